Background: an optimization exercise with open tools, aiming at small area, a short achievable clock period and few clock cycles per item. Do not read the settings as production practice.
RTL that was checked went through simulation tests only; none was proved equivalent to the original.
Runs are listed by start time; runs that overlapped did not see each other's results, and the first one shown may already differ from the original design.
Not every run is shown, and edits may drop behaviour that the tests do not exercise.
Only the layout flow was run in runs 2, 5, 6 and 8 to 11; the RTL was not checked for function there.

**flow/config.mk**
```make
export PLATFORM = sky130hd
export DESIGN_NAME = neuron_mac_seq
export DESIGN_NICKNAME = neuron_mac_seq
export VERILOG_FILES = /design/flow/design.v
export SDC_FILE = /design/flow/constraint.sdc
export NUM_CORES = 4
export LEC_CHECK = 0
export CAP_MARGIN = 20
export CORE_MARGIN = 2
export CORE_UTILIZATION = 40
export SLEW_MARGIN = 20
```
**flow/constraint.sdc**
```tcl
create_clock -name core_clock -period 15.0 [get_ports {clk}]
set_input_delay 3.0000 -clock core_clock [delete_from_list [all_inputs] [get_ports {clk}]]
set_output_delay 3.0000 -clock core_clock [all_outputs]
set_load 0.01 [all_outputs]
```
**flow/design.v**
```verilog
package neuron_pkg;
   typedef enum logic [1:0] {
      IDLE  = 2'd0,
      ACCUM = 2'd1,
      FLUSH = 2'd2,
      OUT   = 2'd3
   } mac_state_t;
   localparam logic [31:0] FP_POS_ZERO = 32'h0000_0000;
   localparam logic [31:0] FP_QNAN     = 32'h7FC0_0000;
   function automatic logic [31:0] fp_relu(input logic [31:0] v);
      fp_relu = v[31] ? FP_POS_ZERO : v;
   endfunction
endpackage
module spfp_multiplier
(
   input  logic [31:0] a_i,
   input  logic [31:0] b_i,
   output logic [31:0] p_o
);
   logic        s;
   logic [7:0]  ea, eb;
   logic [47:0] prod;
   logic [22:0] mn;
   logic        g, st;
   logic [9:0]  e, ef;
   logic [23:0] rnd;
   logic        nan;
   always_comb begin
      s    = a_i[31] ^ b_i[31];
      ea   = a_i[30:23];
      eb   = b_i[30:23];
      prod = {24'd0, 1'b1, a_i[22:0]} * {24'd0, 1'b1, b_i[22:0]};
      if (prod[47]) begin
         mn = prod[46:24];
         g  = prod[23];
         st = |prod[22:0];
      end else begin
         mn = prod[45:23];
         g  = prod[22];
         st = |prod[21:0];
      end
      e   = {2'd0, ea} + {2'd0, eb} - 10'd127 + {9'd0, prod[47]};
      rnd = {1'b0, mn} + {23'd0, g & (st | mn[0])};
      ef  = e + {9'd0, rnd[23]};
      nan = (ea == 8'hFF && a_i[22:0] != 23'd0) || (eb == 8'hFF && b_i[22:0] != 23'd0) ||
            (ea == 8'hFF && eb == 8'd0) || (eb == 8'hFF && ea == 8'd0);
      if (nan)                          p_o = neuron_pkg::FP_QNAN;
      else if (ea == 8'hFF || eb == 8'hFF) p_o = {s, 8'hFF, 23'd0};
      else if (ea == 8'd0 || eb == 8'd0)   p_o = {s, 31'd0};
      else if (ef[9] || ef == 10'd0)       p_o = {s, 31'd0};
      else if (ef >= 10'd255)              p_o = {s, 8'hFF, 23'd0};
      else                                 p_o = {s, ef[7:0], rnd[22:0]};
   end
endmodule
module spfp_adder_subtractor
(
   input  logic [31:0] a_i,
   input  logic [31:0] b_i,
   input  logic        sub_i,
   output logic [31:0] y_o
);
   function automatic logic [4:0] lzc27(input logic [26:0] v);
      logic [4:0] n;
      n = 5'd27;
      for (int i = 0; i < 27; i++)
         if (v[i]) n = 5'(26 - i);
      lzc27 = n;
   endfunction
   logic        sa, sb, sl, ss, swap, up, nan;
   logic [7:0]  ea, eb, el, d;
   logic [4:0]  sh, lz;
   logic [26:0] ml, ms, ms_al, norm;
   logic [53:0] al;
   logic [27:0] sum;
   logic [9:0]  e_n, e_f;
   logic [24:0] rnd;
   logic [22:0] mant;
   always_comb begin
      sa    = a_i[31];
      sb    = b_i[31] ^ sub_i;
      ea    = a_i[30:23];
      eb    = b_i[30:23];
      swap  = b_i[30:0] > a_i[30:0];
      sl    = swap ? sb : sa;
      ss    = swap ? sa : sb;
      el    = swap ? eb : ea;
      d     = swap ? (eb - ea) : (ea - eb);
      ml    = {1'b1, swap ? b_i[22:0] : a_i[22:0], 3'b000};
      ms    = {1'b1, swap ? a_i[22:0] : b_i[22:0], 3'b000};
      sh    = (d > 8'd27) ? 5'd27 : d[4:0];
      al    = {ms, 27'd0} >> sh;
      ms_al = al[53:27] | {26'd0, |al[26:0]};
      sum   = (sl == ss) ? ({1'b0, ml} + {1'b0, ms_al}) : ({1'b0, ml} - {1'b0, ms_al});
      lz    = lzc27(sum[26:0]);
      if (sum[27]) begin
         norm = {sum[27:2], |sum[1:0]};
         e_n  = {2'd0, el} + 10'd1;
      end else begin
         norm = sum[26:0] << lz;
         e_n  = {2'd0, el} - {5'd0, lz};
      end
      up   = norm[2] & ((|norm[1:0]) | norm[3]);
      rnd  = {1'b0, norm[26:3]} + {24'd0, up};
      e_f  = e_n + {9'd0, rnd[24]};
      mant = rnd[24] ? rnd[23:1] : rnd[22:0];
      nan  = (ea == 8'hFF && a_i[22:0] != 23'd0) || (eb == 8'hFF && b_i[22:0] != 23'd0) ||
             (ea == 8'hFF && eb == 8'hFF && sa != sb);
      if (sum == 28'd0)                y_o = neuron_pkg::FP_POS_ZERO;
      else if (e_f[9] || e_f == 10'd0) y_o = {sl, 31'd0};
      else if (e_f >= 10'd255)         y_o = {sl, 8'hFF, 23'd0};
      else                             y_o = {sl, e_f[7:0], mant};
      if (ea == 8'd0 && eb == 8'd0) y_o = {sa & sb, 31'd0};
      else if (ea == 8'd0)          y_o = {sb, b_i[30:0]};
      else if (eb == 8'd0)          y_o = a_i;
      if (nan)                 y_o = neuron_pkg::FP_QNAN;
      else if (ea == 8'hFF)    y_o = a_i;
      else if (eb == 8'hFF)    y_o = {sb, b_i[30:0]};
   end
endmodule
module ReLU
(
   input  logic [31:0] x_i,
   output logic [31:0] y_o
);
   assign y_o = neuron_pkg::fp_relu(x_i);
endmodule
module neuron_mac_seq_ctrl
#(
   parameter  int N_INPUTS = 64,
   localparam int CNT_W    = $clog2(N_INPUTS + 1)
) (
   input  logic             clk,
   input  logic             rst,
   input  logic             start_i,
   input  logic [CNT_W-1:0] len_i,
   input  logic             in_valid_i,
   input  logic             out_ready_i,
   output logic             in_ready_o,
   output logic             out_valid_o,
   output logic             busy_o,
   output logic             load_o,
   output logic             accept_o,
   output logic             flush_o
);
   neuron_pkg::mac_state_t       state_q, state_d;
   logic [CNT_W-1:0] cnt_q, cnt_d, len_q, len_d, len_clamp;
   logic             out_valid_q, out_valid_d;
   assign len_clamp = (len_i > CNT_W'(N_INPUTS)) ? CNT_W'(N_INPUTS) : len_i;
   always_ff @(posedge clk or posedge rst) begin
      if (rst) begin
         state_q     <= neuron_pkg::IDLE;
         cnt_q       <= '0;
         len_q       <= '0;
         out_valid_q <= 1'b0;
      end else begin
         state_q     <= state_d;
         cnt_q       <= cnt_d;
         len_q       <= len_d;
         out_valid_q <= out_valid_d;
      end
   end
   always_comb begin
      state_d = state_q;
      case (state_q)
         neuron_pkg::IDLE:    if (start_i) state_d = (len_clamp == '0) ? neuron_pkg::FLUSH : neuron_pkg::ACCUM;
         neuron_pkg::ACCUM:   if (accept_o && (cnt_q + CNT_W'(1) == len_q)) state_d = neuron_pkg::FLUSH;
         neuron_pkg::FLUSH:   state_d = neuron_pkg::OUT;
         neuron_pkg::OUT:     if (out_ready_i) state_d = neuron_pkg::IDLE;
         default: state_d = neuron_pkg::IDLE;
      endcase
   end
   always_comb begin
      in_ready_o  = (state_q == neuron_pkg::ACCUM);
      busy_o      = (state_q != neuron_pkg::IDLE);
      load_o      = (state_q == neuron_pkg::IDLE) && start_i;
      accept_o    = in_ready_o && in_valid_i;
      flush_o     = (state_q == neuron_pkg::FLUSH);
      out_valid_o = out_valid_q;
      cnt_d       = cnt_q;
      len_d       = len_q;
      out_valid_d = out_valid_q;
      if (load_o) begin
         cnt_d = '0;
         len_d = len_clamp;
      end
      if (accept_o) cnt_d = cnt_q + CNT_W'(1);
      if (flush_o) out_valid_d = 1'b1;
      else if (out_valid_q && out_ready_i) out_valid_d = 1'b0;
   end
endmodule
module neuron_mac_seq
#(
   parameter  int N_INPUTS = 64,
   localparam int CNT_W    = $clog2(N_INPUTS + 1)
) (
   input  logic             clk,
   input  logic             rst,
   input  logic             start,
   input  logic [CNT_W-1:0] len,
   input  logic [31:0]      bias,
   input  logic             act_en,
   output logic             busy,
   input  logic             in_valid,
   output logic             in_ready,
   input  logic [31:0]      in_x,
   input  logic [31:0]      in_w,
   output logic             out_valid,
   input  logic             out_ready,
   output logic [31:0]      out_data
);
   logic        load, accept, flush;
   logic [31:0] acc_q, acc_d, prod_q, prod_d, out_data_q, out_data_d;
   logic        prod_v_q, prod_v_d, act_en_q, act_en_d;
   logic [31:0] mul_p, add_b, add_s, relu_s;
   neuron_mac_seq_ctrl #(.N_INPUTS(N_INPUTS)) u_ctrl (
      .clk         (clk),
      .rst         (rst),
      .start_i     (start),
      .len_i       (len),
      .in_valid_i  (in_valid),
      .out_ready_i (out_ready),
      .in_ready_o  (in_ready),
      .out_valid_o (out_valid),
      .busy_o      (busy),
      .load_o      (load),
      .accept_o    (accept),
      .flush_o     (flush)
   );
   spfp_multiplier u_mul (.a_i(in_x), .b_i(in_w), .p_o(mul_p));
   assign add_b = prod_v_q ? prod_q : neuron_pkg::FP_POS_ZERO;
   spfp_adder_subtractor u_add (.a_i(acc_q), .b_i(add_b), .sub_i(1'b0), .y_o(add_s));
   ReLU u_relu (.x_i(add_s), .y_o(relu_s));
   always_comb begin
      acc_d      = acc_q;
      act_en_d   = act_en_q;
      prod_d     = accept ? mul_p : prod_q;
      prod_v_d   = accept;
      out_data_d = out_data_q;
      if (load) begin
         acc_d    = bias;
         act_en_d = act_en;
      end else if (prod_v_q) begin
         acc_d = add_s;
      end
      if (flush) out_data_d = act_en_q ? relu_s : add_s;
   end
   always_ff @(posedge clk or posedge rst) begin
      if (rst) begin
         acc_q      <= '0;
         prod_q     <= '0;
         prod_v_q   <= 1'b0;
         act_en_q   <= 1'b0;
         out_data_q <= '0;
      end else begin
         acc_q      <= acc_d;
         prod_q     <= prod_d;
         prod_v_q   <= prod_v_d;
         act_en_q   <= act_en_d;
         out_data_q <= out_data_d;
      end
   end
   assign out_data = out_data_q;
endmodule
```
**flow/run.sh**
```bash
#!/bin/bash
# synth_recipe.tcl (not shown) runs the flow's synth.tcl, then flattens the netlist and writes it again
# the make line also repeats each setting of config.mk as NAME=value (left out here)
make -C /OpenROAD-flow-scripts/flow DESIGN_CONFIG=/design/flow/config.mk WORK_HOME=/design/flow/orfs CLKGATE_MAP_FILE= SYNTH_SCRIPT=/design/flow/synth_recipe.tcl finish
```
==> out/metrics.csv, run 1 <==
metric;value;unit
I/O pin count;144;
Die ar.;99700;um2
WP data arrival;14800;ps
Layout Nets;6549;
total CTS buffers;17;
Synth async-reset ratio;1.00;
final hold vios;0;
htree depth;4;
Area growth syn-to-layout;22.4;%
status;complete, no violations;
Iter 0 DRT Violations;3403;
Fill cells;9531;
row count;114;
Die X-Extent;316;um
worst-path maximum fanout;14;
Detail Route Antenna Nets;0;
Max-Slew Margin vs Limit;0.263;
synthesized area;38900;um2
global routing's busiest layer;met2;
vias in the first global route;40300;
# clock sinks;115;
Hold WC Path Type;reg2reg;
worst hold slack;471;ps
routed wire length per instance;21.8;um
Antenna diodes;0;
final worst path period need;14460;ps
Total GRT Usage;0.303;
CP max-delay cell;dfrtp_4;
crit end category;flip-flop;
final setup vio count;0;
met3 usage;0.0289;
Reg clk slew, reported paths;60;ps
final critical-path share of the clock period;0.964;
Final Max Tran Viols;0;
initial antenna violation count;0;
Crit path required time;15340;ps
Yosys reg bits;115;
clk latency of the worst-skew pair;420;ps
sequential share of the synthesized area;0.0740;
first-pass GRT wire length;235000;um
DR vias;40100;
DP HPWL;126000;um
clock tree buffer depth;2;
GR Util met2;0.523;
die height;316;um
RSZ-0062 raised after global routing;true;
clk_skew;11.1;ps
worst-margin pin slew;1100;ps
CTS tree;done;
slowest stage delay, CP;580;ps
CP Class;reg2reg;
RD Place Congestion;1.02;
Remaining Overflow, GRT;0;
Via density;5.76;
Max Cap Viol;0;
Mapped Nets;5920;
Routed Wire Length;152000;um
core area;96600;um2
starting density of the core;0.403;
post-synthesis cell count;5042;
Pre-Repair DR Iteration Count;6;
CP Launch Type;flip-flop;
pin count of the biggest net entering global routing;67;
Post-synth EDFFs;0;
Root Buffer;clkbuf_16;
met1 Use GR;0.385;
drt drc;0;
Avg Inst Size Synth;7.71;um2
fmax;69.2;MHz
Main synth FF type;dfrtp_1;
Yosys cell types;121;
Core Util, Final;0.493;
share of cells above drive strength 1;0.169;
number of port buffers;143;
most frequent CP cell;a21o_1;
synth warn;5;
registers in the layout (all words and copies together), names as in the netlist:
register and count:
u_ctrl.state_q 2, act_en_q 1, acc_q 32, u_ctrl.out_valid_q 1
u_ctrl.cnt_q 7, prod_v_q 1, u_ctrl.len_q 7, prod_q 32
out_data_q 32
routing by layer:
metal  up-vias  wire (um)  share of wire
li1      18400          -              -
met1     19700      61300           0.40
met2      1621      73400           0.48
met3       391       9610          0.063
met4         0       7530          0.050
met5         -          0              0
kinds of logic after synthesis:
kind of cell             after synthesis  synth area share
AO/OA/AOI/OAI                       1196             0.213
buffers and inverters                983            0.0984
AND/OR/NAND/NOR                     1771             0.223
adder cells (fa/ha/maj)              772             0.343
multiplexers                          66            0.0177
XOR/XNOR                             139            0.0313
flip-flops                           115            0.0740
per-stage QoR:
step | std cells | TNS, ps | area, um2 | setup WS [ps]
detailed placement | 6920 | -6500 | 46500 | -315
CTS | 6952 | 0 | 47200 | 111
global route | 6960 | -651 | 47600 | -68.6
floorplan | 5042 | 0 | 38900 | 447
finish | 6960 | 0 | 47600 | 545
global placement | 6920 | -592 | 46500 | -62.4
layout by cell type, fill, tap and decap left out, types with 100 or more instances in the layout:
cell and instances:
inv_1 693, buf_4 731, nand3_1 121, ha_1 280, and2_1 264, o21ai_0 237, nor2_1 266, dfrtp_1 114
a21oi_1 258, nor3_1 100, clkdlybuf4s50_1 143, nand2_1 680, fa_1 487
path summary, 6_finish.rpt:
path                            start              end  slack, ps  cells after the start
min                        prod_q[23]       prod_q[23]        470                      2
max in group asynchronous         rst         acc_q[7]      10680                      3
min in group asynchronous         rst  u_ctrl.len_q[2]       2990                      2
min reg2reg                prod_q[23]       prod_q[23]        470                      2
max reg2reg                  prod_v_q    out_data_q[9]        540                     63
max                          prod_v_q    out_data_q[9]        540                     63
worst max-delay path, delay by kind of cell (launching register included):
kind	cells	cell delay [ps]
AO/OA/AOI/OAI	29	6410
AND/OR/NAND/NOR	17	3900
adder cells (fa/ha/maj)	5	1270
buffers and inverters	8	1190
multiplexers	3	840
flip-flops	1	580
XOR/XNOR	1	160
synthesized netlist by cell type (29+ instances only):
library cell / n / area (um2)
nand2b_1: 34 / 213
nor4_1: 51 / 319
nand2_1: 686 / 2570
fa_1: 488 / 9770
clkbuf_1: 219 / 822
a21o_1: 50 / 375
nor2_1: 267 / 1000
xor2_1: 49 / 429
o21ai_0: 244 / 1220
o31ai_1: 29 / 218
ha_1: 281 / 3520
mux2i_1: 43 / 430
dfrtp_1: 115 / 2880
o211ai_1: 60 / 450
nand4_1: 47 / 294
a31oi_1: 57 / 357
and2_1: 264 / 1650
a21oi_1: 266 / 1330
nand3_1: 121 / 606
xnor2_1: 90 / 788
inv_1: 694 / 2610
nor3_1: 107 / 536
and3_1: 38 / 238
a211oi_1: 39 / 293
final cells by class:
cell class / count / area [um2] / area share
inverter: 698 / 2620 / 0.0551
sequential: 115 / 2880 / 0.0606
timing repair buffer: 895 / 7310 / 0.154
tap: 1276 / 1600 / 0.0336
multi-input combinational: 3944 / 32500 / 0.683
clock buffer: 17 / 425 / 0.00894
clock inverter: 15 / 240 / 0.00505
what timing repair did:
item                                    4_1_cts  5_1_grt
setup buffers                                 0        8
hold endpoints to repair                      0        0
hold buffers                                  0        0
endpoints found under the setup margin        0       93
resized for setup                             0       71
Testbench counts, summed over its fixed seeds: cycles 8,599, items 7,831.
Power of run 1 is left out: the tool's default activity adds up to more than one toggle a clock period on the data nets, which glitch-free logic cannot reach.
==> inputs of run 2 (changes only) <==
==> flow/design.v (replaced) <==
package neuron_pkg;
   typedef enum logic [1:0] {
      IDLE  = 2'd0,
      ACCUM = 2'd1,
      FLUSH = 2'd2,
      OUT   = 2'd3
   } mac_state_t;
   localparam logic [31:0] FP_POS_ZERO = 32'h0000_0000;
   localparam logic [31:0] FP_QNAN     = 32'h7FC0_0000;
   function automatic logic [31:0] fp_relu(input logic [31:0] v);
      fp_relu = v[31] ? FP_POS_ZERO : v;
   endfunction
endpackage
module spfp_mul_core
(
   input  logic [31:0] a_i,
   input  logic [31:0] b_i,
   output logic [25:0] ph_o,     
   output logic        st_o,     
   output logic        s_o,
   output logic [9:0]  e_o,      
   output logic        nan_o,
   output logic        inf_o,
   output logic        zero_o
);
   logic [7:0]  ea, eb;
   logic [47:0] prod;
   always_comb begin
      ea     = a_i[30:23];
      eb     = b_i[30:23];
      prod   = {24'd0, 1'b1, a_i[22:0]} * {24'd0, 1'b1, b_i[22:0]};
      ph_o   = prod[47:22];
      st_o   = |prod[21:0];
      s_o    = a_i[31] ^ b_i[31];
      e_o    = {2'd0, ea} + {2'd0, eb} - 10'd127;
      nan_o  = (ea == 8'hFF && a_i[22:0] != 23'd0) || (eb == 8'hFF && b_i[22:0] != 23'd0) ||
               (ea == 8'hFF && eb == 8'd0) || (eb == 8'hFF && ea == 8'd0);
      inf_o  = (ea == 8'hFF || eb == 8'hFF);
      zero_o = (ea == 8'd0 || eb == 8'd0);
   end
endmodule
module spfp_mul_round
(
   input  logic [25:0] ph_i,
   input  logic        st_i,
   input  logic        s_i,
   input  logic [9:0]  e_i,
   input  logic        nan_i,
   input  logic        inf_i,
   input  logic        zero_i,
   output logic [31:0] p_o
);
   logic [22:0] mn;
   logic        g, st;
   logic [9:0]  e, ef;
   logic [23:0] rnd;
   always_comb begin
      if (ph_i[25]) begin
         mn = ph_i[24:2];
         g  = ph_i[1];
         st = ph_i[0] | st_i;
      end else begin
         mn = ph_i[23:1];
         g  = ph_i[0];
         st = st_i;
      end
      e   = e_i + {9'd0, ph_i[25]};
      rnd = {1'b0, mn} + {23'd0, g & (st | mn[0])};
      ef  = e + {9'd0, rnd[23]};
      if (nan_i)                     p_o = neuron_pkg::FP_QNAN;
      else if (inf_i)                p_o = {s_i, 8'hFF, 23'd0};
      else if (zero_i)               p_o = {s_i, 31'd0};
      else if (ef[9] || ef == 10'd0) p_o = {s_i, 31'd0};
      else if (ef >= 10'd255)        p_o = {s_i, 8'hFF, 23'd0};
      else                           p_o = {s_i, ef[7:0], rnd[22:0]};
   end
endmodule
module spfp_multiplier
(
   input  logic [31:0] a_i,
   input  logic [31:0] b_i,
   output logic [31:0] p_o
);
   logic [25:0] ph;
   logic        st, s, nan, inf, zero;
   logic [9:0]  e;
   spfp_mul_core  u_core  (.a_i(a_i), .b_i(b_i), .ph_o(ph), .st_o(st), .s_o(s), .e_o(e),
                           .nan_o(nan), .inf_o(inf), .zero_o(zero));
   spfp_mul_round u_round (.ph_i(ph), .st_i(st), .s_i(s), .e_i(e), .nan_i(nan), .inf_i(inf),
                           .zero_i(zero), .p_o(p_o));
endmodule
module spfp_adder_subtractor
(
   input  logic [31:0] a_i,
   input  logic [31:0] b_i,
   input  logic        sub_i,
   output logic [31:0] y_o
);
   function automatic logic [4:0] lzc25(input logic [24:0] v);
      logic [4:0] n;
      n = 5'd25;
      for (int i = 0; i < 25; i++)
         if (v[i]) n = 5'(24 - i);
      lzc25 = n;
   endfunction
   logic        sa, sb, sub, a_ge, a_gt, b_gt, e_eq, nan, sx, sn;
   logic [7:0]  ea, eb, ex, d;
   logic [8:0]  dab, dba;
   logic [23:0] ma, mb, mx, my;
   logic [4:0]  sh, lz;
   logic [49:0] al;
   logic [26:0] y_al, n;
   logic [27:0] sum;
   logic [24:0] pd, qd, nr, nn, rnd;
   logic [9:0]  e1, e_f, e_nr;
   logic        up, far_zero, far_inf, near, p_neg;
   logic [31:0] y_far, y_near, y_n;
   always_comb begin
      sa   = a_i[31];
      sb   = b_i[31] ^ sub_i;
      ea   = a_i[30:23];
      eb   = b_i[30:23];
      ma   = {1'b1, a_i[22:0]};
      mb   = {1'b1, b_i[22:0]};
      sub  = sa ^ sb;
      dab  = {1'b0, ea} - {1'b0, eb};
      dba  = {1'b0, eb} - {1'b0, ea};
      a_ge = !dab[8];
      e_eq = (ea == eb);
      a_gt = a_ge && !e_eq;
      b_gt = !a_ge;
      ex   = a_ge ? ea : eb;
      sx   = a_ge ? sa : sb;
      mx   = a_ge ? ma : mb;
      my   = a_ge ? mb : ma;
      d    = a_ge ? dab[7:0] : dba[7:0];
      sh   = (d > 8'd27) ? 5'd27 : d[4:0];
      al   = {my, 26'd0} >> sh;
      y_al = {al[49:24], |al[23:0]};
      sum  = sub ? ({1'b0, mx, 3'b000} - {1'b0, y_al}) : ({1'b0, mx, 3'b000} + {1'b0, y_al});
      if (sum[27]) begin
         n  = {sum[27:2], |sum[1:0]};
         e1 = {2'd0, ex} + 10'd1;
      end else if (sum[26]) begin
         n  = sum[26:0];
         e1 = {2'd0, ex};
      end else begin
         n  = {sum[25:0], 1'b0};
         e1 = {2'd0, ex} - 10'd1;
      end
      up       = n[2] & ((|n[1:0]) | n[3]);
      rnd      = {1'b0, n[26:3]} + {24'd0, up};
      e_f      = e1 + {9'd0, rnd[24]};
      far_zero = (e_f == 10'd0);
      far_inf  = (e_f >= 10'd255);
      if (far_zero)     y_far = {sx, 31'd0};
      else if (far_inf) y_far = {sx, 8'hFF, 23'd0};
      else              y_far = {sx, e_f[7:0], rnd[24] ? rnd[23:1] : rnd[22:0]};
      pd    = {ma, 1'b0} - (a_gt ? {1'b0, mb} : {mb, 1'b0});
      qd    = {mb, 1'b0} - (b_gt ? {1'b0, ma} : {ma, 1'b0});
      p_neg = e_eq && (mb > ma);
      nr    = (b_gt || p_neg) ? qd : pd;
      sn    = (b_gt || p_neg) ? sb : sa;
      lz    = lzc25(nr);
      nn    = nr << lz;
      e_nr  = {2'd0, ex} - {5'd0, lz};
      if (nr == 25'd0)                  y_near = 32'd0;
      else if (e_nr[9] || e_nr == 10'd0) y_near = {sn, 31'd0};
      else                              y_near = {sn, e_nr[7:0], nn[23:1]};
      near  = sub && (e_eq || (d == 8'd1 && nr[24:23] == 2'b00));
      y_n = near ? y_near : y_far;
      nan  = (ea == 8'hFF && a_i[22:0] != 23'd0) || (eb == 8'hFF && b_i[22:0] != 23'd0) ||
             (ea == 8'hFF && eb == 8'hFF && sa != sb);
      if (nan)                        y_o = neuron_pkg::FP_QNAN;
      else if (ea == 8'hFF)           y_o = a_i;
      else if (eb == 8'hFF)           y_o = {sb, b_i[30:0]};
      else if (ea == 8'd0 && eb == 8'd0) y_o = {sa & sb, 31'd0};
      else if (ea == 8'd0)            y_o = {sb, b_i[30:0]};
      else if (eb == 8'd0)            y_o = a_i;
      else                            y_o = y_n;
   end
endmodule
module ReLU
(
   input  logic [31:0] x_i,
   output logic [31:0] y_o
);
   assign y_o = neuron_pkg::fp_relu(x_i);
endmodule
module neuron_mac_seq_ctrl
#(
   parameter  int N_INPUTS = 64,
   localparam int CNT_W    = $clog2(N_INPUTS + 1)
) (
   input  logic             clk,
   input  logic             rst,
   input  logic             start_i,
   input  logic [CNT_W-1:0] len_i,
   input  logic             in_valid_i,
   input  logic             load_i,       
   input  logic             blocked_i,    
   output logic             in_ready_o,
   output logic             busy_o,
   output logic             take_o,       
   output logic             issue_o,      
   output logic             first_o,      
   output logic             last_o,       
   output logic             zero_o        
);
   logic             p_full_q, p_fed_q, f_first_q;
   logic [CNT_W-1:0] p_len_q, f_cnt_q, len_clamp;
   logic             accept, last_pair, free, pick, pick_zero, pick_nz;
   assign len_clamp = (len_i > CNT_W'(N_INPUTS)) ? CNT_W'(N_INPUTS) : len_i;
   always_comb begin
      busy_o     = p_full_q;
      take_o     = start_i && !p_full_q;
      in_ready_o = (f_cnt_q != '0) && !((f_cnt_q == CNT_W'(1)) && blocked_i);
      accept     = in_ready_o && in_valid_i;
      last_pair  = accept && (f_cnt_q == CNT_W'(1));
      free       = (f_cnt_q == '0) || last_pair;
      pick       = free && p_full_q && !p_fed_q;
      pick_zero  = pick && (p_len_q == '0) && (f_cnt_q == '0) && !blocked_i;
      pick_nz    = pick && (p_len_q != '0);
      issue_o    = accept || pick_zero;
      first_o    = pick_zero || f_first_q;
      last_o     = last_pair || pick_zero;
      zero_o     = pick_zero;
   end
   always_ff @(posedge clk or posedge rst) begin
      if (rst) begin
         p_full_q  <= 1'b0;
         p_fed_q   <= 1'b0;
         p_len_q   <= '0;
         f_cnt_q   <= '0;
         f_first_q <= 1'b0;
      end else begin
         if (take_o) begin
            p_full_q <= 1'b1;
            p_fed_q  <= 1'b0;
            p_len_q  <= len_clamp;
         end else begin
            if (load_i) p_full_q <= 1'b0;
            if (pick_zero || pick_nz) p_fed_q <= 1'b1;
         end
         if (pick_nz)     f_cnt_q <= p_len_q;
         else if (accept) f_cnt_q <= f_cnt_q - CNT_W'(1);
         if (pick_nz)     f_first_q <= 1'b1;
         else if (accept) f_first_q <= 1'b0;
      end
   end
endmodule
module neuron_mac_seq
#(
   parameter  int N_INPUTS = 64,
   localparam int CNT_W    = $clog2(N_INPUTS + 1)
) (
   input  logic             clk,
   input  logic             rst,
   input  logic             start,
   input  logic [CNT_W-1:0] len,
   input  logic [31:0]      bias,
   input  logic             act_en,
   output logic             busy,
   input  logic             in_valid,
   output logic             in_ready,
   input  logic [31:0]      in_x,
   input  logic [31:0]      in_w,
   output logic             out_valid,
   input  logic             out_ready,
   output logic [31:0]      out_data
);
   logic        take, issue, first, last, zero, load, blocked;
   logic [31:0] p_bias_q;
   logic        p_act_q;
   logic [31:0] x_q, w_q;
   logic        v_i_q, f_i_q, l_i_q;
   logic [25:0] ph_d, ph_q;
   logic        st_d, st_q, s_d, s_q, nan_d, nan_q, inf_d, inf_q, zero_d, zero_q;
   logic [9:0]  e_d, e_q;
   logic        v_m_q, f_m_q, l_m_q;
   logic [31:0] p_d, p_q;
   logic        v_r_q, l_r_q;
   logic [31:0] acc_q, add_s, relu_s, out_q;
   logic        acc_act_q, out_v_q;
   assign load    = v_m_q && f_m_q;
   assign blocked = (v_i_q && l_i_q) || (v_m_q && l_m_q) || (v_r_q && l_r_q) || out_v_q;
   neuron_mac_seq_ctrl #(.N_INPUTS(N_INPUTS)) u_ctrl (
      .clk        (clk),
      .rst        (rst),
      .start_i    (start),
      .len_i      (len),
      .in_valid_i (in_valid),
      .load_i     (load),
      .blocked_i  (blocked),
      .in_ready_o (in_ready),
      .busy_o     (busy),
      .take_o     (take),
      .issue_o    (issue),
      .first_o    (first),
      .last_o     (last),
      .zero_o     (zero)
   );
   spfp_mul_core u_mul (.a_i(x_q), .b_i(w_q), .ph_o(ph_d), .st_o(st_d), .s_o(s_d), .e_o(e_d),
                        .nan_o(nan_d), .inf_o(inf_d), .zero_o(zero_d));
   spfp_mul_round u_rnd (.ph_i(ph_q), .st_i(st_q), .s_i(s_q), .e_i(e_q), .nan_i(nan_q),
                         .inf_i(inf_q), .zero_i(zero_q), .p_o(p_d));
   spfp_adder_subtractor u_add (.a_i(acc_q), .b_i(p_q), .sub_i(1'b0), .y_o(add_s));
   ReLU u_relu (.x_i(add_s), .y_o(relu_s));
   always_ff @(posedge clk or posedge rst) begin
      if (rst) begin
         v_i_q   <= 1'b0;
         f_i_q   <= 1'b0;
         l_i_q   <= 1'b0;
         v_m_q   <= 1'b0;
         f_m_q   <= 1'b0;
         l_m_q   <= 1'b0;
         v_r_q   <= 1'b0;
         l_r_q   <= 1'b0;
         out_v_q <= 1'b0;
      end else begin
         v_i_q <= issue;
         f_i_q <= first;
         l_i_q <= last;
         v_m_q <= v_i_q;
         f_m_q <= f_i_q;
         l_m_q <= l_i_q;
         v_r_q <= v_m_q;
         l_r_q <= l_m_q;
         if (v_r_q && l_r_q)            out_v_q <= 1'b1;
         else if (out_v_q && out_ready) out_v_q <= 1'b0;
      end
   end
   always_ff @(posedge clk) begin
      if (take) begin
         p_bias_q <= bias;
         p_act_q  <= act_en;
      end
      x_q    <= zero ? 32'd0 : in_x;
      w_q    <= zero ? 32'd0 : in_w;
      ph_q   <= ph_d;
      st_q   <= st_d;
      s_q    <= s_d;
      e_q    <= e_d;
      nan_q  <= nan_d;
      inf_q  <= inf_d;
      zero_q <= zero_d;
      p_q    <= p_d;
      if (load) begin
         acc_q     <= p_bias_q;
         acc_act_q <= p_act_q;
      end else if (v_r_q) begin
         acc_q <= add_s;
      end
      if (v_r_q && l_r_q) out_q <= acc_act_q ? relu_s : add_s;
   end
   assign out_valid = out_v_q;
   assign out_data  = out_q;
endmodule
==> out/metrics.csv, run 2 <==
metric;value;unit
final setup vio count;0;
Yosys reg bits;261;
status;complete, no violations;
CP bufs+invs;5;
post-synthesis cell count;5185;
Die ar.;110000;um2
final worst path period need;13730;ps
RSZ-0062 raised after global routing;false;
Root Buffer;clkbuf_16;
final critical-path share of the clock period;0.915;
vias in the first global route;38100;
# clock sinks;261;
post-synth top area cell;fa_1;
Post-synth top cells;677 x inv_1, 615 x nand2_1, 490 x fa_1;
Total GRT Usage;0.261;
slowest stage delay, CP;780;ps
worst-margin pin slew;1130;ps
Via density;5.74;
share of cells above drive strength 1;0.0546;
CTS tree;done;
synthesized area;43100;um2
Final Max Tran Viols;0;
hold depth;0;
origin of the critical flop-to-flop path;p_q[29];
clock tree buffer depth;3;
Synth area leaders;fa_1 23%, ha_1 9.6%, edfxtp_1 6.8%, dfxtp_1 6.4%, inv_1 5.9%;
Reg clk slew, reported paths;60;ps
Avg Inst Size Synth;8.31;um2
Synth async-reset ratio;0.0996;
Area growth syn-to-layout;9.21;%
sequential share of the synthesized area;0.147;
Iter 0 DRT Violations;3416;
GR Util met2;0.426;
CTS Hold Bufs;0;
commonest non-fill, non-tap cell in the layout;inv_1;
met3 usage;0.0344;
hold path startpoint;f_i_q;
Setup TNS;0;ps
Yosys cell types;115;
reg2reg setup slack;1270;ps
DP Cell Count;6585;
CP top delay family;compound AO/OA/AOI/OAI gates;
Max Cap Viol;0;
Pre-Repair DR Iteration Count;6;
Post-CTS Setup Bufs;0;
row count;120;
clk_skew;36.9;ps
Post-synth EDFFs;98;
worst r2r path cells;46;
worst-path maximum fanout;26;
Die X-Extent;332;um
most frequent CP cell;ha_1;
DR vias;38100;
starting density of the core;0.403;
CP Launch Type;flip-flop;
most frequent cells in the layout;675 x inv_1, 614 x nand2_1, 490 x fa_1;
fmax;72.8;MHz
Layout Nets;6143;
CP max-delay cell;or4b_1;
initial antenna violation count;4;
clk latency of the worst-skew pair;630;ps
Detail Route Antenna Nets;0;
total CTS buffers;30;
synth warn;6;
Routed Wire Length;146000;um
pin count of the biggest net entering global routing;65;
crit end category;flip-flop;
I/O pin count;144;
global routing's busiest layer;met2;
post-route insts no fill;6640;
Reg-to-Reg End;acc_q[19];
core area;107000;um2
routed wire length per instance;21.9;um
top-count cell post-synth;inv_1;
die height;332;um
Hold WC Path Type;reg2reg;
post_cts resized;0;
Mapped Nets;6113;
htree depth;1;
Worst Hold Path EP;f_m_q;
DP HPWL;113000;um
number of port buffers;143;
drt drc;0;
final hold vios;0;
Max-Slew Margin vs Limit;0.247;
Remaining Overflow, GRT;0;
met1 Use GR;0.351;
WP data arrival;14160;ps
first-pass GRT wire length;226000;um
Main synth FF type;dfxtp_1;
RD Place Congestion;0.972;
CP Class;reg2reg;
Crit path required time;15430;ps
post-synth top area share;0.228;
## run 2: worst max-delay path by stage
stage	from	to	slack [ps]	cells after the start
2_1_floorplan	acc_q[23]	acc_q[12]	4070	53
3_3_place_gp	p_q[29]	acc_q[19]	1840	44
3_5_place_dp	p_q[29]	acc_q[7]	1570	43
4_1_cts	p_q[29]	acc_q[7]	1500	43
5_1_grt	p_q[29]	acc_q[7]	240	43
6_report	p_q[29]	acc_q[19]	1270	46
## run 2: metrics by stage
step / instance area [um2] / hold slack [ps] / util / setup slack [ps]
floorplan: 43100 / 331 / - / 4070
global placement: 46100 / 331 / 0.431 / 1840
detailed placement: 46100 / 336 / 0.431 / 1570
CTS: 47000 / 350 / 0.440 / 1500
global route: 47100 / 361 / 0.440 / 241
finish: 47100 / 347 / 0.440 / 1270
## run 2: kinds of logic (layout without fill, tap and decap cells)
kind of cell    Yosys count  after routing  share of synthesized area
xor+xnor                163            163                     0.0336
mux                     186            186                     0.0441
fa+ha+maj               820            820                      0.323
compound gates         1000           1000                      0.156
other cells               0              1                          0
simple gates           1818           1818                      0.211
buf+inv                 937            988                     0.0846
flops                   261            261                      0.147
## run 2: layer usage
| metal | wire, um | vias to the layer above |
|---|---|---|
| met4 | 6320 | 0 |
| li1 | - | 17600 |
| met2 | 66500 | 1500 |
| met3 | 10400 | 316 |
| met5 | 0 | - |
| met1 | 62500 | 18700 |
## run 2: layout make-up
type / instances / area [um2]
flip-flops and latches: 261 / 6340
well taps: 1403 / 1760
multi-input cells: 3987 / 33200
fillers: 10700 / 59800
repair buffers: 254 / 2290
inverters: 681 / 2560
diodes: 1 / 2.50
clock buffers: 34 / 786
clock inverters: 19 / 176
## run 2: worst register-to-register path, delay by kind of cell (launching register included)
kind / cells / cell delay [ps]
fa+ha+maj: 5 / 1520
buf+inv: 5 / 1040
compound gates: 20 / 4980
mux: 2 / 1070
simple gates: 14 / 4470
flops: 1 / 470
Power of run 2 is left out for the same reason.
==> inputs of run 3 (changes only) <==
--- a/flow/design.v
+++ b/flow/design.v
@@ -50,29 +50,44 @@
    input  logic        zero_i,
    output logic [31:0] p_o
 );
-   logic [22:0] mn;
-   logic        g, st;
-   logic [9:0]  e, ef;
-   logic [23:0] rnd;
+   logic [23:0] r_hi, r_lo;
+   logic        up_hi, up_lo, c;
+   logic [9:0]  e0, e1, e2, ef;
+   logic        z0, z1, z2, o0, o1, o2, uf, of;
+   logic [22:0] m;
    always_comb begin
+      up_hi = ph_i[1] & (ph_i[0] | st_i | ph_i[2]);
+      up_lo = ph_i[0] & (st_i | ph_i[1]);
+      r_hi  = {1'b0, ph_i[24:2]} + {23'd0, up_hi};
+      r_lo  = {1'b0, ph_i[23:1]} + {23'd0, up_lo};
+      e0    = e_i;
+      e1    = e_i + 10'd1;
+      e2    = e_i + 10'd2;
+      z0    = e0[9] || e0 == 10'd0;
+      z1    = e1[9] || e1 == 10'd0;
+      z2    = e2[9] || e2 == 10'd0;
+      o0    = !e0[9] && e0 >= 10'd255;
+      o1    = !e1[9] && e1 >= 10'd255;
+      o2    = !e2[9] && e2 >= 10'd255;
       if (ph_i[25]) begin
-         mn = ph_i[24:2];
-         g  = ph_i[1];
-         st = ph_i[0] | st_i;
+         c  = r_hi[23];
+         m  = r_hi[22:0];
+         ef = c ? e2 : e1;
+         uf = c ? z2 : z1;
+         of = c ? o2 : o1;
       end else begin
-         mn = ph_i[23:1];
-         g  = ph_i[0];
-         st = st_i;
+         c  = r_lo[23];
+         m  = r_lo[22:0];
+         ef = c ? e1 : e0;
+         uf = c ? z1 : z0;
+         of = c ? o1 : o0;
       end
-      e   = e_i + {9'd0, ph_i[25]};
-      rnd = {1'b0, mn} + {23'd0, g & (st | mn[0])};
-      ef  = e + {9'd0, rnd[23]};
-      if (nan_i)                     p_o = neuron_pkg::FP_QNAN;
-      else if (inf_i)                p_o = {s_i, 8'hFF, 23'd0};
-      else if (zero_i)               p_o = {s_i, 31'd0};
-      else if (ef[9] || ef == 10'd0) p_o = {s_i, 31'd0};
-      else if (ef >= 10'd255)        p_o = {s_i, 8'hFF, 23'd0};
-      else                           p_o = {s_i, ef[7:0], rnd[22:0]};
+      if (nan_i)       p_o = neuron_pkg::FP_QNAN;
+      else if (inf_i)  p_o = {s_i, 8'hFF, 23'd0};
+      else if (zero_i) p_o = {s_i, 31'd0};
+      else if (uf)     p_o = {s_i, 31'd0};
+      else if (of)     p_o = {s_i, 8'hFF, 23'd0};
+      else             p_o = {s_i, ef[7:0], m};
    end
 endmodule
 module spfp_multiplier
@@ -108,12 +123,16 @@
    logic [8:0]  dab, dba;
    logic [23:0] ma, mb, mx, my;
    logic [4:0]  sh, lz;
-   logic [49:0] al;
-   logic [26:0] y_al, n;
-   logic [27:0] sum;
-   logic [24:0] pd, qd, nr, nn, rnd;
-   logic [9:0]  e1, e_f, e_nr;
-   logic        up, far_zero, far_inf, near, p_neg;
+   logic [49:0] al_a, al_b;
+   logic [26:0] ya, yb;
+   logic [27:0] sum, sum_a, sum_b;
+   logic [24:0] pd, qd, nr, nn;
+   logic [9:0]  e_nr;
+   logic [24:0] r_a, r_b, r_c;
+   logic [22:0] far_m;
+   logic [7:0]  far_e, ex_m1, ex_p1, ex_p2;
+   logic        up_a, up_b, up_c, far_zero, far_inf, near, p_neg, spec;
+   logic [31:0] y_spec;
    logic [31:0] y_far, y_near, y_n;
    always_comb begin
       sa   = a_i[31];
@@ -131,31 +150,41 @@
       b_gt = !a_ge;
       ex   = a_ge ? ea : eb;
       sx   = a_ge ? sa : sb;
-      mx   = a_ge ? ma : mb;
-      my   = a_ge ? mb : ma;
-      d    = a_ge ? dab[7:0] : dba[7:0];
-      sh   = (d > 8'd27) ? 5'd27 : d[4:0];
-      al   = {my, 26'd0} >> sh;
-      y_al = {al[49:24], |al[23:0]};
-      sum  = sub ? ({1'b0, mx, 3'b000} - {1'b0, y_al}) : ({1'b0, mx, 3'b000} + {1'b0, y_al});
+      al_b = {mb, 26'd0} >> dab[4:0];
+      al_a = {ma, 26'd0} >> dba[4:0];
+      yb   = (dab[7:5] != 3'd0) ? 27'd1 : {al_b[49:24], |al_b[23:0]};
+      ya   = (dba[7:5] != 3'd0) ? 27'd1 : {al_a[49:24], |al_a[23:0]};
+      sum_a = {1'b0, ma, 3'b000} + ({1'b0, yb} ^ {28{sub}}) + {27'd0, sub};
+      sum_b = {1'b0, mb, 3'b000} + ({1'b0, ya} ^ {28{sub}}) + {27'd0, sub};
+      sum   = a_ge ? sum_a : sum_b;
+      up_a = sum[3] & ((|sum[2:0]) | sum[4]);
+      up_b = sum[2] & ((|sum[1:0]) | sum[3]);
+      up_c = sum[1] & (sum[0] | sum[2]);
+      r_a  = {1'b0, sum[27:4]} + {24'd0, up_a};
+      r_b  = {1'b0, sum[26:3]} + {24'd0, up_b};
+      r_c  = {1'b0, sum[25:2]} + {24'd0, up_c};
+      ex_m1 = ex - 8'd1;
+      ex_p1 = ex + 8'd1;
+      ex_p2 = ex + 8'd2;
       if (sum[27]) begin
-         n  = {sum[27:2], |sum[1:0]};
-         e1 = {2'd0, ex} + 10'd1;
+         far_m    = r_a[24] ? 23'd0 : r_a[22:0];
+         far_e    = r_a[24] ? ex_p2 : ex_p1;
+         far_zero = 1'b0;
+         far_inf  = (ex == 8'd254) || (r_a[24] && ex == 8'd253);
       end else if (sum[26]) begin
-         n  = sum[26:0];
-         e1 = {2'd0, ex};
+         far_m    = r_b[24] ? 23'd0 : r_b[22:0];
+         far_e    = r_b[24] ? ex_p1 : ex;
+         far_zero = 1'b0;
+         far_inf  = r_b[24] && ex == 8'd254;
       end else begin
-         n  = {sum[25:0], 1'b0};
-         e1 = {2'd0, ex} - 10'd1;
+         far_m    = r_c[24] ? 23'd0 : r_c[22:0];
+         far_e    = r_c[24] ? ex : ex_m1;
+         far_zero = !r_c[24] && ex == 8'd1;
+         far_inf  = 1'b0;
       end
-      up       = n[2] & ((|n[1:0]) | n[3]);
-      rnd      = {1'b0, n[26:3]} + {24'd0, up};
-      e_f      = e1 + {9'd0, rnd[24]};
-      far_zero = (e_f == 10'd0);
-      far_inf  = (e_f >= 10'd255);
       if (far_zero)     y_far = {sx, 31'd0};
       else if (far_inf) y_far = {sx, 8'hFF, 23'd0};
-      else              y_far = {sx, e_f[7:0], rnd[24] ? rnd[23:1] : rnd[22:0]};
+      else              y_far = {sx, far_e, far_m};
       pd    = {ma, 1'b0} - (a_gt ? {1'b0, mb} : {mb, 1'b0});
       qd    = {mb, 1'b0} - (b_gt ? {1'b0, ma} : {ma, 1'b0});
       p_neg = e_eq && (mb > ma);
@@ -167,17 +196,18 @@
       if (nr == 25'd0)                  y_near = 32'd0;
       else if (e_nr[9] || e_nr == 10'd0) y_near = {sn, 31'd0};
       else                              y_near = {sn, e_nr[7:0], nn[23:1]};
-      near  = sub && (e_eq || (d == 8'd1 && nr[24:23] == 2'b00));
+      near  = sub && (e_eq || ((dab == 9'd1 || dba == 9'd1) && nr[24:23] == 2'b00));
       y_n = near ? y_near : y_far;
       nan  = (ea == 8'hFF && a_i[22:0] != 23'd0) || (eb == 8'hFF && b_i[22:0] != 23'd0) ||
              (ea == 8'hFF && eb == 8'hFF && sa != sb);
-      if (nan)                        y_o = neuron_pkg::FP_QNAN;
-      else if (ea == 8'hFF)           y_o = a_i;
-      else if (eb == 8'hFF)           y_o = {sb, b_i[30:0]};
-      else if (ea == 8'd0 && eb == 8'd0) y_o = {sa & sb, 31'd0};
-      else if (ea == 8'd0)            y_o = {sb, b_i[30:0]};
-      else if (eb == 8'd0)            y_o = a_i;
-      else                            y_o = y_n;
+      spec = (ea == 8'hFF) || (eb == 8'hFF) || (ea == 8'd0) || (eb == 8'd0);
+      if (nan)                           y_spec = neuron_pkg::FP_QNAN;
+      else if (ea == 8'hFF)              y_spec = a_i;
+      else if (eb == 8'hFF)              y_spec = {sb, b_i[30:0]};
+      else if (ea == 8'd0 && eb == 8'd0) y_spec = {sa & sb, 31'd0};
+      else if (ea == 8'd0)               y_spec = {sb, b_i[30:0]};
+      else                               y_spec = a_i;
+      y_o = spec ? y_spec : y_n;
    end
 endmodule
 module ReLU
--- a/flow/config.mk
+++ b/flow/config.mk
@@ -7,5 +7,5 @@
 export LEC_CHECK = 0
 export CAP_MARGIN = 20
 export CORE_MARGIN = 2
-export CORE_UTILIZATION = 40
+export CORE_UTILIZATION = 55
 export SLEW_MARGIN = 20
==> out/metrics.csv, run 3 <==
metric;value;unit
Yosys reg bits;261;
Area growth syn-to-layout;7.65;%
post-synthesis cell count;5625;
Setup TNS;0;ps
most frequent CP cell;a21o_1;
Remaining Overflow, GRT;0;
Detail Route Antenna Nets;0;
DP HPWL;129000;um
slowest stage delay, CP;760;ps
crit end category;flip-flop;
post-synth top area cell;fa_1;
starting density of the core;0.557;
top-count cell post-synth;nand2_1;
synth warn;6;
Max Cap Viol;0;
RD Place Congestion;1.03;
Fill cells;7475;
CTS Hold Bufs;0;
I/O pin count;144;
Die ar.;85700;um2
die height;293;um
Crit path required time;15430;ps
clock tree buffer depth;3;
Layout Nets;6576;
Total GRT Usage;0.379;
pin count of the biggest net entering global routing;68;
most frequent cells in the layout;681 x nand2_1, 638 x inv_1, 488 x fa_1;
WP data arrival;12360;ps
initial antenna violation count;7;
Routed Wire Length;164000;um
post-synth top area share;0.213;
final hold vios;0;
Iter 0 DRT Violations;3438;
Root Buffer;clkbuf_16;
RSZ-0062 raised after global routing;false;
worst-path maximum fanout;53;
Post-synth top cells;682 x nand2_1, 642 x inv_1, 488 x fa_1;
Avg Inst Size Synth;8.15;um2
CP Launch Type;flip-flop;
routed wire length per instance;24.3;um
Final Max Tran Viols;0;
Pre-Repair DR Iteration Count;8;
row count;105;
final critical-path share of the clock period;0.795;
first-pass GRT wire length;249000;um
htree depth;1;
Post-synth EDFFs;98;
share of cells above drive strength 1;0.0534;
Hold WC Path Type;reg2reg;
DR vias;41800;
Die X-Extent;293;um
final setup vio count;0;
clk_skew;33.0;ps
clk latency of the worst-skew pair;600;ps
core area;82200;um2
Max-Slew Margin vs Limit;0.174;
CTS tree;done;
Main synth FF type;dfxtp_1;
drt drc;0;
CP max-delay cell;ha_1;
commonest non-fill, non-tap cell in the layout;nand2_1;
Synth area leaders;fa_1 21%, ha_1 9.4%, edfxtp_1 6.4%, dfxtp_1 6.0%, nand2_1 5.6%;
Via density;6.21;
# clock sinks;261;
synthesized area;45800;um2
Yosys cell types;116;
Reg clk slew, reported paths;70;ps
CP Class;reg2reg;
vias in the first global route;41200;
total CTS buffers;29;
final worst path period need;11930;ps
Post-CTS Setup Bufs;0;
worst-margin pin slew;1220;ps
sequential share of the synthesized area;0.138;
number of port buffers;143;
fmax;83.8;MHz
Synth async-reset ratio;0.0996;
status;complete, no violations;
post_cts resized;0;
Mapped Nets;6567;
==> run 3: cell count changes after synthesis, sizes merged, moves of 21 or more <==
cell    before  now
inv        679  644
nor2b       89   35
mux4         0   31
nor3       110  131
a21o        62   91
nand2      616  683
xnor2      103  200
a21oi      233  348
nor2       293  400
mux2i      154   92
and2       283  339
a211oi      60   82
nand3       88  134
==> run 3: final timing paths <==
check	from	to	slack, ps	cells past startpoint
worst max-delay path	acc_q[25]	out_q[14]	3070	34
worst min-delay path	f_i_q	f_m_q	350	0
worst max register to register	acc_q[25]	out_q[14]	3070	34
worst min register to register	f_i_q	f_m_q	350	0
max in group asynchronous	rst	u_ctrl.p_fed_q	11740	2
min in group asynchronous	rst	u_ctrl.p_full_q	2820	2
==> run 3: cells by family (layout without fill, tap and decap cells) <==
group | count (synthesis) | after routing | share of synthesized area
AOI/OAI and AO/OA | 1142 | 1142 | 0.164
buffers and inverters | 915 | 947 | 0.0774
DFF | 261 | 261 | 0.138
and+or+nand+nor | 2049 | 2049 | 0.218
other | 0 | 8 | 0
muxes | 145 | 145 | 0.0410
xor gates and xnor gates | 280 | 280 | 0.0540
adders and majority gates | 833 | 833 | 0.307
==> run 3: per-layer routing <==
layer | wire length, um | GRT usage
met1 | 62200 | 0.466
met2 | 75600 | 0.625
met3 | 14100 | 0.0636
met4 | 11700 | 0.231
met5 | 47 | 0
==> run 3: layout make-up <==
class / count / area, um2 / share of cell area
tap: 1070 / 1340 / 0.0271
timing repair buffer: 247 / 2220 / 0.0449
sequential: 261 / 6340 / 0.129
clock inverter: 11 / 88.8 / 0.00180
clock buffer: 43 / 902 / 0.0183
inverter: 646 / 2420 / 0.0491
antenna: 8 / 20.0 / 0.000406
multi-input combinational: 4449 / 36000 / 0.730
==> run 3: per-stage QoR <==
step           instances  setup WS [ps]   util  cell area (um2)  hold WS, ps
2_1_floorplan       5625           4910      -            45800          331
3_3_place_gp        6672           3660  0.588            48300          342
3_5_place_dp        6672           3450  0.588            48300          338
4_1_cts             6726           3350  0.600            49300          354
5_1_grt             6728           2260  0.600            49300          365
6_report            6735           3070  0.600            49300          351
==> run 3: critical path: cells and delay by family, from the launching register on <==
family | cells | cell delay (ps)
AO/OA/AOI/OAI | 18 | 5450
AND/OR/NAND/NOR | 8 | 2440
XOR/XNOR | 1 | 190
multiplexers | 2 | 520
buffers and inverters | 2 | 1040
adder cells (fa/ha/maj) | 3 | 1580
flip-flops | 1 | 480
Testbench counts for the RTL of run 3, summed over its fixed seeds: cycles 7,900, items 7,831.
Power of run 3 is left out for the same reason.
==> inputs of run 4 (changes only) <==
--- a/flow/config.mk
+++ b/flow/config.mk
@@ -7,5 +7,6 @@
 export LEC_CHECK = 0
 export CAP_MARGIN = 20
 export CORE_MARGIN = 2
-export CORE_UTILIZATION = 55
+export CORE_UTILIZATION = 40
+export SETUP_SLACK_MARGIN = 5
 export SLEW_MARGIN = 20
==> out/metrics.csv, run 4 <==
metric;value;unit
final critical-path share of the clock period;0.635;
worst-margin pin slew;1110;ps
Crit path required time;15430;ps
Setup TNS;0;ps
Yosys cell types;116;
worst hold slack;352;ps
status;complete, no violations;
clock tree buffer depth;3;
crit end category;flip-flop;
initial antenna violation count;12;
Iter 0 DRT Violations;3512;
Max Cap Viol;0;
post-synthesis cell count;5625;
routed wire length per instance;23.0;um
Post-synth top cells;682 x nand2_1, 642 x inv_1, 488 x fa_1;
fmax;105;MHz
final worst path period need;9520;ps
Final Max Tran Viols;0;
vias in the first global route;41400;
Yosys reg bits;261;
sequential share of the synthesized area;0.138;
drt drc;0;
core area;114000;um2
Detail Route Antenna Nets;0;
clk_skew;19.7;ps
post-synth top area share;0.213;
RD Place Congestion;1.00;
Pre-Repair DR Iteration Count;6;
Die ar.;117000;um2
WP data arrival;9950;ps
slowest stage delay, CP;590;ps
commonest non-fill, non-tap cell in the layout;nand2_1;
Reg clk slew, reported paths;60;ps
Die X-Extent;343;um
CP max-delay cell;or3_1;
worst r2r path cells;33;
Main synth FF type;dfxtp_1;
most frequent cells in the layout;680 x nand2_1, 637 x inv_1, 487 x fa_1;
worst-path maximum fanout;39;
Total GRT Usage;0.280;
Remaining Overflow, GRT;0;
Fill cells;11500;
total CTS buffers;31;
Via density;5.78;
top-count cell post-synth;nand2_1;
share of cells above drive strength 1;0.0668;
DP HPWL;129000;um
CP Class;reg2reg;
Mapped Nets;6567;
RSZ-0062 raised after global routing;false;
CP Launch Type;flip-flop;
Hold WC Path Type;reg2reg;
die height;343;um
number of port buffers;143;
first-pass GRT wire length;253000;um
Routed Wire Length;166000;um
Area growth syn-to-layout;9.98;%
post-synth top area cell;fa_1;
CTS Hold Bufs;0;
Post-synth EDFFs;98;
final hold vios;0;
Root Buffer;clkbuf_16;
final setup vio count;0;
clk latency of the worst-skew pair;620;ps
Avg Inst Size Synth;8.15;um2
starting density of the core;0.402;
I/O pin count;144;
row count;124;
hold depth;0;
Synth area leaders;fa_1 21%, ha_1 9.4%, edfxtp_1 6.4%, dfxtp_1 6.0%, nand2_1 5.6%;
DR vias;41600;
htree depth;1;
Synth async-reset ratio;0.0996;
Layout Nets;6606;
CTS tree;done;
Max-Slew Margin vs Limit;0.262;
synthesized area;45800;um2
synth warn;6;
# clock sinks;261;
pin count of the biggest net entering global routing;67;
run 4: what timing repair did:
item                       CTS  global route
setup buffers                3             8
pin swaps                    2             4
setup endpoints to repair   60            55
resized for setup           21            51
gates cloned                 2             1
hold endpoints to repair     0             0
run 4: worst paths after layout:
check                                     to  startpoint  slack [ps]
hold reg to reg                        f_m_q       f_i_q         350
hold / removal                         f_m_q       f_i_q         350
min in group asynchronous            out_v_q         rst        2750
setup / recovery                   out_q[18]   acc_q[23]        5480
max in group asynchronous  u_ctrl.f_cnt_q[1]         rst       11880
setup reg to reg                   out_q[18]   acc_q[23]        5480
run 4: cell type report:
cell class	instances	area, um2	share of cell area
repair inverters	1	5.00	0.0000993
inverters	646	2430	0.0483
repair buffers	272	2420	0.0479
diodes	5	12.5	0.000248
multi-input cells	4451	36300	0.720
clock buffers	37	841	0.0167
clock inverters	20	176	0.00350
flip-flops and latches	261	6340	0.126
well taps	1512	1890	0.0375
run 4: through the flow:
step           worst slack [ps]  instance area, um2  utilization  cells
5_1_grt                    5010               50400        0.442   7200
3_3_place_gp               3450               49000        0.429   7128
2_1_floorplan              5070               45800            -   5625
3_5_place_dp               3410               49000        0.430   7129
6_report                   5480               50400        0.442   7205
4_1_cts                    5010               50100        0.439   7191
run 4: worst max-delay path: cells and delay by family (launching register included):
| family | cells | cell delay (ps) |
|---|---|---|
| AO/OA/AOI/OAI | 12 | 3210 |
| adder cells (fa/ha/maj) | 4 | 1280 |
| buffers and inverters | 4 | 750 |
| flip-flops | 1 | 490 |
| multiplexers | 2 | 510 |
| AND/OR/NAND/NOR | 11 | 3010 |
run 4: cell families after synthesis:
logic type	after synthesis	synth area share
compound gates	1142	0.164
xor+xnor	280	0.0540
fa+ha+maj	833	0.307
buf+inv	915	0.0774
flops	261	0.138
mux	145	0.0410
simple gates	2049	0.218
run 4: per-layer routing:
layer  GRT usage  wire (um)  vias up
met3      0.0535      15000      397
met4       0.123       8040       12
met5           0         79        -
li1            -          -    19200
met2       0.454      76000     1753
met1       0.361      66900    20300
Power of run 4 is left out for the same reason.
==> inputs of run 5 (changes only) <==
--- a/flow/design.v
+++ b/flow/design.v
@@ -123,9 +123,9 @@
    logic [8:0]  dab, dba;
    logic [23:0] ma, mb, mx, my;
    logic [4:0]  sh, lz;
-   logic [49:0] al_a, al_b;
-   logic [26:0] ya, yb;
-   logic [27:0] sum, sum_a, sum_b;
+   logic [49:0] al;
+   logic [26:0] y_al;
+   logic [27:0] sum;
    logic [24:0] pd, qd, nr, nn;
    logic [9:0]  e_nr;
    logic [24:0] r_a, r_b, r_c;
@@ -150,13 +150,12 @@
       b_gt = !a_ge;
       ex   = a_ge ? ea : eb;
       sx   = a_ge ? sa : sb;
-      al_b = {mb, 26'd0} >> dab[4:0];
-      al_a = {ma, 26'd0} >> dba[4:0];
-      yb   = (dab[7:5] != 3'd0) ? 27'd1 : {al_b[49:24], |al_b[23:0]};
-      ya   = (dba[7:5] != 3'd0) ? 27'd1 : {al_a[49:24], |al_a[23:0]};
-      sum_a = {1'b0, ma, 3'b000} + ({1'b0, yb} ^ {28{sub}}) + {27'd0, sub};
-      sum_b = {1'b0, mb, 3'b000} + ({1'b0, ya} ^ {28{sub}}) + {27'd0, sub};
-      sum   = a_ge ? sum_a : sum_b;
+      mx   = a_ge ? ma : mb;
+      my   = a_ge ? mb : ma;
+      d    = a_ge ? dab[7:0] : dba[7:0];
+      al   = {my, 26'd0} >> d[4:0];
+      y_al = (d[7:5] != 3'd0) ? 27'd1 : {al[49:24], |al[23:0]};
+      sum  = {1'b0, mx, 3'b000} + ({1'b0, y_al} ^ {28{sub}}) + {27'd0, sub};
       up_a = sum[3] & ((|sum[2:0]) | sum[4]);
       up_b = sum[2] & ((|sum[1:0]) | sum[3]);
       up_c = sum[1] & (sum[0] | sum[2]);
==> flow/flow/run.sh (new file) <==
#!/bin/bash
set -euo pipefail
bash standard.sh SETUP_SLACK_MARGIN=${MARGIN:-7} finish > standard.log 2>&1
==> flow/standard.sh (new file) <==
#!/bin/bash
# synth_recipe.tcl (not shown) runs the flow's synth.tcl, then flattens the netlist and writes it again
# the make line also repeats each setting of config.mk as NAME=value (left out here)
make -C /OpenROAD-flow-scripts/flow DESIGN_CONFIG=/design/flow/config.mk WORK_HOME=/design/flow/orfs CLKGATE_MAP_FILE= SYNTH_SCRIPT=/design/flow/synth_recipe.tcl "${@:-finish}"
--- a/flow/config.mk
+++ b/flow/config.mk
@@ -7,6 +7,5 @@
 export LEC_CHECK = 0
 export CAP_MARGIN = 20
 export CORE_MARGIN = 2
-export CORE_UTILIZATION = 40
-export SETUP_SLACK_MARGIN = 5
+export CORE_UTILIZATION = 50
 export SLEW_MARGIN = 20
removed: flow/run.sh
==> out/metrics.csv, run 5 <==
metric;value;unit
status;complete, no violations;
CP top delay family;simple AND/OR/NAND/NOR gates;
Post-synth EDFFs;98;
clock tree buffer depth;3;
vias in the first global route;40200;
Hold WC Path Type;reg2reg;
GR Util met2;0.599;
WP data arrival;8590;ps
Yosys cell types;100;
post-synthesis cell count;5320;
number of port buffers;143;
crit end category;flip-flop;
Detail Route Antenna Nets;0;
Remaining Overflow, GRT;0;
Die X-Extent;300;um
pin count of the biggest net entering global routing;65;
met1 Use GR;0.442;
Total GRT Usage;0.364;
routed wire length per instance;25.0;um
Setup TNS;0;ps
Main synth FF type;dfxtp_1;
synthesized area;43700;um2
Synth async-reset ratio;0.0996;
Avg Inst Size Synth;8.21;um2
Crit path required time;15410;ps
Iter 0 DRT Violations;3624;
CP Launch Type;flip-flop;
synth warn;6;
final critical-path share of the clock period;0.546;
Synth area leaders;fa_1 22%, ha_1 9.2%, edfxtp_1 6.7%, dfxtp_1 6.3%, nand2_1 5.7%;
post-synth top area cell;fa_1;
Fill cells;7689;
RSZ-0062 raised after global routing;true;
global routing's busiest layer;met2;
worst-path maximum fanout;11;
final worst path period need;8180;ps
DP HPWL;121000;um
row count;108;
met3 usage;0.0676;
top-count cell post-synth;nand2_1;
starting density of the core;0.504;
Max-Slew Margin vs Limit;0.152;
commonest non-fill, non-tap cell in the layout;inv_1;
slowest stage delay, CP;600;ps
Reg clk slew, reported paths;60;ps
Via density;6.10;
core area;86600;um2
Layout Nets;6527;
Max Cap Viol;0;
Reg area;6430;um2
post-synth top area share;0.224;
Mapped Nets;6237;
Final Max Tran Viols;0;
drt drc;0;
initial antenna violation count;4;
final setup vio count;0;
area taken by multi-input logic gates;36600;um2
final hold vios;0;
fin area;53600;um2
Pre-Repair DR Iteration Count;6;
sequential share of the synthesized area;0.145;
CP bufs+invs;3;
Die ar.;89700;um2
reg2reg setup slack;6820;ps
share of cells above drive strength 1;0.173;
clk_skew;26.9;ps
clk latency of the worst-skew pair;600;ps
DR vias;41500;
CP max-delay cell;mux4_2;
RD Place Congestion;1.01;
Yosys reg bits;261;
fmax;122;MHz
CTS tree;done;
first-pass GRT wire length;249000;um
Area growth syn-to-layout;22.8;%
htree depth;2;
I/O pin count;144;
Post-synth top cells;666 x nand2_1, 658 x inv_1, 488 x fa_1;
# clock sinks;261;
Root Buffer;clkbuf_16;
total CTS buffers;35;
worst-margin pin slew;1260;ps
Placed Area;46400;um2
CP Class;reg2reg;
Routed Wire Length;170000;um
most frequent cells in the layout;651 x inv_1, 648 x nand2_1, 476 x fa_1;
die height;300;um
[run 5: cell types whose count changed after synthesis, moves of 18 or more]
cell / delta
nor2_1: -88
a21oi_1: -77
xnor2_1: -56
nor3_1: -38
mux2i_1: +30
ha_1: -25
and2_1: -18
nand3_1: -18
[run 5: area by class of cell]
cell class	count	share of cell area
multi-input cells	4128	0.682
flip-flops and latches	261	0.120
repair buffers	518	0.102
inverters	665	0.0471
well taps	1155	0.0269
clock buffers	43	0.0181
clock inverters	20	0.00394
repair inverters	1	0.000163
diodes	3	0.000140
[run 5: worst register-to-register path, delay by kind of cell (launching register included)]
kind | cells | cell delay, ps
buf+inv | 3 | 410
xor+xnor | 1 | 170
flops | 1 | 470
fa+ha+maj | 4 | 890
mux | 1 | 600
compound gates | 5 | 920
simple gates | 17 | 4500
[run 5: cells by family (layout without fill, tap and decap cells)]
group / count (synthesis) / after routing / synth area share
AOI/OAI and AO/OA: 1052 / 1053 / 0.159
xor gates and xnor gates: 224 / 224 / 0.0451
adders and majority gates: 808 / 808 / 0.315
buffers and inverters: 936 / 1247 / 0.0812
DFF: 261 / 261 / 0.145
muxes: 171 / 171 / 0.0442
other: 0 / 3 / 0
and+or+nand+nor: 1868 / 1872 / 0.210
[run 5: path summary, 6_finish.rpt]
kind                            from                 to  cells after the start
max in group asynchronous        rst              f_i_q                      3
setup / recovery           acc_q[23]          acc_q[28]                     31
hold reg to reg                f_i_q              f_m_q                      0
min in group asynchronous        rst  u_ctrl.p_len_q[0]                      2
setup reg to reg           acc_q[23]          acc_q[28]                     31
hold / removal                 f_i_q              f_m_q                      0
[run 5: repair_timing]
item	4_1_cts	5_1_grt
gates cloned	18	18
hold buffers	0	0
pin swaps	83	198
resized for setup	325	407
setup endpoints to repair	73	68
setup buffers	112	144
[run 5: metal layers]
| metal | wire [um] | vias to the layer above |
|---|---|---|
| met3 | 13900 | 574 |
| li1 | - | 18600 |
| met2 | 77900 | 1951 |
| met5 | 26 | - |
| met1 | 64600 | 20300 |
| met4 | 13300 | 4 |
[run 5: per-stage QoR]
step                      hold slack (ps)  utilization  setup WS, ps  cells
after floorplan                       331            -          6970   5320
after global placement                335        0.535          4390   6435
after detailed placement              358        0.535          4240   6435
after CTS                             371        0.580          6960   6628
after global routing                  377        0.619          6700   6793
final                                 367        0.619          6820   6794
Power of run 5 is left out for the same reason.
==> inputs of run 6 (changes only) <==
--- a/flow/design.v
+++ b/flow/design.v
@@ -15,8 +15,10 @@
 (
    input  logic [31:0] a_i,
    input  logic [31:0] b_i,
-   output logic [25:0] ph_o,     
-   output logic        st_o,     
+   input  logic        z_i,      
+   output logic [23:0] plo_o,    
+   output logic        stl_o,    
+   output logic [35:0] phi_o,    
    output logic        s_o,
    output logic [9:0]  e_o,      
    output logic        nan_o,
@@ -24,19 +26,38 @@
    output logic        zero_o
 );
    logic [7:0]  ea, eb;
-   logic [47:0] prod;
+   logic [23:0] ma, mb;
+   logic [35:0] lo;
    always_comb begin
       ea     = a_i[30:23];
       eb     = b_i[30:23];
-      prod   = {24'd0, 1'b1, a_i[22:0]} * {24'd0, 1'b1, b_i[22:0]};
-      ph_o   = prod[47:22];
-      st_o   = |prod[21:0];
-      s_o    = a_i[31] ^ b_i[31];
+      ma     = {1'b1, a_i[22:0]};
+      mb     = {1'b1, b_i[22:0]};
+      lo     = {12'd0, ma} * {24'd0, mb[11:0]};
+      plo_o  = lo[35:12];
+      stl_o  = |lo[11:0];
+      phi_o  = {12'd0, ma} * {24'd0, mb[23:12]};
+      s_o    = (a_i[31] ^ b_i[31]) & !z_i;
       e_o    = {2'd0, ea} + {2'd0, eb} - 10'd127;
-      nan_o  = (ea == 8'hFF && a_i[22:0] != 23'd0) || (eb == 8'hFF && b_i[22:0] != 23'd0) ||
-               (ea == 8'hFF && eb == 8'd0) || (eb == 8'hFF && ea == 8'd0);
-      inf_o  = (ea == 8'hFF || eb == 8'hFF);
-      zero_o = (ea == 8'd0 || eb == 8'd0);
+      nan_o  = !z_i && ((ea == 8'hFF && a_i[22:0] != 23'd0) || (eb == 8'hFF && b_i[22:0] != 23'd0) ||
+               (ea == 8'hFF && eb == 8'd0) || (eb == 8'hFF && ea == 8'd0));
+      inf_o  = !z_i && (ea == 8'hFF || eb == 8'hFF);
+      zero_o = z_i || ea == 8'd0 || eb == 8'd0;
+   end
+endmodule
+module spfp_mul_merge
+(
+   input  logic [23:0] plo_i,
+   input  logic        stl_i,
+   input  logic [35:0] phi_i,
+   output logic [25:0] ph_o,     
+   output logic        st_o      
+);
+   logic [35:0] hi;
+   always_comb begin
+      hi   = phi_i + {12'd0, plo_i};    
+      ph_o = hi[35:10];
+      st_o = stl_i | (|hi[9:0]);
    end
 endmodule
 module spfp_mul_round
@@ -96,11 +117,15 @@
    input  logic [31:0] b_i,
    output logic [31:0] p_o
 );
+   logic [23:0] plo;
+   logic [35:0] phi;
+   logic        stl;
    logic [25:0] ph;
    logic        st, s, nan, inf, zero;
    logic [9:0]  e;
-   spfp_mul_core  u_core  (.a_i(a_i), .b_i(b_i), .ph_o(ph), .st_o(st), .s_o(s), .e_o(e),
+   spfp_mul_core  u_core  (.a_i(a_i), .b_i(b_i), .z_i(1'b0), .plo_o(plo), .stl_o(stl), .phi_o(phi), .s_o(s), .e_o(e),
                            .nan_o(nan), .inf_o(inf), .zero_o(zero));
+   spfp_mul_merge u_merge (.plo_i(plo), .stl_i(stl), .phi_i(phi), .ph_o(ph), .st_o(st));
    spfp_mul_round u_round (.ph_i(ph), .st_i(st), .s_i(s), .e_i(e), .nan_i(nan), .inf_i(inf),
                            .zero_i(zero), .p_o(p_o));
 endmodule
@@ -112,11 +137,33 @@
    output logic [31:0] y_o
 );
    function automatic logic [4:0] lzc25(input logic [24:0] v);
-      logic [4:0] n;
-      n = 5'd25;
-      for (int i = 0; i < 25; i++)
-         if (v[i]) n = 5'(24 - i);
-      lzc25 = n;
+      logic [31:0] x;
+      logic [15:0] v1;
+      logic [15:0] p1;
+      logic [7:0]  v2;
+      logic [15:0] p2;
+      logic [3:0]  v3;
+      logic [11:0] p3;
+      logic [1:0]  v4;
+      logic [7:0]  p4;
+      x = {v, 7'h7F};
+      for (int i = 0; i < 16; i++) begin
+         v1[i] = x[2*i+1] | x[2*i];
+         p1[i] = !x[2*i+1];
+      end
+      for (int i = 0; i < 8; i++) begin
+         v2[i]        = v1[2*i+1] | v1[2*i];
+         p2[2*i+:2]   = v1[2*i+1] ? {1'b0, p1[2*i+1]} : {1'b1, p1[2*i]};
+      end
+      for (int i = 0; i < 4; i++) begin
+         v3[i]        = v2[2*i+1] | v2[2*i];
+         p3[3*i+:3]   = v2[2*i+1] ? {1'b0, p2[2*(2*i+1)+:2]} : {1'b1, p2[2*(2*i)+:2]};
+      end
+      for (int i = 0; i < 2; i++) begin
+         v4[i]        = v3[2*i+1] | v3[2*i];
+         p4[4*i+:4]   = v3[2*i+1] ? {1'b0, p3[3*(2*i+1)+:3]} : {1'b1, p3[3*(2*i)+:3]};
+      end
+      lzc25 = v4[1] ? {1'b0, p4[7:4]} : {1'b1, p4[3:0]};
    endfunction
    logic        sa, sb, sub, a_ge, a_gt, b_gt, e_eq, nan, sx, sn;
    logic [7:0]  ea, eb, ex, d;
@@ -127,6 +174,7 @@
    logic [26:0] y_al;
    logic [27:0] sum;
    logic [24:0] pd, qd, nr, nn;
+   logic [25:0] pdx;
    logic [9:0]  e_nr;
    logic [24:0] r_a, r_b, r_c;
    logic [22:0] far_m;
@@ -184,9 +232,10 @@
       if (far_zero)     y_far = {sx, 31'd0};
       else if (far_inf) y_far = {sx, 8'hFF, 23'd0};
       else              y_far = {sx, far_e, far_m};
-      pd    = {ma, 1'b0} - (a_gt ? {1'b0, mb} : {mb, 1'b0});
+      pdx   = {1'b0, ma, 1'b0} - (a_gt ? {2'b0, mb} : {1'b0, mb, 1'b0});
+      pd    = pdx[24:0];
       qd    = {mb, 1'b0} - (b_gt ? {1'b0, ma} : {ma, 1'b0});
-      p_neg = e_eq && (mb > ma);
+      p_neg = e_eq && pdx[25];
       nr    = (b_gt || p_neg) ? qd : pd;
       sn    = (b_gt || p_neg) ? sb : sa;
       lz    = lzc25(nr);
@@ -302,9 +351,12 @@
    logic [31:0] p_bias_q;
    logic        p_act_q;
    logic [31:0] x_q, w_q;
-   logic        v_i_q, f_i_q, l_i_q;
-   logic [25:0] ph_d, ph_q;
-   logic        st_d, st_q, s_d, s_q, nan_d, nan_q, inf_d, inf_q, zero_d, zero_q;
+   logic        v_i_q, f_i_q, l_i_q, z_i_q;
+   logic [23:0] plo_d, plo_q;
+   logic [35:0] phi_d, phi_q;
+   logic        stl_d, stl_q;
+   logic [25:0] ph;
+   logic        st, s_d, s_q, nan_d, nan_q, inf_d, inf_q, zero_d, zero_q;
    logic [9:0]  e_d, e_q;
    logic        v_m_q, f_m_q, l_m_q;
    logic [31:0] p_d, p_q;
@@ -329,9 +381,10 @@
       .last_o     (last),
       .zero_o     (zero)
    );
-   spfp_mul_core u_mul (.a_i(x_q), .b_i(w_q), .ph_o(ph_d), .st_o(st_d), .s_o(s_d), .e_o(e_d),
+   spfp_mul_core u_mul (.a_i(x_q), .b_i(w_q), .z_i(z_i_q), .plo_o(plo_d), .stl_o(stl_d), .phi_o(phi_d), .s_o(s_d), .e_o(e_d),
                         .nan_o(nan_d), .inf_o(inf_d), .zero_o(zero_d));
-   spfp_mul_round u_rnd (.ph_i(ph_q), .st_i(st_q), .s_i(s_q), .e_i(e_q), .nan_i(nan_q),
+   spfp_mul_merge u_mrg (.plo_i(plo_q), .stl_i(stl_q), .phi_i(phi_q), .ph_o(ph), .st_o(st));
+   spfp_mul_round u_rnd (.ph_i(ph), .st_i(st), .s_i(s_q), .e_i(e_q), .nan_i(nan_q),
                          .inf_i(inf_q), .zero_i(zero_q), .p_o(p_d));
    spfp_adder_subtractor u_add (.a_i(acc_q), .b_i(p_q), .sub_i(1'b0), .y_o(add_s));
    ReLU u_relu (.x_i(add_s), .y_o(relu_s));
@@ -364,10 +417,12 @@
          p_bias_q <= bias;
          p_act_q  <= act_en;
       end
-      x_q    <= zero ? 32'd0 : in_x;
-      w_q    <= zero ? 32'd0 : in_w;
-      ph_q   <= ph_d;
-      st_q   <= st_d;
+      x_q    <= in_x;
+      w_q    <= in_w;
+      z_i_q  <= zero;
+      plo_q  <= plo_d;
+      stl_q  <= stl_d;
+      phi_q  <= phi_d;
       s_q    <= s_d;
       e_q    <= e_d;
       nan_q  <= nan_d;
==> flow/flow/run.sh (replaced) <==
#!/bin/bash
set -euo pipefail
bash standard.sh SETUP_SLACK_MARGIN=7 finish > standard.log 2>&1
==> out/metrics.csv, run 6 <==
metric;value;unit
# clock sinks;296;
row count;108;
worst hold slack;349;ps
final worst path period need;8070;ps
largest family of logic cells by synthesized area;adder cells;
most frequent cells in the layout;749 x nand2_1, 572 x inv_1, 444 x fa_1;
Total GRT Usage;0.336;
simple-gate share of the synthesized area;0.210;
Routed Wire Length;156000;um
I/O pin count;144;
initial antenna violation count;7;
Layout Nets;6377;
Die ar.;90400;um2
RD Place Congestion;1.04;
Iter 0 DRT Violations;3882;
post-route insts no fill;6713;
post-synthesis cell count;5342;
Detail Route Antenna Nets;0;
Via density;6.09;
clk latency of the worst-skew pair;630;ps
drt drc;0;
worst-path maximum fanout;13;
final hold vios;0;
starting density of the core;0.506;
area taken by multi-input logic gates;35800;um2
crit end category;flip-flop;
Max-Slew Margin vs Limit;0.220;
status;complete, no violations;
Reg clk slew, reported paths;60;ps
commonest non-fill, non-tap cell in the layout;nand2_1;
fmax;124;MHz
worst r2r path cells;33;
sequential share of the synthesized area;0.160;
Die X-Extent;301;um
Reg area;7040;um2
Max Cap Viol;0;
Area growth syn-to-layout;17.5;%
Post-synth top cells;754 x nand2_1, 578 x inv_1, 446 x fa_1;
CP Class;reg2reg;
Root Buffer;clkbuf_16;
post-synth top area share;0.203;
final critical-path share of the clock period;0.538;
total CTS buffers;39;
synthesized area;44000;um2
post-synthesis adder-cell area fraction;0.287;
hold depth;0;
CP max-delay cell;mux4_2;
Avg Inst Size Synth;8.23;um2
htree depth;2;
Synth async-reset ratio;0.0878;
WP data arrival;8430;ps
reg2reg setup slack;6930;ps
Final Max Tran Viols;0;
first-pass GRT wire length;235000;um
share of cells above drive strength 1;0.136;
DR vias;40900;
Yosys cell types;119;
xor/xnor share of the synthesized area;0.0569;
Fill cells;8121;
Crit path required time;15350;ps
Mapped Nets;6193;
CTS Hold Bufs;0;
slowest stage delay, CP;530;ps
die height;301;um
CP Launch Type;flip-flop;
DP Cell Count;6470;
routed wire length per instance;23.3;um
vias in the first global route;39800;
Synth area leaders;fa_1 20%, ha_1 8.4%, dfxtp_1 7.8%, edfxtp_1 6.7%, nand2_1 6.4%;
clk_skew;38.5;ps
Biggest register;phi_q;
Yosys reg bits;296;
final setup vio count;0;
Hold WC Path Type;reg2reg;
synth warn;7;
Largest register FFs;36;
Compound-Gate Fraction of Synth Area;0.161;
Main synth FF type;dfxtp_1;
core area;87000;um2
Pre-Repair DR Iteration Count;6;
post-synth top area cell;fa_1;
Setup TNS;0;ps
pin count of the biggest net entering global routing;45;
post-synthesis mux area share;0.0509;
clock tree buffer depth;3;
Post-synth EDFFs;98;
Remaining Overflow, GRT;0;
DP HPWL;117000;um
CTS tree;done;
worst-margin pin slew;1160;ps
top-count cell post-synth;nand2_1;
Core Util, Final;0.594;
RSZ-0062 raised after global routing;true;
number of port buffers;143;
[run 6: changes by cell type in the layout (fill, tap and decap cells not counted), moves of 57 or more]
cell | before | now
nand2_1 | 648 | 749
inv_1 | 651 | 572
buf_4 | 275 | 216
and2_1 | 310 | 230
dfxtp_1 | 106 | 170
nor2_1 | 283 | 340
[run 6: timing repair]
| item | CTS | global route |
|---|---|---|
| setup endpoints to repair | 64 | 63 |
| setup buffers | 59 | 92 |
| gates cloned | 6 | 13 |
| endpoints found under the hold margin | 0 | 0 |
| resized for setup | 176 | 261 |
| pin swaps | 47 | 94 |
[run 6: per-stage QoR]
step / area [um2] / setup WS [ps]
after floorplan: 44300 / 7000
after global placement: 46700 / 5030
after detailed placement: 46700 / 5060
after CTS: 49400 / 6990
after global routing: 51700 / 6750
final: 51700 / 6930
[run 6: metal layers]
| layer | part of all wire | track usage |
|---|---|---|
| met2 | 0.44 | 0.519 |
| met1 | 0.42 | 0.460 |
| met3 | 0.097 | 0.0690 |
| met4 | 0.046 | 0.141 |
| met5 | 0.00026 | 0 |
[run 6: area by class of cell]
class                      instances  area share
timing repair buffer             397      0.0743
tap                             1155      0.0280
multi-input combinational       4210       0.692
inverter                         582      0.0429
antenna                            2   0.0000969
clock inverter                    26     0.00596
clock buffer                      45      0.0205
sequential                       296       0.136
[run 6: worst max-delay path, delay by kind of cell (launching register included)]
kind,cells,cell delay [ps]
AO/OA/AOI/OAI,9,2370
AND/OR/NAND/NOR,12,2270
buffers and inverters,6,1030
adder cells (fa/ha/maj),4,900
multiplexers,2,790
flip-flops,1,430
[run 6: path summary, 6_finish.rpt]
kind | from | endpoint
worst max-delay path | acc_q[23] | acc_q[2]
worst min-delay path | f_i_q | f_m_q
worst max register to register | acc_q[23] | acc_q[2]
worst min register to register | f_i_q | f_m_q
max in group asynchronous | rst | f_m_q
min in group asynchronous | rst | u_ctrl.p_len_q[0]
[run 6: cells by family after synthesis]
| group | count (synthesis) |
|---|---|
| simple gates | 1936 |
| flops | 296 |
| buf+inv | 841 |
| compound gates | 1050 |
| fa+ha+maj | 742 |
| xor+xnor | 283 |
| mux | 194 |
Power of run 6 is left out for the same reason.
==> inputs of run 7 (changes only) <==
--- a/flow/design.v
+++ b/flow/design.v
@@ -137,33 +137,11 @@
    output logic [31:0] y_o
 );
    function automatic logic [4:0] lzc25(input logic [24:0] v);
-      logic [31:0] x;
-      logic [15:0] v1;
-      logic [15:0] p1;
-      logic [7:0]  v2;
-      logic [15:0] p2;
-      logic [3:0]  v3;
-      logic [11:0] p3;
-      logic [1:0]  v4;
-      logic [7:0]  p4;
-      x = {v, 7'h7F};
-      for (int i = 0; i < 16; i++) begin
-         v1[i] = x[2*i+1] | x[2*i];
-         p1[i] = !x[2*i+1];
-      end
-      for (int i = 0; i < 8; i++) begin
-         v2[i]        = v1[2*i+1] | v1[2*i];
-         p2[2*i+:2]   = v1[2*i+1] ? {1'b0, p1[2*i+1]} : {1'b1, p1[2*i]};
-      end
-      for (int i = 0; i < 4; i++) begin
-         v3[i]        = v2[2*i+1] | v2[2*i];
-         p3[3*i+:3]   = v2[2*i+1] ? {1'b0, p2[2*(2*i+1)+:2]} : {1'b1, p2[2*(2*i)+:2]};
-      end
-      for (int i = 0; i < 2; i++) begin
-         v4[i]        = v3[2*i+1] | v3[2*i];
-         p4[4*i+:4]   = v3[2*i+1] ? {1'b0, p3[3*(2*i+1)+:3]} : {1'b1, p3[3*(2*i)+:3]};
-      end
-      lzc25 = v4[1] ? {1'b0, p4[7:4]} : {1'b1, p4[3:0]};
+      logic [4:0] n;
+      n = 5'd25;
+      for (int i = 0; i < 25; i++)
+         if (v[i]) n = 5'(24 - i);
+      lzc25 = n;
    endfunction
    logic        sa, sb, sub, a_ge, a_gt, b_gt, e_eq, nan, sx, sn;
    logic [7:0]  ea, eb, ex, d;
==> out/metrics.csv, run 7 <==
metric;value;unit
DR vias;40300;
I/O pin count;144;
Final Max Tran Viols;0;
commonest non-fill, non-tap cell in the layout;nand2_1;
number of port buffers;143;
core area;87000;um2
clk_skew;34.1;ps
CP Launch Type;flip-flop;
synth warn;7;
drt drc;0;
Avg Inst Size Synth;8.32;um2
Synth async-reset ratio;0.0878;
Crit path required time;15370;ps
final critical-path share of the clock period;0.536;
Place WS;4850;ps
Iter 0 DRT Violations;3529;
Max Cap Viol;0;
Synth area leaders;fa_1 20%, ha_1 8.4%, dfxtp_1 7.8%, edfxtp_1 6.7%, nand2_1 6.2%;
Post-synth EDFFs;98;
starting density of the core;0.506;
Largest register FFs;36;
Total GRT Usage;0.332;
worst-path maximum fanout;8;
Pre-Repair DR Iteration Count;6;
final worst path period need;8040;ps
RSZ-0062 raised after global routing;true;
Hold WC Path Type;reg2reg;
Via density;6.02;
fmax;124;MHz
RD Place Congestion;1.02;
Detail Route Antenna Nets;0;
status;complete, no violations;
CP max-delay cell;or3_1;
htree depth;2;
total CTS buffers;40;
post-synth top area share;0.203;
CP Class;reg2reg;
WP data arrival;8420;ps
initial antenna violation count;3;
row count;108;
clk latency of the worst-skew pair;640;ps
share of cells above drive strength 1;0.134;
vias in the first global route;39600;
# clock sinks;296;
final setup vio count;0;
top-count cell post-synth;nand2_1;
Yosys reg bits;296;
Die ar.;90400;um2
Remaining Overflow, GRT;0;
CTS tree;done;
crit end category;flip-flop;
most frequent cells in the layout;715 x nand2_1, 568 x inv_1, 443 x fa_1;
post-synth top area cell;fa_1;
pin count of the biggest net entering global routing;42;
Max-Slew Margin vs Limit;0.206;
Post-synth top cells;725 x nand2_1, 575 x inv_1, 447 x fa_1;
first-pass GRT wire length;234000;um
Die X-Extent;301;um
Fill cells;7969;
Mapped Nets;6144;
routed wire length per instance;23.0;um
DP HPWL;114000;um
synthesized area;44000;um2
post-synthesis cell count;5293;
Main synth FF type;dfxtp_1;
die height;301;um
worst-margin pin slew;1190;ps
most frequent CP cell;buf_4;
Reg clk slew, reported paths;60;ps
slowest stage delay, CP;450;ps
clock tree buffer depth;3;
Routed Wire Length;154000;um
CTS Hold Bufs;0;
Setup TNS;0;ps
Root Buffer;clkbuf_16;
Area growth syn-to-layout;16.8;%
Biggest register;phi_q;
PnR worst setup slack;6960;ps
Yosys cell types;125;
final hold vios;0;
Layout Nets;6348;
sequential share of the synthesized area;0.160;
-- run 7: routing by layer --
| metal | global-route usage | part of all wire | vias to the layer above |
|---|---|---|---|
| met1 | 0.406 | 0.39 | 19800 |
| met3 | 0.0515 | 0.067 | 463 |
| li1 | - | - | 18400 |
| met4 | 0.185 | 0.065 | 4 |
| met5 | 0 | 0.00018 | - |
| met2 | 0.561 | 0.47 | 1585 |
-- run 7: timing repair --
item                       in CTS  in global routing
setup buffers                  99                 92
resized for setup             164                201
gates cloned                   14                  2
hold endpoints to repair        0                  0
setup endpoints to repair      64                 66
pin swaps                      64                105
-- run 7: layout make-up --
class,count,area (um2),area share
multi-input cells,4164,35400,0.688
flip-flops and latches,296,7050,0.137
repair buffers,416,4010,0.0779
inverters,579,2200,0.0428
well taps,1155,1450,0.0281
clock buffers,48,1070,0.0208
clock inverters,26,294,0.00572
diodes,1,2.50,0.0000486
-- run 7: critical path, delay by kind of cell, from the launching register on --
kind	cells	cell delay, ps
buffers and inverters	6	1010
adders and majority gates	3	1020
AOI/OAI and AO/OA	13	2680
and+or+nand+nor	9	2170
muxes	2	460
DFF	1	440
-- run 7: logic make-up (layout without fill, tap and decap cells) --
group / Yosys count / after routing / share of synthesized area
and+or+nand+nor: 1907 / 1908 / 0.210
adders and majority gates: 742 / 742 / 0.287
DFF: 296 / 296 / 0.160
other: 0 / 1 / 0
muxes: 222 / 224 / 0.0554
xor gates and xnor gates: 300 / 300 / 0.0611
buffers and inverters: 837 / 1069 / 0.0735
AOI/OAI and AO/OA: 989 / 990 / 0.153
-- run 7: path summary, 6_finish.rpt --
| path | start | end | slack, ps | depth (start not counted) |
|---|---|---|---|---|
| max | acc_q[27] | acc_q[13] | 6960 | 33 |
| min | f_i_q | f_m_q | 350 | 0 |
| max reg2reg | acc_q[27] | acc_q[13] | 6960 | 33 |
| min reg2reg | f_i_q | f_m_q | 350 | 0 |
| max in group asynchronous | rst | f_m_q | 11990 | 3 |
| min in group asynchronous | rst | u_ctrl.p_len_q[5] | 2640 | 2 |
-- run 7: stage by stage --
stage,util,instances,cell area [um2],hold slack (ps)
detailed placement,0.535,6402,46600,336
finish,0.591,6685,51400,350
global route,0.591,6684,51400,362
floorplan,-,5293,44300,331
CTS,0.573,6589,49800,351
global placement,0.535,6402,46600,333
Testbench counts for the RTL of run 7, summed over its fixed seeds: cycles 7,900, items 7,831.
Power of run 7 is left out for the same reason.
==> inputs of run 8 (changes only) <==
--- a/flow/design.v
+++ b/flow/design.v
@@ -137,11 +137,33 @@
    output logic [31:0] y_o
 );
    function automatic logic [4:0] lzc25(input logic [24:0] v);
-      logic [4:0] n;
-      n = 5'd25;
-      for (int i = 0; i < 25; i++)
-         if (v[i]) n = 5'(24 - i);
-      lzc25 = n;
+      logic [31:0] x;
+      logic [15:0] v1;
+      logic [15:0] p1;
+      logic [7:0]  v2;
+      logic [15:0] p2;
+      logic [3:0]  v3;
+      logic [11:0] p3;
+      logic [1:0]  v4;
+      logic [7:0]  p4;
+      x = {v, 7'h7F};
+      for (int i = 0; i < 16; i++) begin
+         v1[i] = x[2*i+1] | x[2*i];
+         p1[i] = !x[2*i+1];
+      end
+      for (int i = 0; i < 8; i++) begin
+         v2[i]        = v1[2*i+1] | v1[2*i];
+         p2[2*i+:2]   = v1[2*i+1] ? {1'b0, p1[2*i+1]} : {1'b1, p1[2*i]};
+      end
+      for (int i = 0; i < 4; i++) begin
+         v3[i]        = v2[2*i+1] | v2[2*i];
+         p3[3*i+:3]   = v2[2*i+1] ? {1'b0, p2[2*(2*i+1)+:2]} : {1'b1, p2[2*(2*i)+:2]};
+      end
+      for (int i = 0; i < 2; i++) begin
+         v4[i]        = v3[2*i+1] | v3[2*i];
+         p4[4*i+:4]   = v3[2*i+1] ? {1'b0, p3[3*(2*i+1)+:3]} : {1'b1, p3[3*(2*i)+:3]};
+      end
+      lzc25 = v4[1] ? {1'b0, p4[7:4]} : {1'b1, p4[3:0]};
    endfunction
    logic        sa, sb, sub, a_ge, a_gt, b_gt, e_eq, nan, sx, sn;
    logic [7:0]  ea, eb, ex, d;
==> flow/flow/run.sh (replaced) <==
#!/bin/bash
set -euo pipefail
bash standard.sh SETUP_SLACK_MARGIN=8 finish > standard.log 2>&1
==> out/metrics.csv, run 8 <==
metric;value;unit
status;complete, no violations;
WP data arrival;8170;ps
post-synth top area share;0.203;
Max Cap Viol;0;
crit end category;flip-flop;
DR vias;41800;
Detail Route Antenna Nets;0;
Pre-Repair DR Iteration Count;8;
CP Class;reg2reg;
final critical-path share of the clock period;0.520;
I/O pin count;144;
top-count cell post-synth;nand2_1;
Yosys reg bits;296;
worst-path maximum fanout;13;
Max-Slew Margin vs Limit;0.261;
Biggest register;phi_q;
sequential share of the synthesized area;0.160;
die height;301;um
first-pass GRT wire length;244000;um
Avg Inst Size Synth;8.23;um2
Place WS;5200;ps
area taken by multi-input logic gates;37000;um2
clk_skew;41.4;ps
Main synth FF type;dfxtp_1;
starting density of the core;0.506;
Total GRT Usage;0.350;
clock tree buffer depth;3;
RSZ-0062 raised after global routing;true;
clk latency of the worst-skew pair;630;ps
vias in the first global route;41000;
worst hold slack;351;ps
Final Max Tran Viols;0;
row count;108;
CTS Hold Bufs;0;
Die X-Extent;301;um
Yosys cell types;119;
number of port buffers;143;
commonest non-fill, non-tap cell in the layout;nand2_1;
most frequent cells in the layout;743 x nand2_1, 569 x inv_1, 442 x fa_1;
DP HPWL;117000;um
CP Launch Type;flip-flop;
Largest register FFs;36;
share of cells above drive strength 1;0.178;
Routed Wire Length;161000;um
Post-synth EDFFs;98;
Hold WC Path Type;reg2reg;
Reg area;7050;um2
CTS tree;done;
PnR worst setup slack;7200;ps
slowest stage delay, CP;480;ps
Reg clk slew, reported paths;60;ps
most frequent CP cell;ha_4;
drt drc;0;
core area;87000;um2
Setup TNS;0;ps
CP max-delay cell;ha_1;
total CTS buffers;40;
Area growth syn-to-layout;22.8;%
final hold vios;0;
initial antenna violation count;5;
Die ar.;90400;um2
# clock sinks;296;
routed wire length per instance;23.6;um
fmax;128;MHz
worst-margin pin slew;1110;ps
final setup vio count;0;
pin count of the biggest net entering global routing;44;
Synth async-reset ratio;0.0878;
Mapped Nets;6193;
final worst path period need;7800;ps
Iter 0 DRT Violations;4046;
Layout Nets;6492;
Remaining Overflow, GRT;0;
htree depth;2;
Synth area leaders;fa_1 20%, ha_1 8.4%, dfxtp_1 7.8%, edfxtp_1 6.7%, nand2_1 6.4%;
RD Place Congestion;1.04;
Post-synth top cells;754 x nand2_1, 578 x inv_1, 446 x fa_1;
post-synth top area cell;fa_1;
Fill cells;7700;
synthesized area;44000;um2
post-synthesis cell count;5342;
Root Buffer;clkbuf_16;
synth warn;7;
Crit path required time;15370;ps
Via density;6.11;
-- run 8: changes by cell type after synthesis, sizes merged, moves of 15 or more --
cell and delta:
a21oi +27, nor2 +21, nor3 -29, nand2 +30, a221oi +15, mux2i -38
o21ai +31, o22ai -26
-- run 8: final timing paths --
kind / startpoint / end / slack (ps) / cells past startpoint
setup reg to reg: acc_q[23] / acc_q[29] / 7200 / 37
setup / recovery: acc_q[23] / acc_q[29] / 7200 / 37
hold reg to reg: f_i_q / f_m_q / 350 / 0
hold / removal: f_i_q / f_m_q / 350 / 0
min in group asynchronous: rst / u_ctrl.p_fed_q / 2590 / 2
max in group asynchronous: rst / u_ctrl.f_cnt_q[0] / 12020 / 3
-- run 8: kinds of logic after synthesis --
family / Yosys count / synth area share
mux: 194 / 0.0509
fa+ha+maj: 742 / 0.287
flops: 296 / 0.160
buf+inv: 841 / 0.0732
xor+xnor: 283 / 0.0569
compound gates: 1050 / 0.161
simple gates: 1936 / 0.210
-- run 8: area by class of cell --
class,instances,share of cell area
antenna,3,0.000139
multi-input combinational,4211,0.685
clock inverter,20,0.00463
sequential,296,0.130
tap,1155,0.0268
timing repair buffer,510,0.0899
inverter,582,0.0410
clock buffer,54,0.0218
-- run 8: metal layers --
layer / vias up / wire length (um) / global-route usage / share of wire
li1: 18800 / - / - / -
met1: 20500 / 67400 / 0.471 / 0.42
met2: 2001 / 69200 / 0.534 / 0.43
met3: 509 / 15500 / 0.0835 / 0.096
met4: 6 / 9030 / 0.162 / 0.056
met5: - / 68 / 0 / 0.00042
-- run 8: repair_timing --
item | 4_1_cts | 5_1_grt
pin swaps | 141 | 131
resized for setup | 433 | 281
setup buffers | 185 | 82
setup endpoints to repair | 93 | 112
cloned | 14 | 3
-- run 8: critical path: cells and delay by family, from the launching register on --
kind,cells,cell delay [ps]
AOI/OAI and AO/OA,14,2860
adders and majority gates,5,1250
buffers and inverters,9,1320
DFF,1,400
muxes,4,920
and+or+nand+nor,5,780
-- run 8: stage by stage --
stage,instances,cell area [um2],util
after floorplan,5342,44400,-
after global placement,6469,46800,0.537
after detailed placement,6469,46800,0.537
after CTS,6742,52100,0.598
after global routing,6829,54000,0.620
final,6831,54000,0.621
Power of run 8 is left out for the same reason.
==> inputs of run 9 (changes only) <==
==> flow/flow/run.sh (replaced) <==
#!/bin/bash
set -euo pipefail
bash standard.sh SETUP_SLACK_MARGIN=7 finish > standard.log 2>&1
--- a/flow/config.mk
+++ b/flow/config.mk
@@ -7,5 +7,5 @@
 export LEC_CHECK = 0
 export CAP_MARGIN = 20
 export CORE_MARGIN = 2
-export CORE_UTILIZATION = 50
+export CORE_UTILIZATION = 65
 export SLEW_MARGIN = 20
==> out/metrics.csv, run 9 <==
metric;value;unit
Post-synth top cells;754 x nand2_1, 578 x inv_1, 446 x fa_1;
drt drc;0;
crit end category;flip-flop;
clk latency of the worst-skew pair;610;ps
commonest non-fill, non-tap cell in the layout;nand2_1;
met3 usage;0.0966;
Setup TNS;0;ps
slowest stage delay, CP;430;ps
Crit path required time;15340;ps
Pre-Repair DR Iteration Count;7;
WP data arrival;8470;ps
Post-synth EDFFs;98;
Iter 0 DRT Violations;5641;
post-synthesis cell count;5342;
Max Cap Viol;0;
Yosys reg bits;296;
share of cells above drive strength 1;0.133;
Place WS;5330;ps
final critical-path share of the clock period;0.542;
synthesized area;44000;um2
status;complete, no violations;
total CTS buffers;38;
hold path startpoint;f_i_q;
Detail Route Antenna Nets;0;
die height;264;um
final hold vios;0;
pin count of the biggest net entering global routing;44;
final setup vio count;0;
origin of the critical flop-to-flop path;acc_q[23];
post-synth top area share;0.203;
CP top delay family;compound AO/OA/AOI/OAI gates;
most frequent cells in the layout;751 x nand2_1, 573 x inv_1, 443 x fa_1;
DP Cell Count;6175;
PnR worst setup slack;6870;ps
Remaining Overflow, GRT;0;
Final Max Tran Viols;0;
Synth area leaders;fa_1 20%, ha_1 8.4%, dfxtp_1 7.8%, edfxtp_1 6.7%, nand2_1 6.4%;
Fill cells;4906;
CTS tree;done;
number of port buffers;143;
clock tree buffer depth;3;
# clock sinks;296;
initial antenna violation count;1;
Die X-Extent;264;um
core area;67000;um2
Biggest register;phi_q;
fmax;123;MHz
CTS Hold Bufs;0;
post-route insts no fill;6441;
sequential share of the synthesized area;0.160;
CP Launch Type;flip-flop;
CP bufs+invs;7;
Total GRT Usage;0.419;
Root Buffer;clkbuf_16;
Routed Wire Length;151000;um
vias in the first global route;41700;
Reg clk slew, reported paths;60;ps
worst-margin pin slew;1130;ps
global routing's busiest layer;met2;
Main synth FF type;dfxtp_1;
Via density;6.55;
I/O pin count;144;
Layout Nets;6386;
CP max-delay cell;edfxtp_1;
top-count cell post-synth;nand2_1;
RD Place Congestion;1.09;
Area growth syn-to-layout;16.3;%
Avg Inst Size Synth;8.23;um2
Max-Slew Margin vs Limit;0.244;
htree depth;2;
Largest register FFs;36;
CP Class;reg2reg;
starting density of the core;0.656;
Crit. Startpoint;acc_q[23];
Die ar.;69800;um2
first-pass GRT wire length;231000;um
routed wire length per instance;23.5;um
final worst path period need;8130;ps
Synth async-reset ratio;0.0878;
Yosys cell types;119;
DR vias;42200;
DP HPWL;109000;um
GR Util met2;0.659;
synth warn;7;
worst-path maximum fanout;7;
row count;95;
met1 Use GR;0.528;
post-synth top area cell;fa_1;
clk_skew;44.8;ps
Mapped Nets;6193;
RSZ-0062 raised after global routing;true;
Hold WC Path Type;reg2reg;
[run 9: cell counts after synthesis]
Identical to the previous run, type by type.
[run 9: worst paths after layout]
check	end	cells after the start	slack [ps]
setup / recovery	acc_q[2]	36	6870
hold / removal	f_m_q	0	370
setup reg to reg	acc_q[2]	36	6870
hold reg to reg	f_m_q	0	370
max in group asynchronous	f_m_q	2	11780
min in group asynchronous	l_m_q	2	2820
[run 9: layout make-up]
cell class,count,area [um2],share of cell area
clock inverters,19,258,0.00504
multi-input cells,4210,35600,0.696
diodes,3,7.51,0.000147
flip-flops and latches,296,7040,0.138
well taps,873,1090,0.0213
clock buffers,51,1120,0.0218
repair buffers,407,3830,0.0749
inverters,582,2200,0.0431
[run 9: logic make-up (layout without fill, tap and decap cells)]
group,count (synthesis),after routing,share of synthesized area
buffers and inverters,841,1059,0.0732
other,0,3,0
flip-flops,296,296,0.160
XOR/XNOR,283,283,0.0569
adder cells (fa/ha/maj),742,742,0.287
AND/OR/NAND/NOR,1936,1937,0.210
multiplexers,194,195,0.0509
AO/OA/AOI/OAI,1050,1053,0.161
[run 9: timing repair]
action                     CTS  global route
setup endpoints to repair   64            65
cloned                       8             7
setup buffers               68           110
gates resized for setup    162           244
pin swaps                   45            92
[run 9: stage by stage]
step / hold slack (ps) / util / area [um2]
2_1_floorplan: 331 / - / 44300
3_3_place_gp: 335 / 0.689 / 46200
3_5_place_dp: 345 / 0.689 / 46200
4_1_cts: 369 / 0.732 / 49100
5_1_grt: 385 / 0.763 / 51200
6_report: 373 / 0.763 / 51200
[run 9: metal layers]
layer,wire length [um],up-vias
met5,44,-
met4,11200,2
met3,16800,685
met1,56200,20300
met2,67200,2643
li1,-,18600
[run 9: worst register-to-register path, delay by kind of cell (launching register included)]
kind,cells,cell delay (ps)
mux,2,430
simple gates,5,1130
flops,1,430
compound gates,17,3740
fa+ha+maj,5,1170
buf+inv,7,970
Power of run 9 is left out for the same reason.
==> inputs of run 10 (changes only) <==
--- a/flow/design.v
+++ b/flow/design.v
@@ -170,7 +170,8 @@
    logic [8:0]  dab, dba;
    logic [23:0] ma, mb, mx, my;
    logic [4:0]  sh, lz;
-   logic [49:0] al;
+   logic [49:0] al_a, al_b;
+   logic [26:0] ya, yb;
    logic [26:0] y_al;
    logic [27:0] sum;
    logic [24:0] pd, qd, nr, nn;
@@ -199,10 +200,12 @@
       ex   = a_ge ? ea : eb;
       sx   = a_ge ? sa : sb;
       mx   = a_ge ? ma : mb;
-      my   = a_ge ? mb : ma;
       d    = a_ge ? dab[7:0] : dba[7:0];
-      al   = {my, 26'd0} >> d[4:0];
-      y_al = (d[7:5] != 3'd0) ? 27'd1 : {al[49:24], |al[23:0]};
+      al_b = {mb, 26'd0} >> dab[4:0];
+      al_a = {ma, 26'd0} >> dba[4:0];
+      yb   = (dab[7:5] != 3'd0) ? 27'd1 : {al_b[49:24], |al_b[23:0]};
+      ya   = (dba[7:5] != 3'd0) ? 27'd1 : {al_a[49:24], |al_a[23:0]};
+      y_al = a_ge ? yb : ya;
       sum  = {1'b0, mx, 3'b000} + ({1'b0, y_al} ^ {28{sub}}) + {27'd0, sub};
       up_a = sum[3] & ((|sum[2:0]) | sum[4]);
       up_b = sum[2] & ((|sum[1:0]) | sum[3]);
--- a/flow/config.mk
+++ b/flow/config.mk
@@ -7,5 +7,5 @@
 export LEC_CHECK = 0
 export CAP_MARGIN = 20
 export CORE_MARGIN = 2
-export CORE_UTILIZATION = 65
+export CORE_UTILIZATION = 50
 export SLEW_MARGIN = 20
==> out/metrics.csv, run 10 <==
metric;value;unit
total CTS buffers;39;
Biggest register;phi_q;
Worst Hold Path EP;f_m_q;
DP HPWL;121000;um
final hold vios;0;
commonest non-fill, non-tap cell in the layout;nand2_1;
CP Class;reg2reg;
Avg Inst Size Synth;8.25;um2
I/O pin count;144;
clk latency of the worst-skew pair;630;ps
Area growth syn-to-layout;16.8;%
CTS Hold Bufs;0;
Main synth FF type;dfxtp_1;
number of port buffers;143;
drt drc;0;
synthesized area;45200;um2
Root Buffer;clkbuf_16;
starting density of the core;0.503;
final setup vio count;0;
# clock sinks;296;
post-synth top area cell;fa_1;
CTS tree;done;
worst-margin pin slew;1080;ps
RD Place Congestion;1.08;
Die X-Extent;305;um
RSZ-0062 raised after global routing;true;
Pre-Repair DR Iteration Count;9;
DR vias;42500;
hold path startpoint;f_i_q;
final critical-path share of the clock period;0.534;
worst-path maximum fanout;8;
fmax;125;MHz
Routed Wire Length;160000;um
Die ar.;92700;um2
pin count of the biggest net entering global routing;61;
DP Cell Count;6615;
sequential share of the synthesized area;0.156;
Final Max Tran Viols;0;
routed wire length per instance;23.4;um
first-pass GRT wire length;246000;um
synth warn;7;
Reg clk slew, reported paths;60;ps
Yosys cell types;117;
Via density;6.18;
post-route insts no fill;6868;
die height;305;um
most frequent cells in the layout;722 x nand2_1, 555 x inv_1, 444 x fa_1;
Max-Slew Margin vs Limit;0.277;
Fill cells;8174;
top-count cell post-synth;nand2_1;
Total GRT Usage;0.339;
Mapped Nets;6322;
slowest stage delay, CP;720;ps
WP data arrival;8320;ps
reg2reg setup slack;6990;ps
crit end category;flip-flop;
Remaining Overflow, GRT;0;
Synth area leaders;fa_1 20%, ha_1 8.2%, dfxtp_1 7.6%, edfxtp_1 6.5%, nand2_1 6.1%;
hold depth;0;
Detail Route Antenna Nets;0;
Max Cap Viol;0;
Largest register FFs;36;
CP max-delay cell;a222oi_1;
row count;110;
clk_skew;38.3;ps
htree depth;2;
Setup TNS;0;ps
Crit. Startpoint;acc_q[23];
CP Launch Type;flip-flop;
Post-synth EDFFs;98;
vias in the first global route;41300;
share of cells above drive strength 1;0.133;
clock tree buffer depth;3;
Synth async-reset ratio;0.0878;
final worst path period need;8010;ps
Crit path required time;15310;ps
initial antenna violation count;3;
Post-synth top cells;731 x nand2_1, 561 x inv_1, 446 x fa_1;
Hold WC Path Type;reg2reg;
post-synth top area share;0.198;
Iter 0 DRT Violations;4669;
core area;89700;um2
Layout Nets;6511;
Yosys reg bits;296;
post-synthesis cell count;5471;
Reg-to-Reg End;out_q[9];
origin of the critical flop-to-flop path;acc_q[23];
status;complete, no violations;
worst r2r path cells;28;
-- run 10: cell types whose count changed after synthesis, moves of 23 or more --
cell and delta:
mux2i_1 +39, nand2_1 -23, nor3_1 +32, o21ai_0 -25, o22ai_1 +29
-- run 10: worst max-delay path, delay by kind of cell (launching register included) --
| family | cells | cell delay [ps] |
|---|---|---|
| xor+xnor | 1 | 210 |
| buf+inv | 3 | 260 |
| mux | 2 | 790 |
| compound gates | 8 | 2400 |
| flops | 1 | 430 |
| simple gates | 10 | 2460 |
| fa+ha+maj | 4 | 1130 |
-- run 10: cells by family (layout without fill, tap and decap cells) --
kind of cell	Yosys count	after routing	synth area share
AND/OR/NAND/NOR	1979	1979	0.215
AO/OA/AOI/OAI	1103	1104	0.166
buffers and inverters	831	1049	0.0707
adder cells (fa/ha/maj)	742	742	0.280
flip-flops	296	296	0.156
XOR/XNOR	282	283	0.0554
multiplexers	238	238	0.0577
other	0	1	0
-- run 10: routing by layer --
| layer | track usage | vias to the layer above | part of all wire |
|---|---|---|---|
| met5 | 0 | - | 0.000081 |
| met4 | 0.143 | 2 | 0.051 |
| met3 | 0.0748 | 431 | 0.10 |
| met2 | 0.528 | 2119 | 0.44 |
| met1 | 0.456 | 20700 | 0.41 |
| li1 | - | 19200 | - |
-- run 10: worst max path at each step --
| stage | end | slack (ps) | depth (start not counted) |
|---|---|---|---|
| global placement | out_q[11] | 4900 | 30 |
| global route | acc_q[20] | 6850 | 34 |
| floorplan | out_q[11] | 7020 | 42 |
| finish | out_q[9] | 6990 | 28 |
| detailed placement | out_q[11] | 4820 | 31 |
| CTS | out_q[5] | 7000 | 29 |
-- run 10: through the flow --
step,worst slack [ps],utilization,instance area (um2),hold slack (ps)
floorplan,7020,-,45300,331
global placement,4900,0.533,47900,332
detailed placement,4820,0.533,47900,335
CTS,7000,0.570,51200,349
global route,6850,0.588,52700,360
finish,6990,0.588,52700,350
-- run 10: area by class of cell --
cell class	instances	area (um2)	area share
Multi-Input combinational cell	4346	36900	0.699
Sequential cell	296	7050	0.134
Timing Repair Buffer	412	3840	0.0729
Inverter	565	2130	0.0403
Tap cell	1176	1470	0.0279
Clock buffer	56	1130	0.0214
Clock inverter	16	234	0.00444
Antenna cell	1	2.50	0.0000474
-- run 10: what timing repair did --
action / CTS / global route
pin swaps: 75 / 69
setup buffers: 86 / 83
resized for setup: 223 / 188
endpoints found under the setup margin: 64 / 63
cloned: 7 / 4
Power of run 10 is left out for the same reason.
==> inputs of run 11 (changes only) <==
--- a/flow/design.v
+++ b/flow/design.v
@@ -290,7 +290,7 @@
 );
    logic             p_full_q, p_fed_q, f_first_q;
    logic [CNT_W-1:0] p_len_q, f_cnt_q, len_clamp;
-   logic             accept, last_pair, free, pick, pick_zero, pick_nz;
+   logic             accept, last_pair, free, pick, pick_zero, pick_nz, take_feed;
    assign len_clamp = (len_i > CNT_W'(N_INPUTS)) ? CNT_W'(N_INPUTS) : len_i;
    always_comb begin
       busy_o     = p_full_q;
@@ -302,6 +302,7 @@
       pick       = free && p_full_q && !p_fed_q;
       pick_zero  = pick && (p_len_q == '0) && (f_cnt_q == '0) && !blocked_i;
       pick_nz    = pick && (p_len_q != '0);
+      take_feed  = take_o && (f_cnt_q == '0) && (len_clamp != '0);
       issue_o    = accept || pick_zero;
       first_o    = pick_zero || f_first_q;
       last_o     = last_pair || pick_zero;
@@ -317,16 +318,17 @@
       end else begin
          if (take_o) begin
             p_full_q <= 1'b1;
-            p_fed_q  <= 1'b0;
+            p_fed_q  <= take_feed;
             p_len_q  <= len_clamp;
          end else begin
             if (load_i) p_full_q <= 1'b0;
             if (pick_zero || pick_nz) p_fed_q <= 1'b1;
          end
-         if (pick_nz)     f_cnt_q <= p_len_q;
-         else if (accept) f_cnt_q <= f_cnt_q - CNT_W'(1);
-         if (pick_nz)     f_first_q <= 1'b1;
-         else if (accept) f_first_q <= 1'b0;
+         if (take_feed)    f_cnt_q <= len_clamp;
+         else if (pick_nz) f_cnt_q <= p_len_q;
+         else if (accept)  f_cnt_q <= f_cnt_q - CNT_W'(1);
+         if (take_feed || pick_nz) f_first_q <= 1'b1;
+         else if (accept)          f_first_q <= 1'b0;
       end
    end
 endmodule
--- a/flow/config.mk
+++ b/flow/config.mk
@@ -7,5 +7,5 @@
 export LEC_CHECK = 0
 export CAP_MARGIN = 20
 export CORE_MARGIN = 2
-export CORE_UTILIZATION = 50
+export CORE_UTILIZATION = 65
 export SLEW_MARGIN = 20
==> out/metrics.csv, run 11 <==
metric;value;unit
Area growth syn-to-layout;16.4;%
worst-path maximum fanout;8;
Hold WC Path Type;reg2reg;
CP max-delay cell;a222oi_1;
Crit path required time;15360;ps
largest family of logic cells by synthesized area;adder cells;
DR vias;43600;
met3 routed WL;17500;um
routed wire length per instance;23.9;um
Root Buffer;clkbuf_16;
starting density of the core;0.658;
clk_skew;69.2;ps
CP Class;reg2reg;
Via density;6.61;
Largest register FFs;36;
top-count cell post-synth;nand2_1;
xor/xnor share of the synthesized area;0.0568;
Die ar.;71800;um2
pin count of the biggest net entering global routing;43;
most frequent cells in the layout;677 x nand2_1, 559 x inv_1, 443 x fa_1;
row count;96;
initial antenna violation count;6;
final critical-path share of the clock period;0.546;
Iter 0 DRT Violations;5335;
Compound-Gate Fraction of Synth Area;0.163;
vias in the first global route;42500;
post-synthesis cell count;5460;
simple-gate share of the synthesized area;0.214;
post-synthesis adder-cell area fraction;0.279;
synth warn;7;
Main synth FF type;dfxtp_1;
Yosys reg bits;296;
CP top delay family;compound AO/OA/AOI/OAI gates;
post-synth top area cell;fa_1;
Post-synth top cells;687 x nand2_1, 564 x inv_1, 446 x fa_1;
RD Place Congestion;1.10;
CP bufs+invs;6;
first-pass GRT wire length;238000;um
clk latency of the worst-skew pair;610;ps
Pre-Repair DR Iteration Count;11;
Max Cap Viol;0;
Fill cells;4920;
Detail Route Antenna Nets;0;
# clock sinks;296;
Highest Signal Layer;met5;
CTS Hold Bufs;0;
Layout Nets;6483;
CTS tree;done;
final setup vio count;0;
RSZ-0062 raised after global routing;true;
fmax;122;MHz
crit end category;flip-flop;
most frequent CP cell;a21oi_1;
slowest stage delay, CP;880;ps
commonest non-fill, non-tap cell in the layout;nand2_1;
DP HPWL;114000;um
PnR worst setup slack;6810;ps
synthesized area;45300;um2
Biggest register;phi_q;
Synth area leaders;fa_1 20%, ha_1 8.2%, dfxtp_1 7.6%, edfxtp_1 6.5%, nand2_1 5.7%;
post-synthesis mux area share;0.0601;
Mapped Nets;6311;
htree depth;2;
status;complete, no violations;
sequential share of the synthesized area;0.155;
Yosys cell types;121;
Final Max Tran Viols;0;
worst-margin pin slew;1160;ps
Place WS;4410;ps
Met2 Wirelength;71300;um
die height;268;um
Routed Wire Length;157000;um
I/O pin count;144;
core area;68800;um2
Max-Slew Margin vs Limit;0.222;
final worst path period need;8190;ps
Die X-Extent;268;um
Synth async-reset ratio;0.0878;
final hold vios;0;
drt drc;0;
CP Launch Type;flip-flop;
WL met1;56200;um
Total GRT Usage;0.429;
Avg Inst Size Synth;8.30;um2
WP data arrival;8550;ps
post-synth top area share;0.197;
Post-synth EDFFs;98;
Remaining Overflow, GRT;0;
Setup TNS;0;ps
share of cells above drive strength 1;0.138;
number of port buffers;143;
Reg clk slew, reported paths;60;ps
total CTS buffers;40;
clock tree buffer depth;3;
run 11: area by class of cell:
class	count	area [um2]	area share
well taps	931	1160	0.0221
repair inverters	1	5.00	0.0000949
clock inverters	19	191	0.00363
clock buffers	53	1100	0.0209
multi-input cells	4325	37300	0.708
repair buffers	400	3750	0.0711
diodes	3	7.51	0.000142
flip-flops and latches	296	7050	0.134
inverters	568	2160	0.0409
run 11: path summary, 6_finish.rpt:
kind	startpoint	endpoint	slack, ps	cells past startpoint
hold / removal	f_i_q	f_m_q	350	0
min in group asynchronous	rst	u_ctrl.p_len_q[6]	2910	2
max in group asynchronous	rst	v_r_q	11500	2
setup reg to reg	acc_q[23]	acc_q[18]	6810	28
hold reg to reg	f_i_q	f_m_q	350	0
setup / recovery	acc_q[23]	acc_q[18]	6810	28
run 11: repair_timing:
action	CTS	global route
setup buffers	84	81
gates resized for setup	229	223
cloned	11	7
endpoints found under the setup margin	64	63
pin swaps	67	88
run 11: cell families after synthesis:
logic type / after synthesis
AO/OA/AOI/OAI: 1074
XOR/XNOR: 293
adder cells (fa/ha/maj): 742
multiplexers: 235
flip-flops: 296
buffers and inverters: 846
AND/OR/NAND/NOR: 1974
run 11: metal layers:
metal / vias up / track usage
li1: 19200 / -
met1: 20800 / 0.520
met2: 2848 / 0.702
met3: 771 / 0.0811
met4: 6 / 0.277
met5: - / 0
run 11: metrics by stage:
step / instances / hold WS (ps) / utilization / instance area, um2
6_report: 6596 / 350 / 0.766 / 52700
5_1_grt: 6594 / 355 / 0.766 / 52700
4_1_cts: 6505 / 353 / 0.738 / 50800
3_5_place_dp: 6338 / 341 / 0.691 / 47500
3_3_place_gp: 6337 / 337 / 0.691 / 47500
2_1_floorplan: 5460 / 331 / - / 45400
Power of run 11 is left out for the same reason.
==> inputs of run 12 (changes only) <==
==> flow/design.v: back to that of run 7 <==
==> flow/flow/run.sh (replaced) <==
#!/bin/bash
set -euo pipefail
bash standard.sh SETUP_SLACK_MARGIN=6 finish > standard.log 2>&1
==> out/metrics.csv, run 12 <==
metric;value;unit
status;complete, no violations;
origin of the critical flop-to-flop path;acc_q[27];
slowest stage delay, CP;560;ps
Reg-to-Reg End;acc_q[7];
vias in the first global route;39100;
drt drc;0;
Iter 0 DRT Violations;3787;
Via density;6.45;
share of cells above drive strength 1;0.0814;
row count;95;
worst-path maximum fanout;18;
RD Place Congestion;1.04;
first-pass GRT wire length;218000;um
final worst path period need;8810;ps
die height;264;um
Reg clk slew, reported paths;60;ps
Synth area leaders;fa_1 20%, ha_1 8.4%, dfxtp_1 7.8%, edfxtp_1 6.7%, nand2_1 6.2%;
worst r2r path cells;29;
Area growth syn-to-layout;10.5;%
fin area;48700;um2
CTS tree;done;
most frequent cells in the layout;723 x nand2_1, 574 x inv_1, 445 x fa_1;
commonest non-fill, non-tap cell in the layout;nand2_1;
Mapped Nets;6144;
CP Launch Type;flip-flop;
DP Cell Count;6120;
Max-Slew Margin vs Limit;0.240;
crit end category;flip-flop;
# clock sinks;296;
CP Class;reg2reg;
Detail Route Antenna Nets;0;
hold depth;0;
top-count cell post-synth;nand2_1;
core area;67200;um2
reg2reg setup slack;6190;ps
Die ar.;69800;um2
synthesized area;44000;um2
RSZ-0062 raised after global routing;false;
most frequent CP cell;inv_1;
Post-synth top cells;725 x nand2_1, 575 x inv_1, 447 x fa_1;
routed wire length per instance;22.6;um
Setup TNS;0;ps
DR vias;40300;
pin count of the biggest net entering global routing;42;
clock tree buffer depth;3;
DP HPWL;108000;um
Main synth FF type;dfxtp_1;
htree depth;2;
Largest register FFs;36;
Hold WC Path Type;reg2reg;
WP data arrival;9130;ps
worst-margin pin slew;1140;ps
Crit path required time;15320;ps
CTS Hold Bufs;0;
clk_skew;22.8;ps
sequential share of the synthesized area;0.160;
Layout Nets;6205;
Final Max Tran Viols;0;
synth warn;7;
total CTS buffers;38;
Total GRT Usage;0.400;
I/O pin count;144;
number of port buffers;143;
Die X-Extent;264;um
Yosys cell types;125;
final hold vios;0;
clk latency of the worst-skew pair;600;ps
final setup vio count;0;
post-synth top area share;0.203;
final critical-path share of the clock period;0.587;
starting density of the core;0.656;
Post-synth EDFFs;98;
Worst Hold Path EP;f_m_q;
post-synthesis cell count;5293;
Biggest register;phi_q;
Avg Inst Size Synth;8.32;um2
Pre-Repair DR Iteration Count;7;
Root Buffer;clkbuf_16;
Placed Area;46100;um2
Routed Wire Length;142000;um
Yosys reg bits;296;
Synth async-reset ratio;0.0878;
Remaining Overflow, GRT;0;
post-route insts no fill;6259;
CP max-delay cell;or4_4;
Max Cap Viol;0;
hold path startpoint;f_i_q;
initial antenna violation count;5;
fmax;114;MHz
post-synth top area cell;fa_1;
## run 12: final cells by class
class	count	area, um2
Timing Repair Buffer	278	2650
Inverter	579	2180
Multi-Input combinational cell	4161	34300
Sequential cell	296	7040
Tap cell	873	1090
Fill cell	5310	18500
Clock inverter	26	327
Antenna cell	2	5.00
Clock buffer	44	1020
## run 12: critical path: cells and delay by family (launching register included)
kind	cells	cell delay (ps)
AOI/OAI and AO/OA	12	3050
xor gates and xnor gates	1	160
adders and majority gates	2	670
buffers and inverters	3	370
DFF	1	510
muxes	5	1520
and+or+nand+nor	6	2230
## run 12: how the worst max path moves through the flow
stage               from        end  slack [ps]
5_1_grt          p_q[23]  acc_q[13]        5940
3_5_place_dp   acc_q[27]  acc_q[16]        4770
2_1_floorplan  acc_q[23]  acc_q[13]        6000
4_1_cts        acc_q[23]  acc_q[27]        6000
3_3_place_gp   acc_q[27]  acc_q[24]        4990
6_report       acc_q[27]   acc_q[7]        6190
## run 12: routing by layer
metal / vias to the layer above / share of wire / global-route usage
met1: 19400 / 0.37 / 0.483
met2: 2182 / 0.46 / 0.646
met3: 620 / 0.095 / 0.0807
met5: - / 0.00018 / 0
met4: 6 / 0.080 / 0.271
li1: 18200 / - / -
## run 12: cells by family (layout without fill, tap and decap cells)
family / count (synthesis) / in the layout / synth area share
mux: 222 / 223 / 0.0554
flops: 296 / 296 / 0.160
fa+ha+maj: 742 / 742 / 0.287
simple gates: 1907 / 1907 / 0.210
other cells: 0 / 2 / 0
compound gates: 989 / 989 / 0.153
xor+xnor: 300 / 300 / 0.0611
buf+inv: 837 / 927 / 0.0735
## run 12: timing repair
| action | in CTS | in global routing |
|---|---|---|
| setup endpoints to repair | 62 | 62 |
| setup buffers | 13 | 46 |
| gates resized for setup | 53 | 74 |
| pin swaps | 6 | 23 |
| cloned | 4 | 3 |
## run 12: stage by stage
| step | hold WS, ps | utilization | setup slack (ps) |
|---|---|---|---|
| after floorplan | 331 | - | 6000 |
| after global placement | 335 | 0.686 | 4990 |
| after detailed placement | 337 | 0.686 | 4770 |
| after CTS | 350 | 0.713 | 6000 |
| after global routing | 358 | 0.724 | 5940 |
| final | 347 | 0.724 | 6190 |
Testbench counts for the RTL of run 12, summed over its fixed seeds: cycles 7,900, items 7,831.
Power of run 12 is left out for the same reason.
==> inputs of run 13 (changes only) <==
==> flow/flow/run.sh (replaced) <==
#!/bin/bash
set -euo pipefail
bash standard.sh SETUP_SLACK_MARGIN=7 finish > standard.log 2>&1
--- a/flow/config.mk
+++ b/flow/config.mk
@@ -7,5 +7,6 @@
 export LEC_CHECK = 0
 export CAP_MARGIN = 20
 export CORE_MARGIN = 2
-export CORE_UTILIZATION = 65
+export CORE_UTILIZATION = 50
+export PLACE_DENSITY = 0.75
 export SLEW_MARGIN = 20
==> out/metrics.csv, run 13 <==
metric;value;unit
final setup vio count;0;
Hold WC Path Type;reg2reg;
Crit path required time;15350;ps
crit end category;flip-flop;
Iter 0 DRT Violations;4379;
Biggest register;phi_q;
Remaining Overflow, GRT;0;
Synth area leaders;fa_1 20%, ha_1 8.4%, dfxtp_1 7.8%, edfxtp_1 6.7%, nand2_1 6.2%;
I/O pin count;144;
Post-synth top cells;725 x nand2_1, 575 x inv_1, 447 x fa_1;
Setup TNS;0;ps
Die ar.;90400;um2
clock tree buffer depth;3;
post-synth top area cell;fa_1;
Max Cap Viol;0;
Reg clk slew, reported paths;60;ps
Mapped Nets;6144;
reg2reg setup slack;6920;ps
# clock sinks;296;
PnR worst setup slack;6920;ps
pin count of the biggest net entering global routing;42;
fmax;124;MHz
number of port buffers;143;
Max-Slew Margin vs Limit;0.0707;
top-count cell post-synth;nand2_1;
core area;87000;um2
worst-margin pin slew;1390;ps
vias in the first global route;39900;
die height;301;um
Synth async-reset ratio;0.0878;
Yosys reg bits;296;
Fill cells;7565;
final worst path period need;8080;ps
slowest stage delay, CP;480;ps
post-synth top area share;0.203;
origin of the critical flop-to-flop path;acc_q[23];
starting density of the core;0.506;
Place WS;4520;ps
clk latency of the worst-skew pair;630;ps
final critical-path share of the clock period;0.539;
synth warn;7;
RSZ-0062 raised after global routing;true;
Root Buffer;clkbuf_16;
worst r2r path cells;41;
fin area;52000;um2
Worst Hold Path EP;f_m_q;
commonest non-fill, non-tap cell in the layout;nand2_1;
Layout Nets;6371;
WP data arrival;8430;ps
post-synthesis cell count;5293;
share of cells above drive strength 1;0.141;
CTS tree;done;
Post-synth EDFFs;98;
clk_skew;40.5;ps
Final Max Tran Viols;0;
total CTS buffers;38;
CP Launch Type;flip-flop;
Placed Area;46500;um2
hold depth;0;
status;complete, no violations;
worst-path maximum fanout;11;
CP max-delay cell;edfxtp_1;
Via density;6.15;
sequential share of the synthesized area;0.160;
Yosys cell types;125;
Reg-to-Reg End;acc_q[26];
Antenna diodes;0;
synthesized area;44000;um2
Detail Route Antenna Nets;0;
DP HPWL;111000;um
htree depth;2;
Die X-Extent;301;um
most frequent cells in the layout;715 x nand2_1, 567 x inv_1, 444 x fa_1;
final hold vios;0;
first-pass GRT wire length;230000;um
Avg Inst Size Synth;8.32;um2
worst hold slack;363;ps
row count;108;
Routed Wire Length;151000;um
Area growth syn-to-layout;18.1;%
Total GRT Usage;0.324;
RD Place Congestion;1.01;
initial antenna violation count;4;
drt drc;0;
DR vias;41300;
Pre-Repair DR Iteration Count;6;
Main synth FF type;dfxtp_1;
routed wire length per instance;22.5;um
CP Class;reg2reg;
hold path startpoint;f_i_q;
Largest register FFs;36;
-- run 13: metrics by stage --
step | util | std cells
finish | 0.597 | 6704
global route | 0.597 | 6704
CTS | 0.573 | 6592
detailed placement | 0.535 | 6401
global placement | 0.535 | 6400
floorplan | - | 5293
-- run 13: worst max-delay path, delay by kind of cell, from the launching register on --
family / cells / cell delay, ps
buf+inv: 11 / 1470
compound gates: 16 / 3100
fa+ha+maj: 3 / 740
simple gates: 8 / 1290
mux: 2 / 540
flops: 1 / 480
xor+xnor: 1 / 130
-- run 13: how the worst max path moves through the flow --
stage                         start  slack (ps)  depth (start not counted)         to
after floorplan           acc_q[23]        6410                         45  acc_q[13]
after global placement    acc_q[27]        4590                         29  out_q[15]
after detailed placement  acc_q[27]        4520                         29  out_q[15]
after CTS                 acc_q[23]        7000                         37  acc_q[27]
after global routing      acc_q[27]        6710                         41  acc_q[26]
final                     acc_q[23]        6920                         41  acc_q[26]
-- run 13: metal layers --
metal | global-route usage | wire length [um]
met3 | 0.0682 | 14700
met5 | 0 | 47
met2 | 0.517 | 68000
met1 | 0.419 | 59200
met4 | 0.155 | 8660
-- run 13: what timing repair did --
action / 4_1_cts / 5_1_grt
pin swaps: 62 / 113
gates resized for setup: 158 / 255
cloned: 15 / 6
setup buffers: 107 / 105
endpoints found under the setup margin: 64 / 71
hold buffers: 0 / 0
-- run 13: logic make-up (layout without fill, tap and decap cells) --
logic type               Yosys count  in the layout  share of synthesized area
XOR/XNOR                         300            300                     0.0611
buffers and inverters            837           1086                     0.0735
flip-flops                       296            296                      0.160
multiplexers                     222            224                     0.0554
AND/OR/NAND/NOR                 1907           1908                      0.210
AO/OA/AOI/OAI                    989            993                      0.153
adder cells (fa/ha/maj)          742            742                      0.287
-- run 13: layout make-up --
type,instances,area [um2],area share
Clock buffer,48,1100,0.0212
Timing Repair Buffer,438,4260,0.0819
Tap cell,1155,1450,0.0278
Clock inverter,21,253,0.00486
Sequential cell,296,7060,0.136
Multi-Input combinational cell,4167,35700,0.686
Inverter,579,2190,0.0422
Power of run 13 is left out for the same reason.

what the ideal ports hide:
The flow's constraints put no driver on any port. The routed layouts listed below were extracted and timed again, unchanged, in two steps. Step 1 (the two cells are an assumption about what drives the block):
set clk [get_ports {clk}]
set_driving_cell -lib_cell sky130_fd_sc_hd__clkbuf_16 $clk
set_driving_cell -lib_cell sky130_fd_sc_hd__buf_2 [delete_from_list [all_inputs] $clk]
Step 2 also shifts input and output timing later by t, the mid clock arrival at the registers, as if the neighbouring blocks saw the same clock. Three values: no drivers, after step 1, after step 2; two values: the first two.
run | shift t [ns] | setup slack, ns | latest minus earliest clock arrival (ns) | worst data-port slew with drivers (ns) | cell pins on the clock port's net
run 1 | 0.454 | 0.545 / 0.545 / 0.205 | 0.012 / 0.012 | 0.06 | 1
run 2 | 0.675 | 1.272 / 1.272 / 1.272 | 0.038 / 0.039 | 0.07 | 1
run 3 | 0.637 | 3.071 / 3.071 / 3.071 | 0.033 / 0.034 | 0.11 | 1
run 4 | 0.662 | 5.478 / 5.478 / 5.478 | 0.020 / 0.020 | 0.12 | 1
run 5 | 0.651 | 6.817 / 6.817 / 6.817 | 0.027 / 0.027 | 0.08 | 1
run 6 | 0.684 | 6.926 / 6.926 / 6.926 | 0.039 / 0.038 | 0.07 | 1
run 7 | 0.689 | 6.955 / 6.955 / 6.955 | 0.036 / 0.037 | 0.05 | 1
run 8 | 0.681 | 7.202 / 7.202 / 7.202 | 0.043 / 0.043 | 0.05 | 1
run 9 | 0.655 | 6.873 / 6.873 / 6.873 | 0.046 / 0.046 | 0.07 | 1
run 10 | 0.677 | 6.990 / 6.990 / 6.990 | 0.046 / 0.045 | 0.05 | 1
run 11 | 0.645 | 6.810 / 6.810 / 6.810 | 0.072 / 0.072 | 0.06 | 1
run 12 | 0.655 | 6.193 / 6.193 / 6.193 | 0.025 / 0.025 | 0.06 | 1
run 13 | 0.672 | 6.917 / 6.917 / 6.917 | 0.041 / 0.041 | 0.05 | 1
After both steps every run listed still meets setup and hold. For run 1, which loses most, drivers alone change the setup slack by 0.000 ns; drivers and shift together by -0.340 ns.
